This is an optimization exercise on Yosys and OpenROAD, whose aim is small area, a short achievable clock period and few clock cycles, not a production implementation. RTL that was checked went through simulation tests only; none was proved equivalent to the original. Runs are listed by start time; runs that overlapped did not see each other's results, and the first one shown may already differ from the original design. Some runs may be left out. An edit can pass the tests and still lose a function that they never use. Only the layout flow was run in run 3; the RTL was not checked for function there. Power is estimated from default activity; no workload was simulated.

[flow/design.v]
`timescale 1ns / 1ps
package cfr_pkg;
  localparam int CFR_MAX_LEN = 512;
  localparam int CFR_CHARS   = 256;
  localparam int CHAR_W      = 8;
  localparam int COUNT_W     = 10;
  localparam int POS_W       = 9;
  localparam logic [COUNT_W-1:0] COUNT_MAX  = 10'd1023;
  localparam logic [CHAR_W-1:0]  SPACE_BYTE = 8'h20;
  localparam logic [CHAR_W-1:0]  UPPER_A    = 8'h41;
  localparam logic [CHAR_W-1:0]  UPPER_Z    = 8'h5A;
  localparam logic [CHAR_W-1:0]  CASE_STEP  = 8'h20;
  localparam logic [1:0] KIND_LOAD  = 2'd0;
  localparam logic [1:0] KIND_FETCH = 2'd1;
  localparam logic [1:0] KIND_CLEAR = 2'd2;
  typedef struct packed {
    logic [1:0]        kind;
    logic [CHAR_W-1:0] char_byte;
  } cfr_req_t;
  typedef struct packed {
    logic [CHAR_W-1:0]  ranked_char;
    logic [COUNT_W-1:0] char_count;
    logic               group_end;
    logic               exhausted;
    logic               overflowed;
  } cfr_rsp_t;
  typedef enum logic [2:0] {
    ST_IDLE,
    ST_LOAD,
    ST_SCAN_ADDR,
    ST_SCAN_ORD,
    ST_SCAN_CNT,
    ST_REPLY
  } cfr_state_t;
  typedef enum logic [1:0] {
    PH_FIND,
    PH_LOOK,
    PH_DROP
  } cfr_phase_t;
  function automatic logic [CHAR_W-1:0] fold_byte(input logic [CHAR_W-1:0] b);
    logic [CHAR_W-1:0] r;
    r = b;
    if (b >= UPPER_A && b <= UPPER_Z) begin
      r = b + CASE_STEP;
    end
    fold_byte = r;
  endfunction
endpackage
`timescale 1ns / 1ps
module cfr_ram #(
  parameter int WIDTH = 8,
  parameter int DEPTH = 256
) (
  input  logic                     clk,
  input  logic                     we,
  input  logic [$clog2(DEPTH)-1:0] waddr,
  input  logic [WIDTH-1:0]         wdata,
  input  logic [$clog2(DEPTH)-1:0] raddr,
  output logic [WIDTH-1:0]         rdata
);
  logic [WIDTH-1:0] mem [DEPTH];
  always_ff @(posedge clk) begin
    if (we) begin
      mem[waddr] <= wdata;
    end
    rdata <= mem[raddr];
  end
endmodule
`timescale 1ns / 1ps
module char_frequency_ranker_core #(
  parameter int MAX_LEN = cfr_pkg::CFR_MAX_LEN
) (
  input  logic     clk,
  input  logic     rst,
  input  logic     req_valid,
  output logic     req_stall,
  input  cfr_pkg::cfr_req_t req_data,
  output logic     rsp_valid,
  input  logic     rsp_stall,
  output cfr_pkg::cfr_rsp_t rsp_data
);
  localparam int LEN_W  = $clog2(MAX_LEN + 1);
  localparam int ADDR_W = $clog2(cfr_pkg::CFR_CHARS);
  localparam logic [LEN_W-1:0] LEN_MAX = MAX_LEN;
  localparam logic [LEN_W-1:0] LEN_ONE = 1;
  localparam logic [cfr_pkg::POS_W-1:0] POS_ONE = 1;
  cfr_pkg::cfr_state_t state, state_next;
  cfr_pkg::cfr_phase_t phase, phase_next;
  logic [cfr_pkg::COUNT_W-1:0] level, level_next;
  logic [cfr_pkg::COUNT_W-1:0] highest, highest_next;
  logic [cfr_pkg::COUNT_W-1:0] maxbelow, maxbelow_next;
  logic [cfr_pkg::POS_W-1:0]   pos, pos_next;
  logic [cfr_pkg::POS_W-1:0]   total, total_next;
  logic [cfr_pkg::POS_W-1:0]   idx, idx_next;
  logic [LEN_W-1:0]   length, length_next;
  logic               overflow, overflow_next;
  logic [cfr_pkg::CHAR_W-1:0]  ch, ch_next;
  logic [cfr_pkg::CHAR_W-1:0]  hit_char, hit_char_next;
  cfr_pkg::cfr_rsp_t           reply, reply_next;
  logic               rsp_valid_q, rsp_valid_next;
  cfr_pkg::cfr_rsp_t           rsp_data_q, rsp_data_next;
  logic [cfr_pkg::CFR_CHARS-1:0] valid_bits;
  logic               req_acc;
  logic               clear_all;
  logic               set_valid;
  logic               cnt_we;
  logic [ADDR_W-1:0]  cnt_raddr;
  logic [cfr_pkg::COUNT_W-1:0] cnt_rdata;
  logic [cfr_pkg::COUNT_W-1:0] cnt_wdata;
  logic               ord_we;
  logic [ADDR_W-1:0]  ord_raddr;
  logic [cfr_pkg::CHAR_W-1:0]  ord_rdata;
  logic [cfr_pkg::COUNT_W-1:0] cnt_cur;
  logic [cfr_pkg::COUNT_W-1:0] cnt_inc;
  cfr_ram #(.WIDTH(cfr_pkg::COUNT_W), .DEPTH(cfr_pkg::CFR_CHARS)) u_cnt_ram (
    .clk   (clk),
    .we    (cnt_we),
    .waddr (ch),
    .wdata (cnt_wdata),
    .raddr (cnt_raddr),
    .rdata (cnt_rdata)
  );
  cfr_ram #(.WIDTH(cfr_pkg::CHAR_W), .DEPTH(cfr_pkg::CFR_CHARS)) u_ord_ram (
    .clk   (clk),
    .we    (ord_we),
    .waddr (total[ADDR_W-1:0]),
    .wdata (ch),
    .raddr (ord_raddr),
    .rdata (ord_rdata)
  );
  assign req_stall = (state != cfr_pkg::ST_IDLE);
  assign req_acc   = req_valid && !req_stall;
  assign rsp_valid = rsp_valid_q;
  assign rsp_data  = rsp_data_q;
  assign cnt_cur   = valid_bits[ch] ? cnt_rdata : '0;
  assign cnt_inc   = (cnt_cur == cfr_pkg::COUNT_MAX) ? cnt_cur : cnt_cur + 10'd1;
  assign cnt_wdata = cnt_inc;
  always_comb begin
    state_next     = state;
    phase_next     = phase;
    level_next     = level;
    highest_next   = highest;
    maxbelow_next  = maxbelow;
    pos_next       = pos;
    total_next     = total;
    idx_next       = idx;
    length_next    = length;
    overflow_next  = overflow;
    ch_next        = ch;
    hit_char_next  = hit_char;
    reply_next     = reply;
    rsp_valid_next = rsp_valid_q && rsp_stall;
    rsp_data_next  = rsp_data_q;
    clear_all      = 1'b0;
    set_valid      = 1'b0;
    cnt_we         = 1'b0;
    ord_we         = 1'b0;
    cnt_raddr      = cfr_pkg::fold_byte(req_data.char_byte);
    ord_raddr      = idx[ADDR_W-1:0];
    unique case (state)
      cfr_pkg::ST_IDLE: begin
        if (req_acc) begin
          unique case (req_data.kind)
            cfr_pkg::KIND_LOAD: begin
              pos_next = '0;
              if (length == LEN_MAX) begin
                overflow_next = 1'b1;
                level_next    = highest;
              end else if (req_data.char_byte == cfr_pkg::SPACE_BYTE) begin
                length_next = length + LEN_ONE;
                level_next  = highest;
              end else begin
                ch_next    = cfr_pkg::fold_byte(req_data.char_byte);
                state_next = cfr_pkg::ST_LOAD;
              end
            end
            cfr_pkg::KIND_FETCH: begin
              if (level == '0) begin
                reply_next = {8'h00, 10'd0, 1'b0, 1'b1, overflow};
                state_next = cfr_pkg::ST_REPLY;
              end else begin
                phase_next = cfr_pkg::PH_FIND;
                idx_next   = pos;
                state_next = cfr_pkg::ST_SCAN_ADDR;
              end
            end
            cfr_pkg::KIND_CLEAR: begin
              clear_all     = 1'b1;
              total_next    = '0;
              length_next   = '0;
              highest_next  = '0;
              level_next    = '0;
              pos_next      = '0;
              overflow_next = 1'b0;
            end
            default: begin
            end
          endcase
        end
      end
      cfr_pkg::ST_LOAD: begin
        cnt_we      = 1'b1;
        set_valid   = 1'b1;
        length_next = length + LEN_ONE;
        if (cnt_cur == '0 && !total[cfr_pkg::POS_W-1]) begin
          ord_we     = 1'b1;
          total_next = total + POS_ONE;
        end
        if (cnt_inc > highest) begin
          highest_next = cnt_inc;
          level_next   = cnt_inc;
        end else begin
          level_next = highest;
        end
        state_next = cfr_pkg::ST_IDLE;
      end
      cfr_pkg::ST_SCAN_ADDR: begin
        if (idx >= total) begin
          unique case (phase)
            cfr_pkg::PH_FIND: begin
              phase_next    = cfr_pkg::PH_DROP;
              idx_next      = '0;
              maxbelow_next = '0;
            end
            cfr_pkg::PH_LOOK: begin
              reply_next = {hit_char, level, 1'b1, 1'b0, overflow};
              state_next = cfr_pkg::ST_REPLY;
            end
            cfr_pkg::PH_DROP: begin
              level_next = maxbelow;
              pos_next   = '0;
              if (maxbelow == '0) begin
                reply_next = {8'h00, 10'd0, 1'b0, 1'b1, overflow};
                state_next = cfr_pkg::ST_REPLY;
              end else begin
                phase_next = cfr_pkg::PH_FIND;
                idx_next   = '0;
              end
            end
            default: begin
              state_next = cfr_pkg::ST_IDLE;
            end
          endcase
        end else begin
          state_next = cfr_pkg::ST_SCAN_ORD;
        end
      end
      cfr_pkg::ST_SCAN_ORD: begin
        cnt_raddr  = ord_rdata;
        ch_next    = ord_rdata;
        state_next = cfr_pkg::ST_SCAN_CNT;
      end
      cfr_pkg::ST_SCAN_CNT: begin
        idx_next   = idx + POS_ONE;
        state_next = cfr_pkg::ST_SCAN_ADDR;
        unique case (phase)
          cfr_pkg::PH_FIND: begin
            if (cnt_cur == level) begin
              hit_char_next = ch;
              pos_next      = idx + POS_ONE;
              phase_next    = cfr_pkg::PH_LOOK;
            end
          end
          cfr_pkg::PH_LOOK: begin
            if (cnt_cur == level) begin
              reply_next = {hit_char, level, 1'b0, 1'b0, overflow};
              state_next = cfr_pkg::ST_REPLY;
            end
          end
          cfr_pkg::PH_DROP: begin
            if (cnt_cur < level && cnt_cur > maxbelow) begin
              maxbelow_next = cnt_cur;
            end
          end
          default: begin
            state_next = cfr_pkg::ST_IDLE;
          end
        endcase
      end
      cfr_pkg::ST_REPLY: begin
        if (!rsp_valid_q || !rsp_stall) begin
          rsp_valid_next = 1'b1;
          rsp_data_next  = reply;
          state_next     = cfr_pkg::ST_IDLE;
        end
      end
      default: begin
        state_next = cfr_pkg::ST_IDLE;
      end
    endcase
  end
  always_ff @(posedge clk) begin
    if (rst) begin
      state       <= cfr_pkg::ST_IDLE;
      phase       <= cfr_pkg::PH_FIND;
      level       <= '0;
      highest     <= '0;
      pos         <= '0;
      total       <= '0;
      length      <= '0;
      overflow    <= 1'b0;
      rsp_valid_q <= 1'b0;
    end else begin
      state       <= state_next;
      phase       <= phase_next;
      level       <= level_next;
      highest     <= highest_next;
      pos         <= pos_next;
      total       <= total_next;
      length      <= length_next;
      overflow    <= overflow_next;
      rsp_valid_q <= rsp_valid_next;
    end
  end
  always_ff @(posedge clk) begin
    maxbelow   <= maxbelow_next;
    idx        <= idx_next;
    ch         <= ch_next;
    hit_char   <= hit_char_next;
    reply      <= reply_next;
    rsp_data_q <= rsp_data_next;
  end
  always_ff @(posedge clk) begin
    if (rst || clear_all) begin
      valid_bits <= '0;
    end else if (set_valid) begin
      valid_bits[ch] <= 1'b1;
    end
  end
endmodule
`timescale 1ns / 1ps
module cfr_top (
  input  logic       clk,
  input  logic       rst,
  input  logic       req_valid,
  output logic       req_stall,
  input  logic [1:0] req_kind,
  input  logic [7:0] req_char,
  output logic       rsp_valid,
  input  logic       rsp_stall,
  output logic [7:0] rsp_char,
  output logic [9:0] rsp_count,
  output logic       rsp_group_end,
  output logic       rsp_exhausted,
  output logic       rsp_overflowed
);
  cfr_pkg::cfr_req_t req_data;
  cfr_pkg::cfr_rsp_t rsp_data;
  assign req_data.kind      = req_kind;
  assign req_data.char_byte = req_char;
  char_frequency_ranker_core u_core (
    .clk       (clk),
    .rst       (rst),
    .req_valid (req_valid),
    .req_stall (req_stall),
    .req_data  (req_data),
    .rsp_valid (rsp_valid),
    .rsp_stall (rsp_stall),
    .rsp_data  (rsp_data)
  );
  assign rsp_char       = rsp_data.ranked_char;
  assign rsp_count      = rsp_data.char_count;
  assign rsp_group_end  = rsp_data.group_end;
  assign rsp_exhausted  = rsp_data.exhausted;
  assign rsp_overflowed = rsp_data.overflowed;
endmodule
[flow/run.sh]
#!/bin/bash
# synth_recipe.tcl (not shown) runs the flow's synth.tcl, then flattens the netlist and writes it again
# the make line also repeats each setting of config.mk as NAME=value (left out here)
make -C /OpenROAD-flow-scripts/flow DESIGN_CONFIG=/design/flow/config.mk WORK_HOME=/design/flow/orfs CLKGATE_MAP_FILE= SYNTH_SCRIPT=/design/flow/synth_recipe.tcl finish
[flow/config.mk]
export PLATFORM = sky130hd
export DESIGN_NAME = cfr_top
export DESIGN_NICKNAME = cfr_top
export VERILOG_FILES = /design/flow/design.v
export SDC_FILE = /design/flow/constraint.sdc
export NUM_CORES = 4
export LEC_CHECK = 0
export CAP_MARGIN = 20
export CORE_MARGIN = 2
export CORE_UTILIZATION = 35
export PLACE_DENSITY = 0.5
export SLEW_MARGIN = 20
[flow/constraint.sdc]
create_clock -name core_clock -period 8.0 [get_ports {clk}]
set_input_delay 1.6000 -clock core_clock [delete_from_list [all_inputs] [get_ports {clk}]]
set_output_delay 1.6000 -clock core_clock [all_outputs]
set_load 0.01 [all_outputs]
==> results_dict.tcl, run 1 <==
set metrics [dict create \
    fin_crit_ns 7.14 \
    cts_resized 0 \
    synth_top_area_cell "edfxtp_1" \
    cp.arrival_ns 8.10 \
    path_class "reg2reg" \
    ys_ff_latch 5014 \
    min_path_type "reg2reg" \
    vias 111000 \
    tightestPinTransition_ns 1.33 \
    ioPinCount 37 \
    synthesis.area_sq_mm 0.198 \
    initial_core_util_pct 35.1 \
    nFillCells 51600 \
    yosys_warnings 3 \
    setup_tns_ns 0 \
    worst_setup_path_start_kind "flop" \
    power.leakage_nw 73.7 \
    cap_violations 0 \
    synthMuxAreaShare_pct 9.80 \
    vias_per_cell 5.36 \
    overflow 0 \
    multi_input_area_sq_mm 0.0477 \
    required_ns 8.96 \
    cts_tree "built" \
    fin_crit_sh_pct 89.3 \
    synthesis.nets 12800 \
    cellPowerDensity_mw_per_mm2 253 \
    synth_area_per_cell_sq_um 15.6 \
    die_h_microns 756 \
    wl_per_cell_microns 27.0 \
    regArea_sq_mm 0.147 \
    ant_nets 0 \
    synth-simple-area-share_pct 9.98 \
    grt_pass1_wl_microns 801000 \
    ys_types 70 \
    grt_pass1_vias 108000 \
    drv_slew 0 \
    max_slew_margin_pct 11.3 \
    drt_wl_total_microns 560000 \
    dp_hpwl_microns 320000 \
    worst_setup_path_end_kind "flop" \
    synth-seq-area-share_pct 74.4 \
    clock_sinks 5014 \
    grt_max_degree 185 \
    drt_iter0_markers 11900 \
    power_mw 56.9 \
    place_worst_setup_slack_ns 1.01 \
    synthTopCellsByCount "edfxtp_1, nand2_1, nand3_1, nor2_1, mux4_2" \
    rsz0062_at_grt "false" \
    postCtsSetupBuffers 0 \
    cts_made_buffers 549 \
    route.detailed.drc 0 \
    async_reset_ff_share_pct 0 \
    layout-drive-gt1-share_pct 14.7 \
    hold_violations 0 \
    status "finished clean" \
    synthAdderAreaFrac_pct 0.366 \
    die_width_microns 756 \
    synth.area.top_cells "edfxtp_1, mux4_2, nand2_1" \
    gp_congestion 0.784 \
    drt_pass1_iterations 6 \
    antenna_found_initial 31 \
    rows 276 \
    synth_comb_area_leader "simple AND/OR/NAND/NOR gates" \
    synth_xor_area_share_pct 0.111 \
    clk_path_buf_depth 4 \
    yosys.cell_count.top_type "edfxtp_1" \
    portBuffers 36 \
    cp_max_fo 49 \
    netlist.area_leader.share_pct 71.0 \
    root_buffer "clkbuf_16" \
    fmax_ghz 0.140 \
    setup_ws_ns 0.859 \
    synthCells 12700 \
    track_usage_pct 19.0 \
    synth_flop_cell "edfxtp_1" \
    fin_nets 12900 \
    insertion_delay_ns 1.06 \
    synth_edf_count 4685 \
    cts.clk_slew.worst_paths_ns 0.06 \
    dieArea_sq_mm 0.572 \
    cts_max_level 6 \
    core-area_sq_mm 0.564 \
    setup_viol 0 \
    clock-skew-final_ns 0.0486 \
    hold_buffers 0 \
    peakVddDrop_mv 0.238 \
    syn_to_final_growth_pct 13.6 \
    synth_compound_area_share_pct 3.55 \
]
-- layer usage --
layer,up-vias,wire length [microns],GRT usage [%]
met5,-,44,0
met4,6,11300,3.89
met3,635,36300,2.82
met2,3693,265000,30.5
met1,57900,248000,27.5
li1,48800,-,-
-- final timing paths --
check / from / endpoint / slack (ns) / cells past startpoint
setup / recovery: u_core.ch[3]$_DFFE_PP_ / u_core.level[2]$_SDFFE_PP0P_ / 0.86 / 24
hold / removal: u_core.reply[8]$_DFFE_PP_ / u_core.rsp_data_q[8]$_DFFE_PP_ / 0.42 / 0
setup reg to reg: u_core.ch[3]$_DFFE_PP_ / u_core.level[2]$_SDFFE_PP0P_ / 0.86 / 24
hold reg to reg: u_core.reply[8]$_DFFE_PP_ / u_core.rsp_data_q[8]$_DFFE_PP_ / 0.42 / 0
-- cell type report --
cell class / instances / area share [%]
clock buffer: 715 / 6.62
timing repair buffer: 372 / 1.60
antenna: 15 / 0.0167
clock inverter: 251 / 0.829
inverter: 64 / 0.120
multi-input combinational: 6788 / 21.2
tap: 7506 / 4.17
sequential: 5014 / 65.4
-- critical path, cell delays in order, from the launching register on --
cell and delay (ns):
edfxtp_1 0.76, inv_1 0.26, nor3b_1 0.96, a221oi_1 0.35, a311oi_1 0.44, nor4_1 0.13, mux2i_4 0.61, nand2_4 0.15
inv_2 0.10, ha_4 0.16, nand3_1 0.16, nor2_1 0.24, nand3_1 0.22, nand2_8 0.40, ha_1 0.32, nor2b_1 0.13
o21a_1 0.16, o21a_1 0.17, o21a_1 0.17, o211ai_1 0.20, a21oi_2 0.17, nand2b_4 0.21, o21ai_4 0.16, a22oi_1 0.12
a311oi_1 0.29
-- report_power, final --
part	leakage, nW	total (mW)	internal (mW)	switching [mW]
registers	45.5	29.0	28.9	0.104
clock network	8.20	24.0	13.6	10.4
logic	20.0	3.83	1.20	2.64
-- sequential cells by signal (all words and copies together) (netlist names), 9 cells and up --
name,count
u_core.highest,10
u_core.idx,9
u_core.length,10
u_core.level,10
u_core.maxbelow,10
u_core.pos,9
u_core.reply,21
u_core.rsp_data_q,21
u_core.total,9
u_core.u_cnt_ram.mem,2560
u_core.u_cnt_ram.rdata,10
u_core.u_ord_ram.mem,2048
u_core.valid_bits,256
-- placed cells by master, fill, tap and decap left out, types with 16 or more instances in the layout --
cell and instances:
edfxtp_1 4685, nand2_1 2328, nand3_1 941, nor2_1 832, mux4_2 727, clkbuf_16 568, dfxtp_1 329, a21oi_1 299
mux2i_1 297, buf_4 276, and3_1 267, a31oi_1 247, clkbuf_1 133, a221oi_1 124, clkinv_1 117, a32oi_1 80
a32o_1 80, clkinv_2 69, nor2_2 63, inv_1 58, ha_1 57, buf_12 54, o22ai_1 48, clkdlybuf4s50_1 35
nor3_1 34, nor2b_1 31, o21ai_0 30, inv_6 23, nand4_1 22, and2_1 20, nand2_2 19, a21o_1 18
a22oi_1 16
-- cells by family (layout without fill, tap and decap cells) --
group | count (synthesis) | in the layout
AOI/OAI and AO/OA | 1025 | 1025
and+or+nand+nor | 4652 | 4652
buffers and inverters | 901 | 1402
muxes | 1028 | 1028
adders and majority gates | 58 | 58
DFF | 5014 | 5014
other | 0 | 15
xor gates and xnor gates | 25 | 25
-- through the flow --
| step | cell area (sq um) | instances | utilization (%) | hold WS (ns) |
|---|---|---|---|---|
| 2_1_floorplan | 198000 | 12700 | - | 0.400 |
| 3_3_place_gp | 208000 | 19700 | 36.9 | 0.408 |
| 3_5_place_dp | 208000 | 19700 | 36.9 | 0.405 |
| 4_1_cts | 225000 | 20700 | 39.8 | 0.420 |
| 5_1_grt | 225000 | 20700 | 39.9 | 0.426 |
| 6_report | 225000 | 20700 | 39.9 | 0.421 |
Testbench counts, summed over its fixed seeds: cycles 411,346.
==> run 2, diff against run 1 <==
==> flow/design.v (replaced) <==
`timescale 1ns / 1ps
package cfr_pkg;
  localparam int CFR_MAX_LEN = 512;
  localparam int CFR_CHARS   = 256;
  localparam int CHAR_W      = 8;
  localparam int COUNT_W     = 10;
  localparam int POS_W       = 9;
  localparam logic [COUNT_W-1:0] COUNT_MAX  = 10'd1023;
  localparam logic [CHAR_W-1:0]  SPACE_BYTE = 8'h20;
  localparam logic [CHAR_W-1:0]  UPPER_A    = 8'h41;
  localparam logic [CHAR_W-1:0]  UPPER_Z    = 8'h5A;
  localparam logic [CHAR_W-1:0]  CASE_STEP  = 8'h20;
  localparam logic [1:0] KIND_LOAD  = 2'd0;
  localparam logic [1:0] KIND_FETCH = 2'd1;
  localparam logic [1:0] KIND_CLEAR = 2'd2;
  typedef struct packed {
    logic [1:0]        kind;
    logic [CHAR_W-1:0] char_byte;
  } cfr_req_t;
  typedef struct packed {
    logic [CHAR_W-1:0]  ranked_char;
    logic [COUNT_W-1:0] char_count;
    logic               group_end;
    logic               exhausted;
    logic               overflowed;
  } cfr_rsp_t;
  typedef enum logic [2:0] {
    ST_IDLE,
    ST_LOAD,
    ST_SCAN_ADDR,
    ST_SCAN_ORD,
    ST_SCAN_CNT,
    ST_REPLY
  } cfr_state_t;
  typedef enum logic [1:0] {
    PH_FIND,
    PH_LOOK,
    PH_DROP
  } cfr_phase_t;
  function automatic logic [CHAR_W-1:0] fold_byte(input logic [CHAR_W-1:0] b);
    logic [CHAR_W-1:0] r;
    r = b;
    if (b >= UPPER_A && b <= UPPER_Z) begin
      r = b + CASE_STEP;
    end
    fold_byte = r;
  endfunction
endpackage
`timescale 1ns / 1ps
module cfr_ram #(
  parameter int WIDTH = 8,
  parameter int DEPTH = 256
) (
  input  logic                     clk,
  input  logic                     we,
  input  logic [$clog2(DEPTH)-1:0] waddr,
  input  logic [WIDTH-1:0]         wdata,
  input  logic [$clog2(DEPTH)-1:0] raddr,
  output logic [WIDTH-1:0]         rdata
);
  logic [WIDTH-1:0] mem [DEPTH];
  always_ff @(posedge clk) begin
    if (we) begin
      mem[waddr] <= wdata;
    end
    rdata <= mem[raddr];
  end
endmodule
`timescale 1ns / 1ps
module char_frequency_ranker_core #(
  parameter int MAX_LEN = cfr_pkg::CFR_MAX_LEN
) (
  input  logic     clk,
  input  logic     rst,
  input  logic     req_valid,
  output logic     req_stall,
  input  cfr_pkg::cfr_req_t req_data,
  output logic     rsp_valid,
  input  logic     rsp_stall,
  output cfr_pkg::cfr_rsp_t rsp_data
);
  localparam int NE     = 229;
  localparam int CW     = cfr_pkg::COUNT_W;
  localparam int LEN_W  = $clog2(MAX_LEN + 1);
  localparam int TOT_W  = 8;
  localparam logic [LEN_W-1:0] LEN_MAX = MAX_LEN;
  localparam logic [LEN_W-1:0] LEN_ONE = 1;
  localparam logic [CW-1:0]    CNT_ONE = 1;
  localparam logic [TOT_W-1:0] TOT_ONE = 1;
  logic       q0_ld, q0_fe, q0_cl, q0_sp;
  logic [7:0] q0_ch;
  logic       q1_ld, q1_fe, q1_cl, q1_sp;
  logic [7:0] q1_ch;
  logic [1:0] qn;
  logic       push, pop, exec_ok;
  logic       in_ld, in_fe, in_cl, in_sp;
  logic [7:0] in_ch;
  assign req_stall = qn[1];
  assign push      = req_valid && !qn[1];
  assign in_ch     = cfr_pkg::fold_byte(req_data.char_byte);
  assign in_ld     = (req_data.kind == cfr_pkg::KIND_LOAD);
  assign in_fe     = (req_data.kind == cfr_pkg::KIND_FETCH);
  assign in_cl     = (req_data.kind == cfr_pkg::KIND_CLEAR);
  assign in_sp     = (req_data.char_byte == cfr_pkg::SPACE_BYTE);
  logic h_ld, h_fe, h_cl;
  assign h_ld = (qn != 2'd0) && q0_ld;
  assign h_fe = (qn != 2'd0) && q0_fe;
  assign h_cl = (qn != 2'd0) && q0_cl;
  assign pop  = (qn != 2'd0) && exec_ok;
  always_ff @(posedge clk) begin
    if (rst) begin
      qn <= 2'd0;
    end else begin
      qn <= qn + {1'b0, push} - {1'b0, pop};
    end
  end
  always_ff @(posedge clk) begin
    if (qn == 2'd2) begin
      if (pop) begin
        {q0_ld, q0_fe, q0_cl, q0_sp, q0_ch} <= {q1_ld, q1_fe, q1_cl, q1_sp, q1_ch};
      end
    end else if (push && (qn == 2'd0 || pop)) begin
      {q0_ld, q0_fe, q0_cl, q0_sp, q0_ch} <= {in_ld, in_fe, in_cl, in_sp, in_ch};
    end
    if (push && qn == 2'd1 && !pop) begin
      {q1_ld, q1_fe, q1_cl, q1_sp, q1_ch} <= {in_ld, in_fe, in_cl, in_sp, in_ch};
    end
  end
  logic [7:0]    ent_ch  [NE];
  logic [CW-2:0] ent_cnt [NE];    
  logic          ent0_hi;         
  logic [TOT_W-1:0] total;        
  logic [LEN_W-1:0] length;
  logic             overflow;
  logic [CW-1:0]    peak;
  logic [NE-1:0] valid;
  logic [NE-1:0] at_end;
  logic [NE-1:0] match;
  logic          any_match;
  logic [CW-1:0] cnt_old;
  logic [CW-1:0] cnt_inc;
  logic          do_count;        
  logic          do_append;
  logic          ld_take;         
  logic [CW-1:0] peak_next;
  for (genvar i = 0; i < NE; i++) begin : g_ent
    assign valid[i]  = (i < total);
    assign at_end[i] = (i == total);
    assign match[i]  = valid[i] && (ent_ch[i] == q0_ch);
  end
  assign any_match = |match;
  for (genvar b = 0; b < CW-1; b++) begin : g_rd
    logic [NE-1:0] sel;
    for (genvar i = 0; i < NE; i++) begin : g_bit
      assign sel[i] = match[i] && ent_cnt[i][b];
    end
    assign cnt_old[b] = |sel;
  end
  assign cnt_old[CW-1] = match[0] && ent0_hi;
  assign cnt_inc   = cnt_old + CNT_ONE;
  assign ld_take   = h_ld && (length != LEN_MAX);
  assign do_count  = ld_take && !q0_sp;
  assign do_append = do_count && !any_match;
  assign peak_next = (do_count && cnt_old == peak) ? cnt_inc : peak;
  for (genvar i = 0; i < NE; i++) begin : g_wr
    always_ff @(posedge clk) begin
      if (do_count && (match[i] || (!any_match && at_end[i]))) begin
        ent_cnt[i] <= cnt_inc[CW-2:0];
      end
      if (do_append && at_end[i]) begin
        ent_ch[i] <= q0_ch;
      end
    end
  end
  always_ff @(posedge clk) begin
    if (do_count && (match[0] || (!any_match && at_end[0]))) begin
      ent0_hi <= cnt_inc[CW-1];
    end
  end
  always_ff @(posedge clk) begin
    if (rst || h_cl) begin
      total    <= '0;
      length   <= '0;
      overflow <= 1'b0;
      peak     <= '0;
    end else if (h_ld) begin
      if (!ld_take) begin
        overflow <= 1'b1;
      end else begin
        length <= length + LEN_ONE;
      end
      if (do_append) total <= total + TOT_ONE;
      peak <= peak_next;
    end
  end
  logic [CW-1:0] probe;
  logic [CW-1:0] level;
  logic          gvalid;
  logic          exh;
  logic [NE-1:0] grp;
  logic [NE-1:0] hit;
  logic          any_hit;
  logic [NE-1:0] below;         
  logic [NE-1:0] first;
  logic [NE-1:0] grp_rest;
  logic          last_of_grp;
  logic          restart;
  logic          fe_go;
  logic          sk_valid;
  for (genvar i = 0; i < NE; i++) begin : g_hit
    if (i == 0) begin : g0
      assign hit[i] = valid[i] && ({ent0_hi, ent_cnt[i]} == probe);
    end else begin : gn
      assign hit[i] = valid[i] && !probe[CW-1] && (ent_cnt[i] == probe[CW-2:0]);
    end
  end
  assign any_hit = |hit;
  localparam int NP = 256;
  localparam int LG = 8;
  logic [NP-1:0] pfx [LG+1];
  assign pfx[0] = {{(NP-NE){1'b0}}, grp};
  for (genvar l = 0; l < LG; l++) begin : g_pl
    for (genvar i = 0; i < NP; i++) begin : g_pi
      if ((i >> l) % 2 == 1) begin : g_c
        assign pfx[l+1][i] = pfx[l][i] | pfx[l][((i >> l) << l) - 1];
      end else begin : g_p
        assign pfx[l+1][i] = pfx[l][i];
      end
    end
  end
  assign below[0] = 1'b0;
  for (genvar i = 1; i < NE; i++) begin : g_bf
    assign below[i] = pfx[LG][i-1];
  end
  assign first       = grp & ~below;
  assign grp_rest    = grp & below;
  assign last_of_grp = ~|grp_rest;
  logic [7:0] first_ch;
  for (genvar b = 0; b < 8; b++) begin : g_fc
    logic [NE-1:0] sel;
    for (genvar i = 0; i < NE; i++) begin : g_bit
      assign sel[i] = first[i] && ent_ch[i][b];
    end
    assign first_ch[b] = |sel;
  end
  assign restart = h_ld || h_cl;
  assign exec_ok = !q0_fe || ((gvalid || exh) && !sk_valid);
  assign fe_go   = h_fe && (gvalid || exh) && !sk_valid;
  always_ff @(posedge clk) begin
    if (rst) begin
      gvalid <= 1'b0;
      exh    <= 1'b1;
      probe  <= '0;
    end else if (restart) begin
      gvalid <= 1'b0;
      probe  <= h_cl ? '0 : peak_next;
      exh    <= h_cl || (peak_next == '0);
    end else if (gvalid) begin
      if (fe_go && last_of_grp) begin
        gvalid <= 1'b0;
        probe  <= level - CNT_ONE;
        exh    <= (level == CNT_ONE);
      end
    end else if (!exh) begin
      if (any_hit) begin
        gvalid <= 1'b1;
      end else begin
        probe <= probe - CNT_ONE;
        exh   <= (probe == CNT_ONE);
      end
    end
  end
  always_ff @(posedge clk) begin
    if (!gvalid) begin
      grp   <= hit;
      level <= probe;
    end else if (fe_go) begin
      grp <= grp_rest;
    end
  end
  cfr_pkg::cfr_rsp_t rsp_q, sk_q, rnew;
  logic              rsp_v;
  logic              free;
  assign rnew = gvalid ? {first_ch, level, last_of_grp, 1'b0, overflow}
                       : {8'h00, 10'd0, 1'b0, 1'b1, overflow};
  assign free = !rsp_v || !rsp_stall;
  always_ff @(posedge clk) begin
    if (rst) begin
      rsp_v    <= 1'b0;
      sk_valid <= 1'b0;
    end else if (free) begin
      rsp_v    <= sk_valid || fe_go;
      sk_valid <= sk_valid && fe_go;
    end else if (fe_go) begin
      sk_valid <= 1'b1;
    end
  end
  always_ff @(posedge clk) begin
    if (free) begin
      rsp_q <= sk_valid ? sk_q : rnew;
      if (sk_valid) sk_q <= rnew;
    end else if (fe_go) begin
      sk_q <= rnew;
    end
  end
  assign rsp_valid = rsp_v;
  assign rsp_data  = rsp_q;
endmodule
`timescale 1ns / 1ps
module cfr_top (
  input  logic       clk,
  input  logic       rst,
  input  logic       req_valid,
  output logic       req_stall,
  input  logic [1:0] req_kind,
  input  logic [7:0] req_char,
  output logic       rsp_valid,
  input  logic       rsp_stall,
  output logic [7:0] rsp_char,
  output logic [9:0] rsp_count,
  output logic       rsp_group_end,
  output logic       rsp_exhausted,
  output logic       rsp_overflowed
);
  cfr_pkg::cfr_req_t req_data;
  cfr_pkg::cfr_rsp_t rsp_data;
  assign req_data.kind      = req_kind;
  assign req_data.char_byte = req_char;
  char_frequency_ranker_core u_core (
    .clk       (clk),
    .rst       (rst),
    .req_valid (req_valid),
    .req_stall (req_stall),
    .req_data  (req_data),
    .rsp_valid (rsp_valid),
    .rsp_stall (rsp_stall),
    .rsp_data  (rsp_data)
  );
  assign rsp_char       = rsp_data.ranked_char;
  assign rsp_count      = rsp_data.char_count;
  assign rsp_group_end  = rsp_data.group_end;
  assign rsp_exhausted  = rsp_data.exhausted;
  assign rsp_overflowed = rsp_data.overflowed;
endmodule
==> results_dict.tcl, run 2 <==
set metrics [dict create \
    rows 286 \
    grt_pass1_wl_microns 2680000 \
    die_h_microns 783 \
    synthTopCellsByCount "edfxtp_1, xor2_1, xnor2_1, nand4_1, nor4_1" \
    synthesis.area_sq_mm 0.212 \
    track_usage_pct 70.7 \
    clock_sinks 4244 \
    ys_ff_latch 4244 \
    synthesis.nets 16500 \
    synthCells 16500 \
    die_width_microns 783 \
    cts_max_level 6 \
    synth_edf_count 4199 \
    grt_pass1_vias 197000 \
    synth_area_per_cell_sq_um 12.9 \
    synth_flop_cell "edfxtp_1" \
    lastStage "global routing (5_1_grt)" \
    gp_congestion 1.32 \
    ys_types 101 \
    dp_hpwl_microns 1740000 \
    firstError "[ERROR GRT-0116] Global routing finished with congestion. Check the congestion regions in the DRC Viewer." \
    synth.area.top_cells "edfxtp_1, xor2_1, xnor2_1" \
    initial_core_util_pct 35.1 \
    yosys_warnings 4 \
    portBuffers 36 \
    clk_path_buf_depth 4 \
    grt_max_degree 174 \
    status "aborted with a tool error" \
    ioPinCount 37 \
    root_buffer "clkbuf_16" \
    yosys.cell_count.top_type "edfxtp_1" \
    async_reset_ff_share_pct 0 \
    synth_top_area_cell "edfxtp_1" \
    place_worst_setup_slack_ns -0.541 \
    netlist.area_leader.share_pct 59.4 \
    overflow 2 \
    cts_made_buffers 527 \
    synth-seq-area-share_pct 59.8 \
]
run 2: cell count changes after synthesis, moves of 727 or more:
cell     change
nand4_1    +832
mux4_2     -727
xnor2_1    +989
nor4_1     +778
xor2_1    +2926
nand2_1   -1824
run 2: how the worst max path moves through the flow:
stage          slack, ns                    startpoint  depth (start not counted)                      endpoint
3_5_place_dp       -0.54  u_core.total[4]$_SDFFE_PP0P_                         23       u_core.exh$_SDFFE_PP1P_
3_3_place_gp       -1.43  u_core.total[1]$_SDFFE_PP0P_                         21       u_core.exh$_SDFFE_PP1P_
2_1_floorplan      -2.45     u_core.q0_ch[6]$_DFFE_PP_                         19  u_core.probe[5]$_SDFFE_PP0P_
4_1_cts            0.006       u_core.grp[3]$_DFFE_PP_                         18  u_core.probe[6]$_SDFFE_PP0P_
run 2: kinds of logic after synthesis:
kind of cell / count (synthesis) / share of synthesized area [%]
and+or+nand+nor: 4301 / 11.3
DFF: 4244 / 59.8
xor gates and xnor gates: 3940 / 16.2
AOI/OAI and AO/OA: 2677 / 9.84
buffers and inverters: 1201 / 2.37
muxes: 82 / 0.404
adders and majority gates: 19 / 0.106
run 2: power groups by stage:
stage                     Clock (mW)  Combinational, mW  Sequential, mW
after floorplan                    0               10.0            26.3
after detailed placement           0               19.2            26.3
after CTS                       24.7               19.4            25.8
after global placement             0               19.2            26.3
run 2: layer usage:
| layer | global-route usage, % | GRT overflow |
|---|---|---|
| met1 | 73.8 | 0 |
| met2 | 82.4 | 1 |
| met3 | 58.7 | 0 |
| met4 | 65.6 | 1 |
| met5 | 34.8 | 0 |
run 2: metrics by stage:
stage	area (sq um)	std cells	TNS (ns)	power, mW	util, %
after floorplan	214000	16500	-1772.80	36.3	-
after global placement	249000	26300	-504.84	45.5	41.1
after detailed placement	250000	26400	-71.10	45.5	41.3
after CTS	268000	27300	0	69.9	44.2
run 2: timing repair:
| action | in CTS |
|---|---|
| setup buffers | 4 |
| hold endpoints to repair | 0 |
| hold buffers | 0 |
| pin swaps | 3 |
| setup endpoints to repair | 646 |
| resized for setup | 12 |
Testbench counts for the RTL of run 2, summed over its fixed seeds: cycles 25,978.
==> run 3, diff against run 2 <==
--- a/flow/design.v
+++ b/flow/design.v
@@ -92,7 +92,7 @@
   logic       q1_ld, q1_fe, q1_cl, q1_sp;
   logic [7:0] q1_ch;
   logic [1:0] qn;
-  logic       push, pop, exec_ok;
+  logic       push, pop;
   logic       in_ld, in_fe, in_cl, in_sp;
   logic [7:0] in_ch;
   assign req_stall = qn[1];
@@ -102,11 +102,6 @@
   assign in_fe     = (req_data.kind == cfr_pkg::KIND_FETCH);
   assign in_cl     = (req_data.kind == cfr_pkg::KIND_CLEAR);
   assign in_sp     = (req_data.char_byte == cfr_pkg::SPACE_BYTE);
-  logic h_ld, h_fe, h_cl;
-  assign h_ld = (qn != 2'd0) && q0_ld;
-  assign h_fe = (qn != 2'd0) && q0_fe;
-  assign h_cl = (qn != 2'd0) && q0_cl;
-  assign pop  = (qn != 2'd0) && exec_ok;
   always_ff @(posedge clk) begin
     if (rst) begin
       qn <= 2'd0;
@@ -126,6 +121,13 @@
       {q1_ld, q1_fe, q1_cl, q1_sp, q1_ch} <= {in_ld, in_fe, in_cl, in_sp, in_ch};
     end
   end
+  logic          x_v;             
+  logic          x_ld, x_fe, x_cl, x_sp;
+  logic [7:0]    x_ch;
+  logic [NE-1:0] x_match;         
+  logic          x_any;           
+  logic          x_done;          
+  logic          x_adv;           
   logic [7:0]    ent_ch  [NE];
   logic [CW-2:0] ent_cnt [NE];    
   logic          ent0_hi;         
@@ -135,83 +137,88 @@
   logic [CW-1:0]    peak;
   logic [NE-1:0] valid;
   logic [NE-1:0] at_end;
-  logic [NE-1:0] match;
-  logic          any_match;
+  logic [NE-1:0] lk_match;        
   logic [CW-1:0] cnt_old;
   logic [CW-1:0] cnt_inc;
+  logic          ld_go;           
+  logic          ld_take;         
   logic          do_count;        
   logic          do_append;
-  logic          ld_take;         
-  logic [CW-1:0] peak_next;
+  logic          fwd;             
+  logic          cl_go;
+  assign ld_go     = x_v && x_ld;
+  assign cl_go     = x_v && x_cl;
+  assign ld_take   = ld_go && (length != LEN_MAX);
+  assign do_count  = ld_take && !x_sp;
+  assign do_append = do_count && !x_any;
+  assign fwd       = do_append && (x_ch == q0_ch);
   for (genvar i = 0; i < NE; i++) begin : g_ent
-    assign valid[i]  = (i < total);
-    assign at_end[i] = (i == total);
-    assign match[i]  = valid[i] && (ent_ch[i] == q0_ch);
+    assign valid[i]    = (i < total);
+    assign at_end[i]   = (i == total);
+    assign lk_match[i] = !cl_go && ((valid[i] && (ent_ch[i] == q0_ch)) || (fwd && at_end[i]));
   end
-  assign any_match = |match;
   for (genvar b = 0; b < CW-1; b++) begin : g_rd
     logic [NE-1:0] sel;
     for (genvar i = 0; i < NE; i++) begin : g_bit
-      assign sel[i] = match[i] && ent_cnt[i][b];
+      assign sel[i] = x_match[i] && ent_cnt[i][b];
     end
     assign cnt_old[b] = |sel;
   end
-  assign cnt_old[CW-1] = match[0] && ent0_hi;
-  assign cnt_inc   = cnt_old + CNT_ONE;
-  assign ld_take   = h_ld && (length != LEN_MAX);
-  assign do_count  = ld_take && !q0_sp;
-  assign do_append = do_count && !any_match;
-  assign peak_next = (do_count && cnt_old == peak) ? cnt_inc : peak;
+  assign cnt_old[CW-1] = x_match[0] && ent0_hi;
+  assign cnt_inc = cnt_old + CNT_ONE;
   for (genvar i = 0; i < NE; i++) begin : g_wr
     always_ff @(posedge clk) begin
-      if (do_count && (match[i] || (!any_match && at_end[i]))) begin
+      if (do_count && (x_match[i] || (!x_any && at_end[i]))) begin
         ent_cnt[i] <= cnt_inc[CW-2:0];
       end
       if (do_append && at_end[i]) begin
-        ent_ch[i] <= q0_ch;
+        ent_ch[i] <= x_ch;
       end
     end
   end
   always_ff @(posedge clk) begin
-    if (do_count && (match[0] || (!any_match && at_end[0]))) begin
+    if (do_count && (x_match[0] || (!x_any && at_end[0]))) begin
       ent0_hi <= cnt_inc[CW-1];
     end
   end
   always_ff @(posedge clk) begin
-    if (rst || h_cl) begin
+    if (rst || cl_go) begin
       total    <= '0;
       length   <= '0;
       overflow <= 1'b0;
       peak     <= '0;
-    end else if (h_ld) begin
+    end else if (ld_go) begin
       if (!ld_take) begin
         overflow <= 1'b1;
       end else begin
         length <= length + LEN_ONE;
       end
       if (do_append) total <= total + TOT_ONE;
-      peak <= peak_next;
+      if (do_count && cnt_old == peak) peak <= cnt_inc;
     end
   end
   logic [CW-1:0] probe;
+  logic          from_peak;       
+  logic [CW-1:0] pr;              
   logic [CW-1:0] level;
   logic          gvalid;
   logic          exh;
   logic [NE-1:0] grp;
   logic [NE-1:0] hit;
   logic          any_hit;
-  logic [NE-1:0] below;         
+  logic [NE-1:0] below;           
   logic [NE-1:0] first;
   logic [NE-1:0] grp_rest;
   logic          last_of_grp;
   logic          restart;
   logic          fe_go;
   logic          sk_valid;
+  assign pr = from_peak ? peak : probe;
   for (genvar i = 0; i < NE; i++) begin : g_hit
     if (i == 0) begin : g0
-      assign hit[i] = valid[i] && ({ent0_hi, ent_cnt[i]} == probe);
+      assign hit[i] = valid[i] && ({ent0_hi, ent_cnt[i]} == pr);
     end else begin : gn
-      assign hit[i] = valid[i] && !probe[CW-1] && (ent_cnt[i] == probe[CW-2:0]);
+      assign hit[i] = valid[i] && !pr[CW-1] && (ent_cnt[i] == pr[CW-2:0]);
     end
   end
   assign any_hit = |hit;
@@ -243,18 +250,35 @@
     end
     assign first_ch[b] = |sel;
   end
-  assign restart = h_ld || h_cl;
-  assign exec_ok = !q0_fe || ((gvalid || exh) && !sk_valid);
-  assign fe_go   = h_fe && (gvalid || exh) && !sk_valid;
+  assign restart = ld_go || cl_go;
+  assign fe_go   = x_v && x_fe && (gvalid || exh) && !sk_valid;
+  assign x_done  = !x_fe || ((gvalid || exh) && !sk_valid);
+  assign x_adv   = !x_v || x_done;
+  assign pop     = (qn != 2'd0) && x_adv;
+  always_ff @(posedge clk) begin
+    if (rst) begin
+      x_v <= 1'b0;
+    end else if (x_adv) begin
+      x_v <= (qn != 2'd0);
+    end
+  end
+  always_ff @(posedge clk) begin
+    if (x_adv) begin
+      {x_ld, x_fe, x_cl, x_sp, x_ch} <= {q0_ld, q0_fe, q0_cl, q0_sp, q0_ch};
+      x_match <= lk_match;
+      x_any   <= |lk_match;
+    end
+  end
   always_ff @(posedge clk) begin
     if (rst) begin
-      gvalid <= 1'b0;
-      exh    <= 1'b1;
-      probe  <= '0;
+      gvalid    <= 1'b0;
+      exh       <= 1'b1;
+      from_peak <= 1'b0;
+      probe     <= '0;
     end else if (restart) begin
-      gvalid <= 1'b0;
-      probe  <= h_cl ? '0 : peak_next;
-      exh    <= h_cl || (peak_next == '0);
+      gvalid    <= 1'b0;
+      from_peak <= 1'b1;
+      exh       <= cl_go || (peak == '0 && !do_count);
     end else if (gvalid) begin
       if (fe_go && last_of_grp) begin
         gvalid <= 1'b0;
@@ -262,18 +286,19 @@
         exh    <= (level == CNT_ONE);
       end
     end else if (!exh) begin
+      from_peak <= 1'b0;
       if (any_hit) begin
         gvalid <= 1'b1;
       end else begin
-        probe <= probe - CNT_ONE;
-        exh   <= (probe == CNT_ONE);
+        probe <= pr - CNT_ONE;
+        exh   <= (pr == CNT_ONE);
       end
     end
   end
   always_ff @(posedge clk) begin
     if (!gvalid) begin
       grp   <= hit;
-      level <= probe;
+      level <= pr;
     end else if (fe_go) begin
       grp <= grp_rest;
     end
@@ -290,7 +315,7 @@
       sk_valid <= 1'b0;
     end else if (free) begin
       rsp_v    <= sk_valid || fe_go;
-      sk_valid <= sk_valid && fe_go;
+      sk_valid <= 1'b0;
     end else if (fe_go) begin
       sk_valid <= 1'b1;
     end
@@ -298,8 +323,8 @@
   always_ff @(posedge clk) begin
     if (free) begin
       rsp_q <= sk_valid ? sk_q : rnew;
-      if (sk_valid) sk_q <= rnew;
-    end else if (fe_go) begin
+    end
+    if (fe_go) begin
       sk_q <= rnew;
     end
   end
--- a/flow/config.mk
+++ b/flow/config.mk
@@ -5,8 +5,10 @@
 export SDC_FILE = /design/flow/constraint.sdc
 export NUM_CORES = 4
 export LEC_CHECK = 0
+export ABC_CLOCK_PERIOD_IN_PS = 3000
 export CAP_MARGIN = 20
 export CORE_MARGIN = 2
-export CORE_UTILIZATION = 35
-export PLACE_DENSITY = 0.5
+export CORE_UTILIZATION = 25
+export PLACE_DENSITY = 0.45
+export SETUP_SLACK_MARGIN = 4.0
 export SLEW_MARGIN = 20
==> results_dict.tcl, run 3 <==
set metrics [dict create \
    yosys.cell_count.top_type "edfxtp_1" \
    synthesis.area_sq_mm 0.222 \
    ys_types 97 \
    synth.area.top_cells "edfxtp_1, xnor2_1, xor2_1" \
    die_h_microns 946 \
    place_worst_setup_slack_ns -0.456 \
    synth_flop_cell "edfxtp_1" \
    async_reset_ff_share_pct 0 \
    firstError "[ERROR GRT-0232] Routing congestion too high. Check the congestion heatmap in the GUI." \
    cts_made_buffers 595 \
    dp_cells 30500 \
    rows 346 \
    initial_core_util_pct 25.0 \
    overflow 1 \
    lastStage "global routing (5_1_grt)" \
    synth_edf_count 4441 \
    synth_area_per_cell_sq_um 12.9 \
    clk_path_buf_depth 4 \
    ioPinCount 37 \
    synthTopCellsByCount "edfxtp_1, xnor2_1, nand4_1, nor4_1, a22oi_1" \
    track_usage_pct 65.9 \
    hold_buffers 0 \
    die_width_microns 946 \
    synthesis.nets 17200 \
    netlist.area_leader.share_pct 60.1 \
    root_buffer "clkbuf_16" \
    portBuffers 36 \
    cts_max_level 6 \
    grt_max_degree 129 \
    ys_ff_latch 4488 \
    status "aborted with a tool error" \
    clock_sinks 4488 \
    dp_hpwl_microns 2290000 \
    synthCells 17200 \
    yosys_warnings 4 \
    dpl_cell_area_sq_mm 0.261 \
    synth_top_area_cell "edfxtp_1" \
    synth-seq-area-share_pct 60.5 \
    gp_congestion 1.22 \
]
## run 3: power groups by stage
stage	combinational [mW]	clock (mW)	sequential (mW)
2_1_floorplan	13.4	0	39.2
3_5_place_dp	51.9	0	38.5
3_3_place_gp	52.4	0	38.5
4_1_cts	53.4	28.3	38.0
## run 3: routing by layer
metal	global-route usage (%)	GRT overflow
met2	82.1	0
met3	47.0	0
met4	68.5	0
met1	67.2	1
met5	19.9	0
## run 3: timing repair
action                     in CTS
resized for setup             564
pin swaps                     145
gates cloned                   44
setup endpoints to repair    6325
setup buffers                 342
## run 3: kinds of logic after synthesis
kind of cell	synth area share [%]
flops	60.5
simple gates	10.5
xor+xnor	15.6
compound gates	10.4
buf+inv	2.30
mux	0.569
fa+ha+maj	0.106
## run 3: worst max-delay path by stage
stage	from	endpoint	cells past startpoint
2_1_floorplan	u_core.x_match[119]$_DFFE_PN_	u_core.ent_cnt[0][6]$_DFFE_PP_	11
3_3_place_gp	u_core.grp[7]$_DFFE_PP_	u_core.rsp_q[14]$_DFFE_PP_	16
3_5_place_dp	u_core.from_peak$_SDFFE_PP0P_	u_core.probe[3]$_SDFFE_PP0P_	19
4_1_cts	u_core.grp[1]$_DFFE_PP_	u_core.probe[9]$_SDFFE_PP0P_	16
==> run 4, diff against run 3 <==
==> flow/design.v (replaced) <==
`timescale 1ns / 1ps
package cfr_pkg;
  localparam int CFR_MAX_LEN = 512;
  localparam int CFR_CHARS   = 256;
  localparam int CHAR_W      = 8;
  localparam int COUNT_W     = 10;
  localparam int POS_W       = 9;
  localparam logic [COUNT_W-1:0] COUNT_MAX  = 10'd1023;
  localparam logic [CHAR_W-1:0]  SPACE_BYTE = 8'h20;
  localparam logic [CHAR_W-1:0]  UPPER_A    = 8'h41;
  localparam logic [CHAR_W-1:0]  UPPER_Z    = 8'h5A;
  localparam logic [CHAR_W-1:0]  CASE_STEP  = 8'h20;
  localparam logic [1:0] KIND_LOAD  = 2'd0;
  localparam logic [1:0] KIND_FETCH = 2'd1;
  localparam logic [1:0] KIND_CLEAR = 2'd2;
  typedef struct packed {
    logic [1:0]        kind;
    logic [CHAR_W-1:0] char_byte;
  } cfr_req_t;
  typedef struct packed {
    logic [CHAR_W-1:0]  ranked_char;
    logic [COUNT_W-1:0] char_count;
    logic               group_end;
    logic               exhausted;
    logic               overflowed;
  } cfr_rsp_t;
  typedef enum logic [2:0] {
    ST_IDLE,
    ST_LOAD,
    ST_SCAN_ADDR,
    ST_SCAN_ORD,
    ST_SCAN_CNT,
    ST_REPLY
  } cfr_state_t;
  typedef enum logic [1:0] {
    PH_FIND,
    PH_LOOK,
    PH_DROP
  } cfr_phase_t;
  function automatic logic [CHAR_W-1:0] fold_byte(input logic [CHAR_W-1:0] b);
    logic [CHAR_W-1:0] r;
    r = b;
    if (b >= UPPER_A && b <= UPPER_Z) begin
      r = b + CASE_STEP;
    end
    fold_byte = r;
  endfunction
endpackage
`timescale 1ns / 1ps
module cfr_ram #(
  parameter int WIDTH = 8,
  parameter int DEPTH = 256
) (
  input  logic                     clk,
  input  logic                     we,
  input  logic [$clog2(DEPTH)-1:0] waddr,
  input  logic [WIDTH-1:0]         wdata,
  input  logic [$clog2(DEPTH)-1:0] raddr,
  output logic [WIDTH-1:0]         rdata
);
  logic [WIDTH-1:0] mem [DEPTH];
  always_ff @(posedge clk) begin
    if (we) begin
      mem[waddr] <= wdata;
    end
    rdata <= mem[raddr];
  end
endmodule
`timescale 1ns / 1ps
module char_frequency_ranker_core #(
  parameter int MAX_LEN = cfr_pkg::CFR_MAX_LEN
) (
  input  logic     clk,
  input  logic     rst,
  input  logic     req_valid,
  output logic     req_stall,
  input  cfr_pkg::cfr_req_t req_data,
  output logic     rsp_valid,
  input  logic     rsp_stall,
  output cfr_pkg::cfr_rsp_t rsp_data
);
  localparam int NE     = 229;
  localparam int CW     = cfr_pkg::COUNT_W;
  localparam int LEN_W  = $clog2(MAX_LEN + 1);
  localparam int TOT_W  = 8;
  localparam logic [LEN_W-1:0] LEN_ONE = 1;
  localparam logic [CW-1:0]    CNT_ONE = 1;
  localparam logic [TOT_W-1:0] TOT_ONE = 1;
  localparam int BS     = 16;                   
  localparam int NB     = (NE + BS - 1) / BS;   
  logic       q0_ld, q0_fe, q0_cl, q0_sp;
  logic [7:0] q0_ch;
  logic       q1_ld, q1_fe, q1_cl, q1_sp;
  logic [7:0] q1_ch;
  logic [1:0] qn;
  logic       push, pop;
  logic       in_ld, in_fe, in_cl, in_sp;
  logic [7:0] in_ch;
  assign req_stall = qn[1];
  assign push      = req_valid && !qn[1];
  assign in_ch     = cfr_pkg::fold_byte(req_data.char_byte);
  assign in_ld     = (req_data.kind == cfr_pkg::KIND_LOAD);
  assign in_fe     = (req_data.kind == cfr_pkg::KIND_FETCH);
  assign in_cl     = (req_data.kind == cfr_pkg::KIND_CLEAR);
  assign in_sp     = (req_data.char_byte == cfr_pkg::SPACE_BYTE);
  always_ff @(posedge clk) begin
    if (rst) begin
      qn <= 2'd0;
    end else begin
      qn <= qn + {1'b0, push} - {1'b0, pop};
    end
  end
  always_ff @(posedge clk) begin
    if (qn == 2'd2) begin
      if (pop) begin
        {q0_ld, q0_fe, q0_cl, q0_sp, q0_ch} <= {q1_ld, q1_fe, q1_cl, q1_sp, q1_ch};
      end
    end else if (push && (qn == 2'd0 || pop)) begin
      {q0_ld, q0_fe, q0_cl, q0_sp, q0_ch} <= {in_ld, in_fe, in_cl, in_sp, in_ch};
    end
    if (push && qn == 2'd1 && !pop) begin
      {q1_ld, q1_fe, q1_cl, q1_sp, q1_ch} <= {in_ld, in_fe, in_cl, in_sp, in_ch};
    end
  end
  logic [7:0]    ent_ch  [NE];
  logic [CW-2:0] ent_cnt [NE];    
  logic          ent0_hi;         
  logic [TOT_W-1:0] total;        
  logic [LEN_W-1:0] length;
  logic             overflow;
  logic [CW-1:0]    peak;
  logic          x_v;             
  logic          x_ld, x_fe, x_cl, x_sp;
  logic [7:0]    x_ch;
  logic [NE-1:0] x_match;         
  logic [NB-1:0] x_bany;          
  logic          x_any;           
  logic          x_done;          
  logic          x_adv;           
  logic          w_cnt;           
  logic          w_clr;           
  logic [7:0]    w_ch;
  logic [NE-1:0] w_we;            
  logic [CW-1:0] w_old;           
  logic [CW-1:0] w_new;
  logic [NE-1:0] valid;
  logic [NE-1:0] at_end;
  logic [NE-1:0] lk_match;        
  logic [CW-1:0] rd_cnt;          
  logic [CW-1:0] cnt_old;
  logic          ld_go;           
  logic          ld_take;         
  logic          do_count;        
  logic          do_append;
  logic          fwd;             
  logic          cl_go;
  assign ld_go     = x_v && x_ld;
  assign cl_go     = x_v && x_cl;
  assign ld_take   = ld_go && !length[LEN_W-1];    
  assign do_count  = ld_take && !x_sp;
  assign do_append = do_count && !x_any;
  assign fwd       = do_append && (x_ch == q0_ch);
  logic [15:0] t_heq, t_hgt, t_leq, t_lgt;
  logic [TOT_W-1:0] total_next;
  assign total_next = (rst || cl_go) ? '0 : do_append ? total + TOT_ONE : total;
  always_ff @(posedge clk) begin
    total <= total_next;
    for (int h = 0; h < 16; h++) begin
      t_heq[h] <= (total_next[7:4] == h);
      t_hgt[h] <= (total_next[7:4] > h);
      t_leq[h] <= (total_next[3:0] == h);
      t_lgt[h] <= (total_next[3:0] > h);
    end
  end
  for (genvar i = 0; i < NE; i++) begin : g_ent
    assign valid[i]    = t_hgt[i / 16] || (t_heq[i / 16] && t_lgt[i % 16]);
    assign at_end[i]   = t_heq[i / 16] && t_leq[i % 16];
    assign lk_match[i] = !cl_go && ((valid[i] && (ent_ch[i] == q0_ch)) || (fwd && at_end[i]));
  end
  for (genvar b = 0; b < CW-1; b++) begin : g_rd
    logic [NE-1:0] sel;
    for (genvar i = 0; i < NE; i++) begin : g_bit
      assign sel[i] = x_match[i] && ent_cnt[i][b];
    end
    assign rd_cnt[b] = |sel;
  end
  assign rd_cnt[CW-1] = x_match[0] && ent0_hi;
  assign cnt_old = (w_cnt && w_ch == x_ch) ? w_new : rd_cnt;
  for (genvar i = 0; i < NE; i++) begin : g_wch
    always_ff @(posedge clk) begin
      if (do_count && at_end[i]) begin
        ent_ch[i] <= x_ch;
      end
    end
  end
  always_ff @(posedge clk) begin
    if (rst || cl_go) begin
      length   <= '0;
      overflow <= 1'b0;
    end else if (ld_go) begin
      if (!ld_take) begin
        overflow <= 1'b1;
      end else begin
        length <= length + LEN_ONE;
      end
    end
  end
  always_ff @(posedge clk) begin
    if (rst) begin
      w_cnt <= 1'b0;
      w_clr <= 1'b0;
    end else begin
      w_cnt <= do_count;
      w_clr <= cl_go;
    end
  end
  always_ff @(posedge clk) begin
    w_ch  <= x_ch;
    w_old <= cnt_old;
    for (int i = 0; i < NE; i++) begin
      w_we[i] <= x_match[i] || at_end[i];
    end
  end
  assign w_new = w_old + CNT_ONE;
  for (genvar i = 0; i < NE; i++) begin : g_wcnt
    always_ff @(posedge clk) begin
      if (w_cnt && w_we[i]) begin
        ent_cnt[i] <= w_new[CW-2:0];
      end
    end
  end
  always_ff @(posedge clk) begin
    if (w_cnt && w_we[0]) begin
      ent0_hi <= w_new[CW-1];
    end
  end
  logic [CW-1:0] peak_next;
  assign peak_next = w_clr ? '0 : (w_cnt && w_old == peak) ? w_new : peak;
  always_ff @(posedge clk) begin
    if (rst) begin
      peak <= '0;
    end else begin
      peak <= peak_next;
    end
  end
  logic [CW-1:0] probe;           
  logic [NE-1:0] hit;
  logic [NE-1:0] cand;            
  logic [CW-1:0] cl;
  logic [NB-1:0] c_bany;          
  logic          cnz;             
  logic          cl_zero;         
  logic [CW-1:0] level;
  logic          gnz;             
  logic [NB-1:0] gb_any;          
  logic [CW-1:0] srv_level;
  logic          exh;
  logic [NE-1:0] grp;
  logic [NE-1:0] grp_rest;
  logic          last_of_grp;
  logic          restart;         
  logic          w_restart;       
  logic          fe_go;
  logic          fe_ok;
  logic          p_load;          
  for (genvar i = 0; i < NE; i++) begin : g_hit
    if (i == 0) begin : g0
      assign hit[i] = valid[i] && ({ent0_hi, ent_cnt[i]} == probe);
    end else begin : gn
      assign hit[i] = valid[i] && !probe[CW-1] && (ent_cnt[i] == probe[CW-2:0]);
    end
  end
  logic [NB-1:0] b_any;           
  logic [NB-1:0] b_two;           
  logic [NB-1:0] b_below;         
  logic [NB-1:0] b_first;         
  logic [NB-1:0][7:0] b_ch;       
  for (genvar k = 0; k < NB; k++) begin : g_blk
    localparam int LO = k * BS;
    localparam int N  = (NE - LO < BS) ? NE - LO : BS;
    logic [N-1:0] gg, gc;         
    logic [N-1:0] lbg, lbc;       
    logic [N-1:0] lf;
    assign gg = grp[LO +: N];
    assign gc = cand[LO +: N];
    for (genvar j = 0; j < N; j++) begin : g_lb
      if (j == 0) begin : g0
        assign lbg[j] = 1'b0;
        assign lbc[j] = 1'b0;
      end else begin : gn
        assign lbg[j] = |gg[j-1:0];
        assign lbc[j] = |gc[j-1:0];
      end
    end
    assign lf       = gnz ? (gg & ~lbg) : (gc & ~lbc);
    assign b_any[k] = gnz ? gb_any[k] : c_bany[k];
    assign b_two[k] = gnz ? |(gg & lbg) : |(gc & lbc);
    for (genvar b = 0; b < 8; b++) begin : g_ch
      logic [N-1:0] sel;
      for (genvar j = 0; j < N; j++) begin : g_bit
        assign sel[j] = lf[j] && ent_ch[LO+j][b];
      end
      assign b_ch[k][b] = |sel;
    end
    for (genvar j = 0; j < N; j++) begin : g_rest
      assign grp_rest[LO+j] = gnz ? (gg[j] && (lbg[j] || b_below[k]))
                                  : (gc[j] && (lbc[j] || b_below[k]));
    end
  end
  for (genvar k = 0; k < NB; k++) begin : g_bb
    if (k == 0) begin : g0
      assign b_below[k] = 1'b0;
    end else begin : gn
      assign b_below[k] = |b_any[k-1:0];
    end
  end
  assign b_first     = b_any & ~b_below;
  assign last_of_grp = ~(|b_two || |(b_any & b_below));
  assign cnz       = |c_bany;
  assign srv_level = gnz ? level : cl;
  assign exh       = !gnz && !cnz && cl_zero;
  assign restart   = ld_go || cl_go || w_restart;
  assign fe_go     = x_v && x_fe && (gnz || cnz || exh) && fe_ok;
  assign x_done    = !x_fe || ((gnz || cnz || exh) && fe_ok);
  assign x_adv     = !x_v || x_done;
  assign pop       = (qn != 2'd0) && x_adv;
  assign p_load    = !cnz || (fe_go && !gnz);
  always_ff @(posedge clk) begin
    if (rst) begin
      x_v       <= 1'b0;
      w_restart <= 1'b0;
    end else begin
      if (x_adv) x_v <= (qn != 2'd0);
      w_restart <= ld_go || cl_go;
    end
  end
  always_ff @(posedge clk) begin
    if (x_adv) begin
      {x_ld, x_fe, x_cl, x_sp, x_ch} <= {q0_ld, q0_fe, q0_cl, q0_sp, q0_ch};
    end
  end
  logic [NB*BS-1:0] lk_pad, hit_pad;
  assign lk_pad  = {{(NB*BS-NE){1'b0}}, lk_match};
  assign hit_pad = {{(NB*BS-NE){1'b0}}, hit};
  always_ff @(posedge clk) begin
    x_match <= lk_match;
    for (int k = 0; k < NB; k++) begin
      x_bany[k] <= |lk_pad[k*BS +: BS];
    end
  end
  assign x_any = |x_bany;
  always_ff @(posedge clk) begin
    if (rst) begin
      probe   <= '0;
      c_bany  <= '0;
      cl_zero <= 1'b1;
      gnz     <= 1'b0;
    end else if (restart) begin
      probe   <= peak_next;
      c_bany  <= '0;
      cl_zero <= 1'b0;
      gnz     <= 1'b0;
    end else begin
      if (p_load) begin
        probe   <= (probe == '0) ? probe : probe - CNT_ONE;
        for (int k = 0; k < NB; k++) begin
          c_bany[k] <= |hit_pad[k*BS +: BS];
        end
        cl_zero <= (probe == '0);
      end
      if (fe_go && !exh) begin
        gnz    <= !last_of_grp;
        gb_any <= (b_first & b_two) | (b_any & ~b_first);
      end
    end
  end
  always_ff @(posedge clk) begin
    if (p_load) begin
      cand <= hit;
      cl   <= probe;
    end
    if (fe_go) begin
      grp   <= grp_rest;
      level <= srv_level;
    end
  end
  logic          p_v;
  logic          p_exh;
  logic [NB-1:0] p_first;
  logic [NB-1:0][7:0] p_ch;
  logic [CW-1:0] p_level;
  logic          p_last;
  logic          p_ovf;
  always_ff @(posedge clk) begin
    if (rst) begin
      p_v <= 1'b0;
    end else begin
      p_v <= fe_go;
    end
  end
  always_ff @(posedge clk) begin
    p_exh   <= exh;
    p_first <= b_first;
    p_ch    <= b_ch;
    p_level <= srv_level;
    p_last  <= last_of_grp;
    p_ovf   <= overflow;
  end
  logic [7:0] p_char;
  for (genvar b = 0; b < 8; b++) begin : g_fc
    logic [NB-1:0] sel;
    for (genvar k = 0; k < NB; k++) begin : g_bit
      assign sel[k] = p_first[k] && p_ch[k][b];
    end
    assign p_char[b] = |sel;
  end
  cfr_pkg::cfr_rsp_t pnew;
  assign pnew = p_exh ? {8'h00, 10'd0, 1'b0, 1'b1, p_ovf}
                      : {p_char, p_level, p_last, 1'b0, p_ovf};
  cfr_pkg::cfr_rsp_t o0, o1, o2;
  logic              o0_v, o1_v, o2_v;
  logic              o_pop;
  assign o_pop = o0_v && !rsp_stall;
  assign fe_ok = ({2'b0, o0_v} + {2'b0, o1_v} + {2'b0, o2_v} + {2'b0, p_v}) <= 3'd2;
  always_ff @(posedge clk) begin
    if (rst) begin
      o0_v <= 1'b0;
      o1_v <= 1'b0;
      o2_v <= 1'b0;
    end else if (o_pop) begin
      o0_v <= o1_v || p_v;
      o1_v <= o2_v || (o1_v && p_v);
      o2_v <= o2_v && p_v;
    end else begin
      o0_v <= o0_v || p_v;
      o1_v <= o1_v || (o0_v && p_v);
      o2_v <= o2_v || (o1_v && p_v);
    end
  end
  always_ff @(posedge clk) begin
    if (o_pop) begin
      o0 <= o1_v ? o1 : pnew;
      o1 <= o2_v ? o2 : pnew;
      o2 <= pnew;
    end else begin
      if (!o0_v) o0 <= pnew;
      if (!o1_v) o1 <= pnew;
      if (!o2_v) o2 <= pnew;
    end
  end
  assign rsp_valid = o0_v;
  assign rsp_data  = o0;
endmodule
`timescale 1ns / 1ps
module cfr_top (
  input  logic       clk,
  input  logic       rst,
  input  logic       req_valid,
  output logic       req_stall,
  input  logic [1:0] req_kind,
  input  logic [7:0] req_char,
  output logic       rsp_valid,
  input  logic       rsp_stall,
  output logic [7:0] rsp_char,
  output logic [9:0] rsp_count,
  output logic       rsp_group_end,
  output logic       rsp_exhausted,
  output logic       rsp_overflowed
);
  cfr_pkg::cfr_req_t req_data;
  cfr_pkg::cfr_rsp_t rsp_data;
  assign req_data.kind      = req_kind;
  assign req_data.char_byte = req_char;
  char_frequency_ranker_core u_core (
    .clk       (clk),
    .rst       (rst),
    .req_valid (req_valid),
    .req_stall (req_stall),
    .req_data  (req_data),
    .rsp_valid (rsp_valid),
    .rsp_stall (rsp_stall),
    .rsp_data  (rsp_data)
  );
  assign rsp_char       = rsp_data.ranked_char;
  assign rsp_count      = rsp_data.char_count;
  assign rsp_group_end  = rsp_data.group_end;
  assign rsp_exhausted  = rsp_data.exhausted;
  assign rsp_overflowed = rsp_data.overflowed;
endmodule
==> flow/config.mk (replaced) <==
export PLATFORM = sky130hd
export DESIGN_NAME = cfr_top
export DESIGN_NICKNAME = cfr_top
export VERILOG_FILES = /design/flow/design.v
export SDC_FILE = /design/flow/constraint.sdc
export NUM_CORES = 4
export LEC_CHECK = 0
export CAP_MARGIN = 40
export CORE_MARGIN = 2
export CORE_UTILIZATION = 22
export PLACE_DENSITY = 0.35
export SETUP_SLACK_MARGIN = 4.2
export SLEW_MARGIN = 40
==> results_dict.tcl, run 4 <==
set metrics [dict create \
    status "finished clean" \
    final_cell_mix "edfxtp_1, xor2_1, xnor2_1" \
    synth_top_area_cell "edfxtp_1" \
    hold_buffers 0 \
    vias_per_cell 5.76 \
    cp.arrival_ns 5.30 \
    drt_iter0_markers 35800 \
    min_path_type "reg2reg" \
    crit_path_top_delay_cell "nand4_1" \
    setup_ws_ns 3.80 \
    synth-seq-area-share_pct 61.2 \
    synthTopCellsByCount "edfxtp_1, xor2_1, xnor2_1, nand2_1, nor4_1" \
    track_usage_pct 37.3 \
    dp_hpwl_microns 1730000 \
    path_class "reg2reg" \
    crit_buf_inv 1 \
    wl_per_cell_microns 59.8 \
    drv_slew 0 \
    crit_family "simple AND/OR/NAND/NOR gates" \
    final_common_cell "edfxtp_1" \
    synthesis.area_sq_mm 0.245 \
    cts_made_buffers 685 \
    largest_reg_flops 2061 \
    setup_viol 0 \
    cap_violations 0 \
    max_slew_margin_pct 13.4 \
    core-area_sq_mm 1.11 \
    cts_max_level 6 \
    gp_congestion 1.10 \
    ant_nets 0 \
    cp_max_fo 10 \
    nFillCells 114000 \
    fin_crit_sh_pct 52.5 \
    fin_nets 20500 \
    synth.area.top_cells "edfxtp_1, xor2_1, dfxtp_1" \
    layout-drive-gt1-share_pct 17.9 \
    peakVddDrop_mv 0.247 \
    dieArea_sq_mm 1.12 \
    tightestPinTransition_ns 1.30 \
    dp_cells 34500 \
    yosys_warnings 3 \
    initial_core_util_pct 22.0 \
    fin_crit_ns 4.20 \
    reg_top3 "u_core.ent_cnt x2061, u_core.ent_ch x1832" \
    crit_path_cell_trace "buf_4 > a22oi_1 > nand4_1 > or4_1 > nor4_4 > nand4_1 > mux2_2" \
    synthesis.nets 19400 \
    clock_sinks 5251 \
    clock-skew-final_ns 0.128 \
    clk_path_buf_depth 5 \
    grt_pass1_vias 185000 \
    vias 210000 \
    worst_setup_path_end_kind "flop" \
    portBuffers 36 \
    rsz0062_at_grt "true" \
    cellPowerDensity_mw_per_mm2 308 \
    cts_tree "built" \
    die_width_microns 1060 \
    power.leakage_nw 96.7 \
    hold_violations 0 \
    yosys.cell_count.top_type "edfxtp_1" \
    insertion_delay_ns 1.25 \
    synth_edf_count 4443 \
    die_h_microns 1060 \
    synth_flop_cell "edfxtp_1" \
    cp_common_cell "nand4_1" \
    rows 387 \
    worst_setup_path_start_kind "flop" \
    synth_area_per_cell_sq_um 12.6 \
    synthCells 19400 \
    grt_max_degree 120 \
    grt_pass1_wl_microns 2600000 \
    setup_tns_ns 0 \
    ioPinCount 37 \
    cpPeakStageDelay_ns 0.82 \
    finalNonFillerCells 36400 \
    cts.clk_slew.worst_paths_ns 0.07 \
    place_worst_setup_slack_ns 3.05 \
    syn_to_final_growth_pct 24.6 \
    required_ns 9.11 \
    ys_ff_latch 5251 \
    drt_pass1_iterations 7 \
    fmax_ghz 0.238 \
    drt_wl_total_microns 2180000 \
    root_buffer "clkbuf_16" \
    route.detailed.drc 0 \
    antenna_found_initial 624 \
    netlist.area_leader.share_pct 54.5 \
    overflow 0 \
    async_reset_ff_share_pct 0 \
    ys_types 104 \
    regMostFlops "u_core.ent_cnt" \
]
run 4: final cells by class:
cell class | count | area (sq um) | share of cell area [%]
multi-input combinational | 12800 | 94900 | 31.1
clock buffer | 961 | 19200 | 6.30
tap | 14800 | 18500 | 6.07
inverter | 178 | 704 | 0.231
antenna | 559 | 1400 | 0.459
timing repair buffer | 1615 | 16600 | 5.45
clock inverter | 306 | 3420 | 1.12
timing repair inverter | 2 | 17.5 | 0.00575
sequential | 5251 | 150000 | 49.2
run 4: worst paths after layout:
kind | cells after the start | start | endpoint | slack [ns]
min reg2reg | 0 | u_core.overflow$_SDFFE_PP0P_ | u_core.p_ovf$_DFF_P_ | 0.37
max reg2reg | 7 | u_core.x_match[120]$_DFF_P_ | u_core.w_old[7]$_DFF_P_ | 3.80
max | 7 | u_core.x_match[120]$_DFF_P_ | u_core.w_old[7]$_DFF_P_ | 3.80
min | 0 | u_core.overflow$_SDFFE_PP0P_ | u_core.p_ovf$_DFF_P_ | 0.37
run 4: kinds of logic (layout without fill, tap and decap cells):
family | after synthesis | after routing | synth area share [%]
xor+xnor | 3953 | 3953 | 14.2
flops | 5251 | 5251 | 61.2
buf+inv | 1373 | 3062 | 2.28
mux | 72 | 72 | 0.316
compound gates | 3489 | 3489 | 10.6
simple gates | 5215 | 5215 | 11.3
fa+ha+maj | 53 | 53 | 0.232
other cells | 0 | 559 | 0
run 4: timing repair:
action                                  4_1_cts  5_1_grt
pin swaps                                    47       21
endpoints found under the setup margin      856      120
setup buffers                                65       24
gates cloned                                  5        8
resized for setup                           269      101
run 4: through the flow:
step	utilization, %	power (mW)	hold WS (ns)	instance area, sq um
after floorplan	-	46.4	0.331	245000
after global placement	24.4	60.0	0.366	271000
after detailed placement	25.0	60.3	0.369	277000
after CTS	27.2	93.2	0.378	302000
after global routing	27.4	95.7	0.388	304000
final	27.5	93.8	0.374	305000
run 4: per-layer routing:
metal	track usage, %	routed length [microns]
met5	0	680
met4	26.6	187000
met3	10.3	201000
met2	52.7	885000
met1	48.9	904000
run 4: report_power, final:
part	internal (mW)	switching, mW
clock	18.4	14.0
combinational	7.06	18.1
sequential	32.5	3.72
total	58.0	35.8
Testbench counts for the RTL of run 4, summed over its fixed seeds: cycles 24,942.
==> run 5, diff against run 4 <==
--- a/flow/config.mk
+++ b/flow/config.mk
@@ -9,5 +9,5 @@
 export CORE_MARGIN = 2
 export CORE_UTILIZATION = 22
 export PLACE_DENSITY = 0.35
-export SETUP_SLACK_MARGIN = 4.2
+export SETUP_SLACK_MARGIN = 4.0
 export SLEW_MARGIN = 40
==> results_dict.tcl, run 5 <==
set metrics [dict create \
    syn_to_final_growth_pct 23.0 \
    r2r_start "u_core.x_match[123]$_DFF_P_" \
    synthCells 19400 \
    fmax_ghz 0.230 \
    synth_flop_cell "edfxtp_1" \
    reg_top3 "u_core.ent_cnt x2061, u_core.ent_ch x1832" \
    cts_max_level 6 \
    cap_violations 0 \
    gp_congestion 1.15 \
    ys_types 104 \
    fin_crit_sh_pct 54.4 \
    peakVddDrop_mv 0.267 \
    synth.area.top_cells "edfxtp_1, xor2_1, dfxtp_1" \
    ant_nets 0 \
    grt_pass1_wl_microns 2450000 \
    hold_slack_ns 0.376 \
    hold_start "u_core.overflow$_SDFFE_PP0P_" \
    p_switching_mw 34.7 \
    yosys.cell_count.top_type "edfxtp_1" \
    clockPowerShare_pct 34.7 \
    worst_setup_path_end_kind "flop" \
    crit_path_top_delay_cell "or4_4" \
    grt_pass1_vias 184000 \
    synth_area_per_cell_sq_um 12.6 \
    p_int_mw 57.4 \
    cp.arrival_ns 5.42 \
    route.detailed.drc 0 \
    synthTopCellsByCount "edfxtp_1, xor2_1, xnor2_1, nand2_1, nor4_1" \
    required_ns 9.07 \
    swShare_pct 37.7 \
    dpl_cell_area_sq_mm 0.274 \
    grtUsageMet1_pct 43.8 \
    die_h_microns 1060 \
    grt-busiest-layer "met2" \
    use_met3_pct 11.5 \
    cp_common_cell "buf_4" \
    overflow 0 \
    drv_slew 0 \
    path_class "reg2reg" \
    cp_max_fo 8 \
    worst_r2r_endpoint "u_core.w_old[2]$_DFF_P_" \
    status "finished clean" \
    grt_max_degree 96 \
    root_buffer "clkbuf_16" \
    cts_tree "built" \
    die_width_microns 1060 \
    initial_core_util_pct 22.0 \
    async_reset_ff_share_pct 0 \
    rows 387 \
    crit_path_cell_trace "buf_4 > a22o_4 > a221oi_2 > buf_4 > nand4_1 > or4_4 > nor4_2 > buf_4 > nand4_1 > mux2_4" \
    use_met2_pct 49.2 \
    power.leakage_nw 94.7 \
    vias 211000 \
    seqPwrFrac_pct 39.4 \
    insertion_delay_ns 1.20 \
    synth-seq-area-share_pct 61.2 \
    ioPinCount 37 \
    clk_path_buf_depth 5 \
    clock_sinks 5251 \
    synthesis.nets 19400 \
    ys_ff_latch 5251 \
    cts_made_buffers 674 \
    layout-drive-gt1-share_pct 16.3 \
    rrSetupSlack_ns 3.65 \
    fin_nets 20300 \
    yosys_warnings 3 \
    finalNonFillerCells 36200 \
    drt_pass1_iterations 7 \
    drt_iter0_markers 35600 \
    track_usage_pct 34.8 \
    cts.clk_slew.worst_paths_ns 0.07 \
    worst_setup_path_start_kind "flop" \
    dp_hpwl_microns 1610000 \
    cellPowerDensity_mw_per_mm2 306 \
    hold_buffers 0 \
    reg2reg_depth 10 \
    holdPathEnd "u_core.p_ovf$_DFF_P_" \
    min_path_type "reg2reg" \
    vias_per_cell 5.81 \
    final_common_cell "edfxtp_1" \
    synth_top_area_cell "edfxtp_1" \
    final_cell_mix "edfxtp_1, xor2_1, xnor2_1" \
    rsz0062_at_grt "true" \
    combPwrFrac_pct 25.9 \
    antenna_found_initial 603 \
    synthesis.area_sq_mm 0.245 \
    hold_violations 0 \
    synth_edf_count 4443 \
    max_slew_margin_pct 21.4 \
    cpPeakStageDelay_ns 0.76 \
    core-area_sq_mm 1.11 \
    dieArea_sq_mm 1.12 \
    netlist.area_leader.share_pct 54.5 \
    regMostFlops "u_core.ent_cnt" \
    tightestPinTransition_ns 1.18 \
    drt_wl_total_microns 2040000 \
    setup_viol 0 \
    fin_crit_ns 4.35 \
    hold_depth 0 \
    postLayoutCellArea_sq_mm 0.301 \
    wl_per_cell_microns 56.2 \
    portBuffers 36 \
    largest_reg_flops 2061 \
    dp_cells 34300 \
    clock-skew-final_ns 0.112 \
]
-- run 5: repair_timing --
item                                    CTS  global route
gates cloned                              2             1
endpoints found under the setup margin  497           130
pin swaps                                29             9
setup buffers                            45             7
resized for setup                       177            66
-- run 5: layer usage --
| layer | share of wire (%) | routed length, microns |
|---|---|---|
| met5 | 0.063 | 1280 |
| met4 | 9.0 | 183000 |
| met3 | 10 | 209000 |
| met2 | 41 | 833000 |
| met1 | 40 | 811000 |
-- run 5: kinds of logic after synthesis --
kind of cell             share of synthesized area [%]
flip-flops                                        61.2
AND/OR/NAND/NOR                                   11.3
XOR/XNOR                                          14.2
AO/OA/AOI/OAI                                     10.6
buffers and inverters                             2.28
multiplexers                                     0.316
adder cells (fa/ha/maj)                          0.232
-- run 5: cell type report --
cell class                      instances  area (sq um)
Fill cell                          114000        809000
Sequential cell                      5251        150000
Multi-Input combinational cell      12800         94200
Clock buffer                          935         18900
Tap cell                            14800         18500
Timing Repair Buffer                 1388         13600
Clock inverter                        309          3450
Antenna cell                          621          1550
Inverter                              178           714
Timing Repair inverter                  1          11.3
-- run 5: metrics by stage --
stage	util, %	setup WS, ns	power, mW	setup TNS (ns)
3_3_place_gp	24.3	-0.521	59.3	-2.11
6_report	27.1	3.65	92.1	0
3_5_place_dp	24.7	2.89	59.5	0
5_1_grt	27.0	3.88	94.1	0
2_1_floorplan	-	2.42	46.4	0
4_1_cts	26.9	3.89	91.6	0
-- run 5: worst max path at each step --
| stage | start | cells after the start | endpoint | slack [ns] |
|---|---|---|---|---|
| global placement | u_core.x_bany[1]$_DFF_P_ | 9 | u_core.x_bany[1]$_DFF_P_ | -0.52 |
| CTS | u_core.q0_ch[1]$_DFFE_PP_ | 11 | u_core.x_bany[1]$_DFF_P_ | 3.89 |
| finish | u_core.x_match[123]$_DFF_P_ | 10 | u_core.w_old[2]$_DFF_P_ | 3.65 |
| floorplan | u_core.w_old[2]$_DFF_P_ | 4 | u_core.ent_cnt[0][7]$_DFFE_PP_ | 2.42 |
| detailed placement | u_core.gnz$_SDFFE_PP0P_ | 11 | u_core.p_last$_DFF_P_ | 2.89 |
| global route | u_core.ent_cnt[25][2]$_DFFE_PP_ | 9 | u_core.w_old[2]$_DFF_P_ | 3.88 |
-- run 5: worst max-delay path, delay by kind of cell, from the launching register on --
family	cells	cell delay, ns
multiplexers	1	0.46
AND/OR/NAND/NOR	4	1.97
buffers and inverters	3	0.77
flip-flops	1	0.34
AO/OA/AOI/OAI	2	0.62
-- run 5: power groups by stage --
stage / combinational [mW] / clock [mW] / sequential, mW
after global routing: 24.6 / 33.2 / 36.3
after global placement: 22.7 / 0 / 36.7
final: 23.8 / 32.0 / 36.3
after CTS: 23.4 / 32.2 / 36.0
after detailed placement: 22.9 / 0 / 36.6
after floorplan: 11.8 / 0 / 34.6
==> run 6, diff against run 5 <==
--- a/flow/config.mk
+++ b/flow/config.mk
@@ -9,5 +9,6 @@
 export CORE_MARGIN = 2
 export CORE_UTILIZATION = 22
 export PLACE_DENSITY = 0.35
-export SETUP_SLACK_MARGIN = 4.0
+export SETUP_SLACK_MARGIN = 4.2
 export SLEW_MARGIN = 40
+export TNS_END_PERCENT = 10
==> results_dict.tcl, run 6 <==
set metrics [dict create \
    regMostFlops "u_core.ent_cnt" \
    rsz0062_at_grt "true" \
    multi_input_area_sq_mm 0.0947 \
    fin_nets 20500 \
    yosys_warnings 3 \
    worst_setup_path_end_kind "flop" \
    cts.clk_slew.worst_paths_ns 0.06 \
    overflow 0 \
    hold_buffers 0 \
    postLayoutCellArea_sq_mm 0.303 \
    fin_crit_sh_pct 53.6 \
    hold_violations 0 \
    synthesis.area_sq_mm 0.245 \
    max_slew_margin_pct 22.0 \
    tightestPinTransition_ns 1.17 \
    fin_util_pct 27.3 \
    p_switching_mw 35.4 \
    cp.arrival_ns 5.42 \
    grt_pass1_wl_microns 2520000 \
    cts_tree "built" \
    layout-drive-gt1-share_pct 17.2 \
    dpl_cell_area_sq_mm 0.275 \
    gp_congestion 1.11 \
    antenna_found_initial 605 \
    netlist.area_leader.share_pct 54.5 \
    grt_max_degree 103 \
    root_buffer "clkbuf_16" \
    combPwrFrac_pct 27.4 \
    cp_max_fo 30 \
    rrSetupSlack_ns 3.71 \
    status "finished clean" \
    final_cell_mix "edfxtp_1, xor2_1, xnor2_1" \
    min_path_type "reg2reg" \
    final_common_cell "edfxtp_1" \
    dieArea_sq_mm 1.12 \
    route.detailed.drc 0 \
    portBuffers 36 \
    track_usage_pct 35.9 \
    hold_depth 0 \
    p_int_mw 57.5 \
    dr_wl_met3_microns 213000 \
    fin_crit_ns 4.29 \
    synthTopCellsByCount "edfxtp_1, xor2_1, xnor2_1, nand2_1, nor4_1" \
    drt_pass1_iterations 9 \
    synth_area_per_cell_sq_um 12.6 \
    crit_path_cell_trace "buf_12 > buf_4 > xor2_1 > nor4_4 > nand2_1 > nor4_1 > buf_4 > nor4_1 > and4_1 > a21oi_1" \
    die_h_microns 1060 \
    power_mw 92.9 \
    holdPathEnd "u_core.p_ovf$_DFF_P_" \
    fmax_ghz 0.233 \
    vias_per_cell 5.75 \
    synth_flop_cell "edfxtp_1" \
    synth_edf_count 4443 \
    routed.top_layer "met5" \
    vias 209000 \
    cpPeakStageDelay_ns 0.71 \
    wl_met2_microns 854000 \
    required_ns 9.12 \
    nFillCells 114000 \
    place_worst_setup_slack_ns 2.63 \
    setup_ws_ns 3.71 \
    ioPinCount 37 \
    insertion_delay_ns 1.21 \
    peakVddDrop_mv 0.227 \
    worst_r2r_endpoint "u_core.c_bany[9]$_SDFFE_PP0P_" \
    ys_ff_latch 5251 \
    clk_path_buf_depth 5 \
    largest_reg_flops 2061 \
    drv_slew 0 \
    regArea_sq_mm 0.150 \
    wl_per_cell_microns 58.0 \
    yosys.cell_count.top_type "edfxtp_1" \
    drt-met1-wl_microns 852000 \
    synth_top_area_cell "edfxtp_1" \
    seqPwrFrac_pct 38.7 \
    ant_nets 0 \
    drt_iter0_markers 35500 \
    synthCells 19400 \
    cellPowerDensity_mw_per_mm2 307 \
    clockPowerShare_pct 33.9 \
    cap_violations 0 \
    dp_hpwl_microns 1660000 \
    r2r_start "u_core.probe[7]$_SDFFE_PP0P_" \
    synth-seq-area-share_pct 61.2 \
    initial_core_util_pct 22.0 \
    swShare_pct 38.1 \
    rows 387 \
    clock-skew-final_ns 0.120 \
    worst_setup_path_start_kind "flop" \
    cts_made_buffers 675 \
    power.leakage_nw 95.8 \
    die_width_microns 1060 \
    hold_start "u_core.overflow$_SDFFE_PP0P_" \
    grt_pass1_vias 184000 \
    drt_wl_total_microns 2100000 \
    ys_types 104 \
    crit_path_top_delay_cell "nor4_4" \
    cts_max_level 6 \
    path_class "reg2reg" \
    clock_sinks 5251 \
    synthesis.nets 19400 \
    setup_viol 0 \
    syn_to_final_growth_pct 23.8 \
    async_reset_ff_share_pct 0 \
    synth.area.top_cells "edfxtp_1, xor2_1, dfxtp_1" \
    reg2reg_depth 10 \
    core-area_sq_mm 1.11 \
    reg_top3 "u_core.ent_cnt x2061, u_core.ent_ch x1832" \
]
## run 6: cell count changes in the layout (fill, tap and decap cells not counted), sizes merged
cell / before / now
buf: 1346 / 1488
diode: 621 / 520
bufinv: 47 / 39
bufbuf: 2 / 8
clkbuf: 940 / 946
clkinv: 214 / 218
clkinvlp: 20 / 18
inv: 207 / 209
## run 6: worst max path at each step
stage	startpoint	end	slack [ns]	depth (start not counted)
final	u_core.probe[7]$_SDFFE_PP0P_	u_core.c_bany[9]$_SDFFE_PP0P_	3.71	10
after floorplan	u_core.o0_v$_SDFF_PP0_	u_core.grp[100]$_DFFE_PN_	2.45	6
after global routing	u_core.t_lgt[11]$_DFF_P_	u_core.c_bany[7]$_SDFFE_PP0P_	3.97	9
after global placement	u_core.x_bany[10]$_DFF_P_	u_core.x_bany[0]$_DFF_P_	-0.90	9
after CTS	u_core.x_bany[1]$_DFF_P_	u_core.x_bany[0]$_DFF_P_	4.05	12
after detailed placement	u_core.x_v$_SDFFE_PP0P_	u_core.x_bany[0]$_DFF_P_	2.63	13
## run 6: critical path, delay by kind of cell (launching register included)
| kind | cells | cell delay (ns) |
|---|---|---|
| buf+inv | 3 | 1.09 |
| flops | 1 | 0.48 |
| compound gates | 1 | 0.22 |
| simple gates | 5 | 1.95 |
| xor+xnor | 1 | 0.18 |
## run 6: stage by stage
stage,cells,hold WS [ns],TNS (ns)
finish,36300,0.368,0
CTS,35700,0.366,0
detailed placement,34400,0.358,0
floorplan,19400,0.331,0
global placement,34200,0.351,-0.902
global route,36000,0.371,0
## run 6: cells by family after synthesis
kind of cell	Yosys count	synth area share (%)
simple gates	5215	11.3
xor+xnor	3953	14.2
fa+ha+maj	53	0.232
mux	72	0.316
flops	5251	61.2
compound gates	3489	10.6
buf+inv	1373	2.28
## run 6: power by group through the flow
stage                     sequential (mW)  clock (mW)  combinational [mW]
after detailed placement             36.3           0                23.5
after floorplan                      34.6           0                11.8
after global routing                 36.0        32.8                26.1
after global placement               36.4           0                23.1
after CTS                            35.7        31.8                24.7
final                                35.9        31.5                25.4
## run 6: metal layers
| layer | up-vias | global-route usage [%] |
|---|---|---|
| met4 | 150 | 26.2 |
| met3 | 3680 | 12.0 |
| met5 | - | 0.259 |
| li1 | 77000 | - |
| met1 | 112000 | 45.7 |
| met2 | 15200 | 50.6 |
## run 6: area by class of cell
cell class / instances / area share [%]
antenna: 520 / 0.430
clock buffer: 932 / 6.23
clock inverter: 304 / 0.993
inverter: 178 / 0.233
multi-input combinational: 12800 / 31.3
sequential: 5251 / 49.5
tap: 14800 / 6.11
timing repair buffer: 1545 / 5.24
timing repair inverter: 2 / 0.00578
## run 6: what timing repair did
item,4_1_cts,5_1_grt
setup buffers,79,35
endpoints found under the setup margin,686,379
cloned,9,10
pin swaps,39,16
resized for setup,363,61

==> separate check: timing with driven ports <==
In the flow no input, the clock included, has a driving cell. The finished layouts below were timed again as built, in two steps.
Step 1 sets driving cells, clkbuf_16 on the clock port and buf_2 on the other inputs (assumed; they add their load-dependent delay and slew).
Step 2 moves the port delays by t, midway between the first and last clock arrival at a register: inputs arrive t later, outputs are due t later. That takes back most of the time a late clock gives input paths.
Three values: no drivers, after step 1, after step 2; two values: the first two.
run	t, ns	setup WS [ns]	latest minus earliest clock arrival (ns)	cell pins on the clock port's net
run 1	1.166	0.859 / 0.859 / 0.859	0.051 / 0.052	1
run 4	1.357	3.804 / 3.804 / 3.567	0.140 / 0.139	1
run 5	1.309	3.647 / 3.647 / 3.638	0.125 / 0.126	1
run 6	1.304	3.709 / 3.709 / 3.406	0.125 / 0.125	1
After both steps setup and hold are still met in every run listed. For run 6, which loses most, drivers alone change the setup slack by 0.000 ns; drivers and shift together by -0.303 ns.
